This design comes from an exercise in tuning for small area, a short achievable clock period and few clock cycles on the open sky130 flow, not from production work. In this exercise RTL edits were held to simulation tests only and were not proved equivalent to the original. Runs are listed by start time; runs that overlapped did not see each other's results, and the first one shown may already differ from the original design. The series may have gaps, and a smaller design here may also do less where the tests do not look. Power figures rest on the tool's default switching activity, not on a simulated workload.

==> design.v <==
package lbcjd_pkg;
	localparam int CORES       = 4;
	localparam int QUEUE_DEPTH = 4;
	localparam int NGROUPS     = 3;
	localparam int NCORE_ALL   = NGROUPS * CORES;
	localparam int NENT        = NCORE_ALL * QUEUE_DEPTH;
	localparam int CW   = $clog2(NCORE_ALL);
	localparam int LW   = (CORES > 1) ? $clog2(CORES) : 1;
	localparam int NW   = 3;
	localparam int QW   = (QUEUE_DEPTH > 1) ? $clog2(QUEUE_DEPTH) : 1;
	localparam int CNTW = $clog2(QUEUE_DEPTH + 1);
	localparam int AW   = $clog2(NENT);
	localparam int GW   = 2;
	localparam int FQ_DEPTH = 2;
	localparam int FQ_AW    = 1;
	localparam logic [2:0] NO_CORE = 3'd4;
	localparam logic [1:0] REG_HOST  = 2'd0;
	localparam logic [1:0] REG_CACHE = 2'd1;
	localparam logic [1:0] REG_TRANS = 2'd2;
	typedef enum logic [1:0] {
		OP_SUBMIT  = 2'd0,
		OP_ACCOUNT = 2'd1,
		OP_TICK    = 2'd2,
		OP_CLEAR   = 2'd3
	} op_t;
	typedef enum logic [1:0] {
		K_DONE    = 2'd0,
		K_QUEUED  = 2'd1,
		K_LATENCY = 2'd2,
		K_CLEARED = 2'd3
	} kind_t;
	typedef struct packed {
		op_t          op;
		logic [1:0]   grp;
		logic [NW-1:0] ncores;
		logic [31:0]  lat;
		logic [31:0]  dly;
		logic [15:0]  tag;
	} cmd_t;
	typedef struct packed {
		kind_t        kind;
		logic [1:0]   grp;
		logic [2:0]   core;
		logic [15:0]  tag;
		logic [31:0]  lat;
		logic [63:0]  etime;
		logic         status;
		logic         last;
	} res_t;
	typedef struct packed {
		logic [15:0] tag;
		logic [31:0] lat;
		logic [31:0] dly;
		logic [63:0] sub;
	} ent_t;
endpackage
import lbcjd_pkg::*;
module lbcjd_front (
	input  logic                   clk,
	input  logic                   arst_n,
	input  logic                   req_valid,
	output logic                   req_ready,
	input  logic [1:0]             operation,
	input  logic [1:0]             group,
	input  logic [31:0]            job_latency,
	input  logic [31:0]            start_delay,
	input  logic [15:0]            job_tag,
	input  logic [NGROUPS-1:0][2:0] cfg_cores,
	output logic                   cmd_valid,
	output lbcjd_pkg::cmd_t                   cmd,
	input  logic                   cmd_pop
);
	logic [86:0]       fifo_q [FQ_DEPTH];
	logic [FQ_AW-1:0]  wp_q;
	logic [FQ_AW-1:0]  rp_q;
	logic [FQ_AW:0]    cnt_q;
	logic [2:0]        raw_n;
	logic [NW-1:0]     n_sat;
	lbcjd_pkg::cmd_t              in_cmd;
	logic              push;
	logic              pop;
	always_comb begin
		case (group)
			REG_HOST:  raw_n = cfg_cores[0];
			REG_CACHE: raw_n = cfg_cores[1];
			REG_TRANS: raw_n = cfg_cores[2];
			default:   raw_n = 3'd0;
		endcase
		n_sat = (raw_n > 3'(CORES)) ? NW'(CORES) : NW'(raw_n);
	end
	assign in_cmd = {operation, group, n_sat, job_latency, start_delay, job_tag};
	assign req_ready = (cnt_q != (FQ_AW + 1)'(FQ_DEPTH));
	assign push      = req_valid && req_ready;
	assign cmd_valid = (cnt_q != '0);
	assign pop       = cmd_pop && cmd_valid;
	assign cmd       = fifo_q[rp_q];
	always_ff @(posedge clk or negedge arst_n) begin
		if (!arst_n) begin
			wp_q  <= '0;
			rp_q  <= '0;
			cnt_q <= '0;
		end else begin
			if (push) wp_q <= wp_q + 1'b1;
			if (pop) rp_q <= rp_q + 1'b1;
			if (push && !pop) cnt_q <= cnt_q + 1'b1;
			else if (pop && !push) cnt_q <= cnt_q - 1'b1;
		end
	end
	always_ff @(posedge clk) begin
		if (push) fifo_q[wp_q] <= in_cmd;
	end
endmodule
import lbcjd_pkg::*;
module lbcjd_back (
	input  logic clk,
	input  logic arst_n,
	input  logic cmd_valid,
	input  lbcjd_pkg::cmd_t cmd,
	output logic cmd_pop,
	output logic res_valid,
	output lbcjd_pkg::res_t res,
	input  logic res_ready
);
	typedef enum logic [8:0] {
		S_IDLE  = 9'b000000001,
		S_PICK  = 9'b000000010,
		S_PICK2 = 9'b000000100,
		S_ACT   = 9'b000001000,
		S_CHK   = 9'b000010000,
		S_RET   = 9'b000100000,
		S_ST1   = 9'b001000000,
		S_ST2   = 9'b010000000,
		S_FLUSH = 9'b100000000
	} state_t;
	state_t             state_q;
	logic [63:0]        time_q;
	logic [NCORE_ALL-1:0] active_q;
	logic [63:0]        busy_q [NCORE_ALL];
	logic [63:0]        fin_q  [NCORE_ALL];
	logic [CNTW-1:0]    cnt_q  [NCORE_ALL];
	logic [QW-1:0]      head_q [NCORE_ALL];
	lbcjd_pkg::cmd_t               cmd_q;
	logic [LW-1:0]      scan_i_q;
	logic [LW-1:0]      sel_q;
	logic               found_q;
	logic [63:0]        best_q;
	logic [CNTW-1:0]    qmin_q;
	logic [GW-1:0]      tg_q;
	logic [LW-1:0]      ti_q;
	lbcjd_pkg::res_t               pend_q;
	logic               pend_v_q;
	logic [64:0]        st_q;
	logic [31:0]        lat_q;
	logic [143:0]       mem_q [NENT];
	lbcjd_pkg::ent_t               rd_q;
	logic [CW-1:0]      base;
	logic [CW-1:0]      ci;
	logic               a_c;
	logic [63:0]        b_c;
	logic [63:0]        f_c;
	logic [CNTW-1:0]    cn;
	logic [QW-1:0]      hd;
	logic [QW-1:0]      hnext;
	logic [CNTW:0]      tsum;
	logic [QW-1:0]      tslot;
	logic               scan_last;
	logic               full;
	logic               due;
	logic               put_block;
	logic [32:0]        sum33;
	logic [64:0]        t65;
	logic [63:0]        fin_new;
	logic [64:0]        sd;
	logic [64:0]        st_next;
	logic [65:0]        f66;
	logic [63:0]        fin2;
	logic               mem_we;
	logic               mem_re;
	logic [AW-1:0]      wa;
	logic [AW-1:0]      ra;
	lbcjd_pkg::ent_t               wd;
	assign base = CW'(cmd_q.grp) * CW'(CORES);
	always_comb begin
		case (state_q)
			S_PICK, S_PICK2: ci = base + CW'(scan_i_q);
			S_ACT:           ci = base + CW'(sel_q);
			default:         ci = CW'(tg_q) * CW'(CORES) + CW'(ti_q);
		endcase
	end
	assign a_c   = active_q[ci];
	assign b_c   = busy_q[ci];
	assign f_c   = fin_q[ci];
	assign cn    = cnt_q[ci];
	assign hd    = head_q[ci];
	assign hnext = (hd == QW'(QUEUE_DEPTH - 1)) ? '0 : hd + 1'b1;
	assign tsum  = (CNTW + 1)'(hd) + (CNTW + 1)'(cn);
	assign tslot = (tsum >= (CNTW + 1)'(QUEUE_DEPTH)) ?
		QW'(tsum - (CNTW + 1)'(QUEUE_DEPTH)) : QW'(tsum);
	assign scan_last = (NW'(scan_i_q) == cmd_q.ncores - NW'(1));
	assign full      = (cn >= CNTW'(QUEUE_DEPTH));
	assign due       = a_c && (cn != '0) && (f_c <= time_q);
	assign put_block = pend_v_q && !res_ready;
	assign sum33   = {1'b0, cmd_q.lat} + {1'b0, cmd_q.dly};
	assign t65     = {1'b0, time_q} + 65'(sum33);
	assign fin_new = t65[64] ? '1 : t65[63:0];
	assign sd      = {1'b0, rd_q.sub} + 65'(rd_q.dly);
	assign st_next = (sd > {1'b0, time_q}) ? sd : {1'b0, time_q};
	assign f66     = {1'b0, st_q} + 66'(lat_q);
	assign fin2    = (f66[65:64] != 2'b00) ? '1 : f66[63:0];
	assign cmd_pop   = (state_q == S_IDLE) && cmd_valid;
	assign res_valid = pend_v_q && ((state_q == S_RET) || (state_q == S_FLUSH));
	always_comb begin
		res      = pend_q;
		res.last = (state_q == S_FLUSH);
	end
	assign mem_we = (state_q == S_ACT) && (cmd_q.op == OP_SUBMIT) && !full;
	assign wa     = AW'(ci) * AW'(QUEUE_DEPTH) + AW'(tslot);
	assign wd     = {cmd_q.tag, cmd_q.lat, cmd_q.dly, time_q};
	always_comb begin
		mem_re = 1'b0;
		ra     = AW'(ci) * AW'(QUEUE_DEPTH) + AW'(hd);
		if (state_q == S_CHK && tg_q != GW'(NGROUPS) && due) begin
			mem_re = 1'b1;
		end else if (state_q == S_RET && !put_block && cn > CNTW'(1)) begin
			mem_re = 1'b1;
			ra     = AW'(ci) * AW'(QUEUE_DEPTH) + AW'(hnext);
		end
	end
	always_ff @(posedge clk) begin
		if (mem_we) mem_q[wa] <= wd;
		if (mem_re) rd_q <= mem_q[ra];
	end
	always_ff @(posedge clk or negedge arst_n) begin
		if (!arst_n) begin
			state_q  <= S_IDLE;
			time_q   <= '0;
			active_q <= '0;
			for (int k = 0; k < NCORE_ALL; k++) begin
				busy_q[k] <= '0;
				fin_q[k]  <= '0;
				cnt_q[k]  <= '0;
				head_q[k] <= '0;
			end
			cmd_q    <= '0;
			scan_i_q <= '0;
			sel_q    <= '0;
			found_q  <= 1'b0;
			best_q   <= '0;
			qmin_q   <= '0;
			tg_q     <= '0;
			ti_q     <= '0;
			pend_q   <= '0;
			pend_v_q <= 1'b0;
			st_q     <= '0;
			lat_q    <= '0;
		end else begin
			case (state_q)
				S_IDLE: begin
					if (cmd_valid) begin
						cmd_q <= cmd;
						case (cmd.op)
							OP_CLEAR: begin
								for (int k = 0; k < NCORE_ALL; k++) busy_q[k] <= '0;
								pend_q <= {K_CLEARED, 2'b00, 3'b000, 16'h0000,
									32'h0, time_q, 1'b0, 1'b0};
								pend_v_q <= 1'b1;
								state_q  <= S_FLUSH;
							end
							OP_TICK: begin
								time_q  <= time_q + 64'd1;
								tg_q    <= '0;
								ti_q    <= '0;
								state_q <= S_CHK;
							end
							default: begin
								if (cmd.ncores == '0) begin
									pend_q <= {(cmd.op == OP_SUBMIT) ? K_DONE : K_LATENCY,
										cmd.grp, NO_CORE, cmd.tag, 32'h0,
										time_q, 1'b0, 1'b0};
									pend_v_q <= 1'b1;
									state_q  <= S_FLUSH;
								end else begin
									scan_i_q <= '0;
									found_q  <= 1'b0;
									state_q  <= S_PICK;
								end
							end
						endcase
					end
				end
				S_PICK: begin
					if (!a_c && (!found_q || b_c < best_q)) begin
						best_q  <= b_c;
						sel_q   <= scan_i_q;
						found_q <= 1'b1;
					end
					if (scan_last) begin
						scan_i_q <= '0;
						state_q  <= (found_q || !a_c) ? S_ACT : S_PICK2;
					end else begin
						scan_i_q <= scan_i_q + 1'b1;
					end
				end
				S_PICK2: begin
					if (scan_i_q == '0 || cn <= qmin_q) begin
						qmin_q <= cn;
						sel_q  <= scan_i_q;
					end
					if (scan_last) state_q <= S_ACT;
					else scan_i_q <= scan_i_q + 1'b1;
				end
				S_ACT: begin
					if (cmd_q.op == OP_ACCOUNT) begin
						busy_q[ci] <= b_c + 64'(cmd_q.lat);
						pend_q <= {K_LATENCY, cmd_q.grp, 3'(sel_q),
							cmd_q.tag, cmd_q.lat, time_q,
							1'b0, 1'b0};
					end else begin
						if (!full) begin
							cnt_q[ci] <= cn + 1'b1;
							if (!a_c) begin
								fin_q[ci]    <= fin_new;
								active_q[ci] <= 1'b1;
							end
						end
						pend_q <= {K_QUEUED, cmd_q.grp, 3'(sel_q),
							cmd_q.tag, cmd_q.lat, time_q,
							full, 1'b0};
					end
					pend_v_q <= 1'b1;
					state_q  <= S_FLUSH;
				end
				S_CHK: begin
					if (tg_q == GW'(NGROUPS)) begin
						state_q <= S_FLUSH;
					end else if (due) begin
						state_q <= S_RET;
					end else if (ti_q == LW'(CORES - 1)) begin
						ti_q <= '0;
						tg_q <= tg_q + 1'b1;
					end else begin
						ti_q <= ti_q + 1'b1;
					end
				end
				S_RET: begin
					if (!put_block) begin
						busy_q[ci] <= b_c + 64'(rd_q.lat);
						pend_q <= {K_DONE, tg_q, 3'(ti_q), rd_q.tag,
							rd_q.lat, time_q, 1'b0, 1'b0};
						pend_v_q     <= 1'b1;
						head_q[ci]   <= hnext;
						cnt_q[ci]    <= cn - 1'b1;
						active_q[ci] <= 1'b0;
						state_q      <= (cn > CNTW'(1)) ? S_ST1 : S_CHK;
					end
				end
				S_ST1: begin
					st_q    <= st_next;
					lat_q   <= rd_q.lat;
					state_q <= S_ST2;
				end
				S_ST2: begin
					fin_q[ci]    <= fin2;
					active_q[ci] <= 1'b1;
					state_q      <= S_CHK;
				end
				S_FLUSH: begin
					if (!pend_v_q) begin
						state_q <= S_IDLE;
					end else if (res_ready) begin
						pend_v_q <= 1'b0;
						state_q  <= S_IDLE;
					end
				end
				default: state_q <= S_IDLE;
			endcase
		end
	end
endmodule
import lbcjd_pkg::*;
module least_busy_core_job_dispatcher (
	input  logic        clk,
	input  logic        arst_n,
	input  logic        req_valid,
	output logic        req_ready,
	input  logic [1:0]  operation,
	input  logic [1:0]  group,
	input  logic [31:0] job_latency,
	input  logic [31:0] start_delay,
	input  logic [15:0] job_tag,
	output logic        rsp_valid,
	input  logic        rsp_ready,
	output logic [1:0]  kind,
	output logic [1:0]  group_out,
	output logic [2:0]  core,
	output logic [15:0] tag_out,
	output logic [31:0] latency_out,
	output logic [63:0] event_time,
	output logic        status,
	output logic        last,
	input  logic        psel,
	input  logic        penable,
	input  logic        pwrite,
	input  logic [3:0]  paddr,
	input  logic [31:0] pwdata,
	output logic [31:0] prdata,
	output logic        pready
);
	logic [NGROUPS-1:0][2:0] cfg_q;
	logic                    cmd_valid;
	lbcjd_pkg::cmd_t                    cmd;
	logic                    cmd_pop;
	logic                    res_valid;
	lbcjd_pkg::res_t                    res;
	logic                    out_free;
	logic                    out_valid_q;
	lbcjd_pkg::res_t                    out_q;
	logic                    cfg_we;
	assign pready = 1'b1;
	assign cfg_we = psel && penable && pwrite;
	always_ff @(posedge clk or negedge arst_n) begin
		if (!arst_n) begin
			cfg_q <= {NGROUPS{3'd1}};
		end else if (cfg_we) begin
			case (paddr[3:2])
				REG_HOST:  cfg_q[0] <= pwdata[2:0];
				REG_CACHE: cfg_q[1] <= pwdata[2:0];
				REG_TRANS: cfg_q[2] <= pwdata[2:0];
				default:   ;
			endcase
		end
	end
	always_comb begin
		case (paddr[3:2])
			REG_HOST:  prdata = {29'd0, cfg_q[0]};
			REG_CACHE: prdata = {29'd0, cfg_q[1]};
			REG_TRANS: prdata = {29'd0, cfg_q[2]};
			default:   prdata = '0;
		endcase
	end
	lbcjd_front u_front (
		.clk         (clk),
		.arst_n      (arst_n),
		.req_valid   (req_valid),
		.req_ready   (req_ready),
		.operation   (operation),
		.group       (group),
		.job_latency (job_latency),
		.start_delay (start_delay),
		.job_tag     (job_tag),
		.cfg_cores   (cfg_q),
		.cmd_valid   (cmd_valid),
		.cmd         (cmd),
		.cmd_pop     (cmd_pop)
	);
	lbcjd_back u_back (
		.clk       (clk),
		.arst_n    (arst_n),
		.cmd_valid (cmd_valid),
		.cmd       (cmd),
		.cmd_pop   (cmd_pop),
		.res_valid (res_valid),
		.res       (res),
		.res_ready (out_free)
	);
	assign out_free = !out_valid_q || rsp_ready;
	always_ff @(posedge clk or negedge arst_n) begin
		if (!arst_n) begin
			out_valid_q <= 1'b0;
			out_q       <= '0;
		end else if (out_free) begin
			out_valid_q <= res_valid;
			if (res_valid) out_q <= res;
		end
	end
	assign rsp_valid   = out_valid_q;
	assign kind        = out_q.kind;
	assign group_out   = out_q.grp;
	assign core        = out_q.core;
	assign tag_out     = out_q.tag;
	assign latency_out = out_q.lat;
	assign event_time  = out_q.etime;
	assign status      = out_q.status;
	assign last        = out_q.last;
endmodule
==> run.sh <==
#!/bin/bash
# synth_recipe.tcl (not shown) runs the flow's synth.tcl, then flattens the netlist and writes it again
# the make line also repeats each setting of config.mk as NAME=value (left out here)
make -C /OpenROAD-flow-scripts/flow DESIGN_CONFIG=/design/flow/config.mk WORK_HOME=/design/flow/orfs CLKGATE_MAP_FILE= SYNTH_SCRIPT=/design/flow/synth_recipe.tcl finish
==> config.mk <==
export PLATFORM = sky130hd
export DESIGN_NAME = least_busy_core_job_dispatcher
export DESIGN_NICKNAME = least_busy_core_job_dispatcher
export VERILOG_FILES = /design/flow/design.v
export SDC_FILE = /design/flow/constraint.sdc
export NUM_CORES = 4
export LEC_CHECK = 0
export CAP_MARGIN = 20
export CELL_PAD_IN_SITES_DETAIL_PLACEMENT = 1
export CELL_PAD_IN_SITES_GLOBAL_PLACEMENT = 2
export CORE_MARGIN = 2
export CORE_UTILIZATION = 25
export PLACE_DENSITY = 0.35
export SLEW_MARGIN = 20
export SYNTH_MEMORY_MAX_BITS = 16384
==> constraint.sdc <==
create_clock -name core_clock -period 10.0 [get_ports {clk}]
set_input_delay 2.0000 -clock core_clock [delete_from_list [all_inputs] [get_ports {clk}]]
set_output_delay 2.0000 -clock core_clock [all_outputs]
set_load 0.01 [all_outputs]
==> results of run 1 <==
logic make-up (layout without fill, tap and decap cells):
group / after synthesis / count (layout) / share of synthesized area [%]
compound gates: 5549 / 5549 / 9.92
simple gates: 7664 / 7664 / 8.38
mux: 1772 / 1772 / 5.83
fa+ha+maj: 369 / 369 / 1.29
buf+inv: 2066 / 4074 / 2.20
xor+xnor: 309 / 309 / 0.713
flops: 9427 / 9427 / 71.7
other cells: 2 / 126 / 0.00198
path summary, 6_finish.rpt:
check	depth (start not counted)	slack (ns)	end	startpoint
hold / removal	2	0.47	u_back.lat_q[20]$_DFFE_PN0N_	u_back.lat_q[20]$_DFFE_PN0N_
setup / recovery	25	0.74	u_back.rd_q[114]$_DFFE_PP_	u_back.state_q[7]$_DFFE_PN0P_
hold reg to reg	2	0.47	u_back.lat_q[20]$_DFFE_PN0N_	u_back.lat_q[20]$_DFFE_PN0N_
setup reg to reg	25	0.74	u_back.rd_q[114]$_DFFE_PP_	u_back.state_q[7]$_DFFE_PN0P_
max in group asynchronous	3	6.88	u_back.time_q[63]$_DFFE_PN0P_	arst_n
min in group asynchronous	1	0.60	u_back.busy_q[2][5]$_DFFE_PN0P_	arst_n
area by class of cell:
class                   count  area [um2]  area share [%]
flip-flops and latches   9427      272000            59.8
multi-input cells       15700      101000            22.2
clock buffers            1741       35000            7.69
well taps               20200       25300            5.55
repair buffers           1665       18000            3.95
clock inverters           437        2880           0.631
inverters                 231         870           0.191
diodes                     96         240          0.0527
timing repair:
item                       CTS  global route
resized for setup            0             1
setup buffers                0             5
setup endpoints to repair    0            19
layer usage:
layer  track usage [%]  vias to the layer above  routed length, um
met1              36.3                   137000             932000
met2              40.8                     6654             916000
met5                 0                        -                 87
li1                  -                   106000                  -
met4              4.39                       12              36500
met3              2.52                     1814              79600
through the flow:
step | setup TNS [ns] | worst slack [ns] | hold WS (ns)
after global placement | 0 | 0.0217 | 0.457
after floorplan | -4165.45 | -0.648 | 0.441
after detailed placement | 0 | 0.223 | 0.467
after CTS | 0 | 0.202 | 0.479
after global routing | 0 | 0.0819 | 0.489
final | 0 | 0.736 | 0.474
registers in the layout, summed over array words and instances, names as in the netlist, 2 cells and up, named ones only:
register	cells
u_back.mem_q	6912
u_back.busy_q	768
u_back.fin_q	768
u_front.fifo_q	174
u_back.rd_q	144
out_q	121
u_back.pend_q	120
u_back.cmd_q	87
u_back.st_q	65
u_back.best_q	64
u_back.time_q	64
u_back.cnt_q	36
u_back.lat_q	32
u_back.head_q	24
cfg_q	9
u_back.state_q	9
u_back.qmin_q	3
u_back.scan_i_q	2
u_back.sel_q	2
u_back.tg_q	2
u_back.ti_q	2
u_front.cnt_q	2
power by group:
part | switching (mW) | total [mW] | internal, mW | leakage, nW
registers | 1.70 | 47.8 | 46.1 | 92.0
clock network | 18.1 | 43.3 | 25.2 | 18.5
logic | 59.1 | 79.2 | 20.2 | 51.4
tightest hold or removal path, cell delays in order (launching register included):
cell     delay, ns
dfrtp_1       0.34
nand2_1       0.05
nand2_1       0.05
synthesized netlist by cell type (68+ instances only):
cell / count / share of area (%)
a21o_1: 177 / 0.35
a21oi_1: 850 / 1.1
a221oi_1: 371 / 0.86
a222oi_1: 112 / 0.30
a22o_1: 269 / 0.62
a22oi_1: 289 / 0.57
a311oi_1: 340 / 0.78
a31oi_1: 548 / 0.90
and3_1: 150 / 0.25
buf_1: 222 / 0.22
buf_2: 249 / 0.33
clkbuf_1: 1295 / 1.3
dfrtp_1: 2193 / 14
edfxtp_1: 7230 / 57
ha_1: 333 / 1.1
inv_1: 228 / 0.23
mux2_2: 755 / 2.2
mux2i_1: 741 / 2.0
mux4_2: 276 / 1.6
nand2_1: 5141 / 5.1
nand3_1: 880 / 1.2
nand4_1: 244 / 0.40
nor2_1: 869 / 0.86
nor3_1: 112 / 0.15
o21ai_0: 1359 / 1.8
o221ai_1: 393 / 0.91
o22ai_1: 255 / 0.42
o31ai_1: 68 / 0.13
xnor2_1: 230 / 0.53
xor2_1: 79 / 0.18
==> flow_summary.yaml, run 1 <==
drt:
  drtPass1Iterations: 9
  via_count: 252000
  post_drt_wl_per_cell_um: 39.7
  drt-total-wl_um: 1960000
  viasPerCell: 5.08
  drt_iter0_drc: 25300
  ant_nets: 0
  route.detailed.drc: 0
global_route:
  antenna_found_initial: 335
  grt_first_pass_wirelength_um: 2570000
  gr-total-overflow: 0
  grt_util_all_layers_pct: 25.0
  grt_pass1_vias: 258000
  grt_max_degree: 117
timing:
  drv_slew: 0
  timing.fmax_ghz: 0.108
  tightestPinTransition_ns: 1.35
  finalHoldViolations: 0
  maxSlewHeadroom_pct: 10.1
  grt_setup_unrepaired: "false"
  clock_skew_ns: 0.137
  fin_crit_sh_pct: 92.6
  setup_violations: 0
  min_period_ns: 9.26
layout:
  postLayoutCoreUtil_pct: 30.1
  syn2layout_area_growth_pct: 20.0
  layout.cells.non_filler: 49500
  mostFrequentLayoutCell: "edfxtp_1"
  final_area_um2: 456000
  n_fill_cell: 159000
  drive_gt1_share_pct: 15.5
  final_cell_mix: "edfxtp_1, nand2_1, dfrtp_1, o21ai_0, clkbuf_16"
  final_nets: 28800
critical_path:
  crit_arrival_ns: 10.30
  crit_family: "simple AND/OR/NAND/NOR gates"
  crit_type: "reg -> reg"
  max_stage_delay_ns: 0.74
  cp_num_buf_inv: 9
  critPathMaxFanout: 18
  worstSetupEndpointType: "register"
  path_common_cell: "buf_4"
  required_ns: 11.04
  crit_path_top_delay_cell: "a311oi_1"
  start_kind: "register"
synthesis:
  synth_cell_type_count: 95
  syn_inst: 27200
  syn-cell-area_um2: 380000
  async_flop_share_pct: 23.3
  syn_area_per_cell_um2: 14.0
  synth_enable_flop_cells: 7230
  ys_seq_area_share_pct: 71.7
  yosys_warnings: 7
  synth_flop_cell: "edfxtp_1"
  ys_ff_latch: 9427
clock_network:
  hold_buffers: 0
  clk_pin_slew_ns: 0.06
  cts_tree: "built"
  cts_root_buffer: "clkbuf_16"
  clockBufferDepth: 6
  numCtsBuffers: 1273
  cts_sinks: 9427
  htree_num_levels: 7
  clk_latency_ns: 1.34
die:
  die_w_um: 1240
  io_pins: 283
  die_h_um: 1240
  core_um2: 1510000
  initial_utilization_pct: 25.1
  dieArea_um2: 1530000
  rows: 452
placed_design:
  io_buffers: 221
  gp_congestion: 0.764
  post-dp-hpwl_um: 1220000
  place_inst: 47200
  place_area_um2: 417000
power:
  p_leak_nw: 162
  vdd_drop_max_uv: 573
  cellPowerDensity_nw_per_um2: 374
  power.total_mw: 170
min_path:
  min_path_type: "reg -> reg"
flow_run:
  drv_cap: 0
outcome:
  outcome: "finished clean"
Testbench counts, summed over its fixed seeds: cycles 37,555.
==> inputs of run 2 (changes only) <==
==> design.v (replaced) <==
package lbcjd_pkg;
	localparam int CORES       = 4;
	localparam int QUEUE_DEPTH = 4;
	localparam int NGROUPS     = 3;
	localparam int NCORE_ALL   = NGROUPS * CORES;
	localparam int TW = 36;
	localparam logic [1:0] OP_SUBMIT  = 2'd0;
	localparam logic [1:0] OP_ACCOUNT = 2'd1;
	localparam logic [1:0] OP_TICK    = 2'd2;
	localparam logic [1:0] OP_CLEAR   = 2'd3;
	localparam logic [1:0] K_DONE    = 2'd0;
	localparam logic [1:0] K_QUEUED  = 2'd1;
	localparam logic [1:0] K_LATENCY = 2'd2;
	localparam logic [1:0] K_CLEARED = 2'd3;
endpackage
module lbcjd_add #(parameter int W = 32) (
	input  logic [W-1:0] a,
	input  logic [W-1:0] b,
	input  logic         ci,
	output logic [W-1:0] s,
	output logic         co
);
	localparam int N = W + 1;
	localparam int L = $clog2(N);
	logic [L:0][N-1:0] g;
	logic [L:0][N-1:0] p;
	always_comb begin
		g[0] = {a & b, ci};
		p[0] = {a ^ b, 1'b0};
		for (int l = 0; l < L; l++) begin
			for (int i = 0; i < N; i++) begin
				if (((i >> l) & 1) == 1) begin
					g[l+1][i] = g[l][i] | (p[l][i] & g[l][((i >> l) << l) - 1]);
					p[l+1][i] = p[l][i] & p[l][((i >> l) << l) - 1];
				end else begin
					g[l+1][i] = g[l][i];
					p[l+1][i] = p[l][i];
				end
			end
		end
		s  = (a ^ b) ^ g[L][W-1:0];
		co = g[L][W];
	end
endmodule
module lbcjd_cout #(parameter int W = 32) (
	input  logic [W-1:0] a,
	input  logic [W-1:0] b,
	input  logic         ci,
	output logic         co
);
	localparam int N = W + 1;
	localparam int L = $clog2(N);
	localparam int M = 1 << L;
	logic [L:0][M-1:0] g;
	logic [L:0][M-1:0] p;
	always_comb begin
		g = '0;
		p = '1;
		g[0][N-1:0] = {a & b, ci};
		p[0][N-1:0] = {a | b, 1'b0};
		for (int l = 0; l < L; l++) begin
			for (int i = 0; i < (M >> (l + 1)); i++) begin
				g[l+1][i] = g[l][2*i+1] | (p[l][2*i+1] & g[l][2*i]);
				p[l+1][i] = p[l][2*i+1] & p[l][2*i];
			end
		end
		co = g[L][0];
	end
endmodule
module lbcjd_inc #(parameter int W = 32) (
	input  logic [W-1:0] a,
	output logic [W-1:0] s
);
	localparam int L = (W > 1) ? $clog2(W) : 1;
	logic [L:0][W-1:0] q;
	always_comb begin
		q[0] = a;
		for (int l = 0; l < L; l++) begin
			for (int i = 0; i < W; i++) begin
				if (((i >> l) & 1) == 1)
					q[l+1][i] = q[l][i] & q[l][((i >> l) << l) - 1];
				else
					q[l+1][i] = q[l][i];
			end
		end
		s[0] = !a[0];
		for (int i = 1; i < W; i++) s[i] = a[i] ^ q[L][i-1];
	end
endmodule
module lbcjd_add64 (
	input  logic [63:0] a,
	input  logic [31:0] b,
	output logic [63:0] s
);
	logic [31:0] lo;
	logic        c;
	logic [31:0] hi1;
	lbcjd_add #(.W(32)) u_lo (.a(a[31:0]), .b(b), .ci(1'b0), .s(lo), .co(c));
	lbcjd_inc #(.W(32)) u_hi (.a(a[63:32]), .s(hi1));
	assign s = {c ? hi1 : a[63:32], lo};
endmodule
module lbcjd_front (
	input  logic             clk,
	input  logic             arst_n,
	input  logic             req_valid,
	output logic             req_ready,
	input  logic [1:0]       operation,
	input  logic [1:0]       group,
	input  logic [31:0]      job_latency,
	input  logic [31:0]      start_delay,
	input  logic [15:0]      job_tag,
	input  logic [2:0][2:0]  cfg_cores,
	input  logic [63:0]      time_q,
	input  logic             tick_end,
	output logic             cmd_v,
	output logic [1:0]       cmd_op,
	output logic [1:0]       cmd_grp,
	output logic [2:0]       cmd_n,
	output logic [31:0]      cmd_lat,
	output logic [15:0]      cmd_tag,
	output logic [lbcjd_pkg::TW-1:0] cmd_rdy,
	output logic [lbcjd_pkg::TW-1:0] cmd_fin,
	output logic [lbcjd_pkg::TW-1:0] cmd_hret,
	output logic             cmd_lat0,
	output logic             cmd_ld1,
	input  logic             consume
);
	localparam int TW   = lbcjd_pkg::TW;
	localparam int CMDW = 2 + 2 + 3 + 32 + 32 + 16;
	logic [2:0]      raw_n;
	logic [2:0]      n_sat;
	logic [CMDW-1:0] in_cmd;
	logic [CMDW-1:0] fifo_q [2];
	logic            wp_q;
	logic            rp_q;
	logic [1:0]      cnt_q;
	logic            take;
	logic            adv;
	logic [CMDW-1:0] hw;
	logic [1:0]      h_op;
	logic [1:0]      h_grp;
	logic [2:0]      h_n;
	logic [31:0]     h_lat;
	logic [31:0]     h_dly;
	logic [15:0]     h_tag;
	always_comb begin
		case (group)
			2'd0:    raw_n = cfg_cores[0];
			2'd1:    raw_n = cfg_cores[1];
			2'd2:    raw_n = cfg_cores[2];
			default: raw_n = 3'd0;
		endcase
		n_sat = (raw_n > 3'd4) ? 3'd4 : raw_n;
	end
	assign in_cmd    = {operation, group, n_sat, job_latency, start_delay, job_tag};
	assign req_ready = (cnt_q != 2'd2);
	assign take      = req_valid && req_ready;
	assign adv       = (cnt_q != 2'd0) && (!cmd_v || consume);
	always_ff @(posedge clk or negedge arst_n) begin
		if (!arst_n) begin
			wp_q  <= 1'b0;
			rp_q  <= 1'b0;
			cnt_q <= 2'd0;
			cmd_v <= 1'b0;
		end else begin
			if (take) wp_q <= !wp_q;
			if (adv) rp_q <= !rp_q;
			if (take && !adv) cnt_q <= cnt_q + 2'd1;
			else if (adv && !take) cnt_q <= cnt_q - 2'd1;
			if (adv) cmd_v <= 1'b1;
			else if (consume) cmd_v <= 1'b0;
		end
	end
	always_ff @(posedge clk) begin
		if (take) fifo_q[wp_q] <= in_cmd;
	end
	assign hw = fifo_q[rp_q];
	assign {h_op, h_grp, h_n, h_lat, h_dly, h_tag} = hw;
	logic [TW-1:0] t0;
	logic [TW-1:0] t1;
	logic [TW-1:0] t2;
	logic [TW-1:0] rdy0, rdy1;
	logic [TW-1:0] fin0, fin1;
	logic [TW-1:0] csa_s, csa_c;
	logic          ld0, ld1, lat0;
	assign t0 = time_q[TW-1:0];
	lbcjd_inc #(.W(TW)) u_t1 (.a(t0), .s(t1));
	lbcjd_inc #(.W(TW)) u_t2 (.a(t1), .s(t2));
	lbcjd_add #(.W(TW)) u_rdy0 (.a(t0), .b(TW'(h_dly)), .ci(1'b0), .s(rdy0), .co());
	lbcjd_add #(.W(TW)) u_rdy1 (.a(t0), .b(TW'(h_dly)), .ci(1'b1), .s(rdy1), .co());
	logic [TW-1:0] lat_w, dly_w, maj;
	assign lat_w = TW'(h_lat);
	assign dly_w = TW'(h_dly);
	assign maj   = (t0 & lat_w) | (t0 & dly_w) | (lat_w & dly_w);
	assign csa_s = t0 ^ lat_w ^ dly_w;
	assign csa_c = {maj[TW-2:0], 1'b0};
	lbcjd_add #(.W(TW)) u_fin0 (.a(csa_s), .b(csa_c), .ci(1'b0), .s(fin0), .co());
	lbcjd_add #(.W(TW)) u_fin1 (.a(csa_s), .b(csa_c), .ci(1'b1), .s(fin1), .co());
	assign lat0 = (h_lat == 32'd0);
	assign ld0  = lat0 && (h_dly == 32'd0);
	assign ld1  = (lat0 && (h_dly[31:1] == 31'd0)) ||
		((h_lat == 32'd1) && (h_dly == 32'd0));
	always_ff @(posedge clk) begin
		if (adv) begin
			{cmd_op, cmd_grp, cmd_n, cmd_lat, cmd_tag} <= {h_op, h_grp, h_n, h_lat, h_tag};
			cmd_rdy  <= tick_end ? rdy1 : rdy0;
			cmd_fin  <= tick_end ? fin1 : fin0;
			cmd_hret <= ld0 ? (tick_end ? t2 : t1) : (tick_end ? fin1 : fin0);
			cmd_lat0 <= lat0;
			cmd_ld1  <= ld1;
		end
	end
endmodule
module lbcjd_back (
	input  logic         clk,
	input  logic         arst_n,
	input  logic         cmd_v,
	input  logic [1:0]   cmd_op,
	input  logic [1:0]   cmd_grp,
	input  logic [2:0]   cmd_n,
	input  logic [31:0]  cmd_lat,
	input  logic [15:0]  cmd_tag,
	input  logic [lbcjd_pkg::TW-1:0] cmd_rdy,
	input  logic [lbcjd_pkg::TW-1:0] cmd_fin,
	input  logic [lbcjd_pkg::TW-1:0] cmd_hret,
	input  logic         cmd_lat0,
	input  logic         cmd_ld1,
	output logic         consume,
	output logic [63:0]  time_o,
	output logic         tick_end,
	input  logic         can_out,
	output logic         res_v,
	output logic [120:0] res
);
	localparam int NC = lbcjd_pkg::NCORE_ALL;
	localparam int TW = lbcjd_pkg::TW;
	localparam int NW = NC * 3;
	logic [63:0]             time_q;
	logic [NC-1:0][63:0]     busy_q;
	logic [NC-1:0][2:0]      cnt_q;
	logic [NC-1:0]           due_q;
	logic [NC-1:0][2:0]      rp_q;       
	logic [NC-1:0][TW-1:0]   tail_q;
	logic [NC-1:0][15:0]     htag_q;
	logic [NC-1:0][31:0]     hlat_q;
	logic [NC-1:0][TW-1:0]   hret_q;
	logic [NW-1:0][15:0]     wtag_q;
	logic [NW-1:0][31:0]     wlat_q;
	logic [NW-1:0][TW-1:0]   wret_q;
	logic [NW-1:0]           wz_q;
	logic        go;
	logic        is_sub, is_acc, is_tick, is_clr;
	logic        has_n;
	assign time_o = time_q;
	logic [63:0]       t_next;
	logic [TW-1:0]     t_b2;     
	logic [NC-1:0]     rsel;
	logic              any_due;
	logic              rest;
	logic [3:0]        r_idx;
	logic [15:0]       r_tag;
	logic [31:0]       r_lat;
	logic [63:0]       r_busy;
	logic [2:0]        r_cnt;
	logic [15:0]       n_tag;
	logic [31:0]       n_lat;
	logic [TW-1:0]     n_ret;
	logic              n_z;
	logic              n_eq_b2;
	logic              redue;
	logic              more;
	logic [63:0]       r_sum;
	logic [NC-1:0]     due_new;
	lbcjd_inc #(.W(64)) u_tn (.a(time_q), .s(t_next));
	lbcjd_inc #(.W(TW)) u_tb2 (.a(t_next[TW-1:0]), .s(t_b2));
	assign rsel    = due_q & (~due_q + NC'(1));
	assign any_due = |due_q;
	assign rest    = |(due_q & ~rsel);
	always_comb begin
		r_idx  = '0;
		r_tag  = '0;
		r_lat  = '0;
		r_busy = '0;
		r_cnt  = '0;
		n_tag  = '0;
		n_lat  = '0;
		n_ret  = '0;
		n_z    = '0;
		for (int c = 0; c < NC; c++) begin
			if (rsel[c]) begin
				r_idx  = r_idx  | 4'(c);
				r_tag  = r_tag  | htag_q[c];
				r_lat  = r_lat  | hlat_q[c];
				r_busy = r_busy | busy_q[c];
				r_cnt  = r_cnt  | cnt_q[c];
			end
			for (int k = 0; k < 3; k++) begin
				if (rsel[c] && rp_q[c][k]) begin
					n_tag = n_tag | wtag_q[3*c+k];
					n_lat = n_lat | wlat_q[3*c+k];
					n_ret = n_ret | wret_q[3*c+k];
					n_z   = n_z   | wz_q[3*c+k];
				end
			end
		end
	end
	assign redue   = (r_cnt > 3'd1) && n_z;
	assign more    = rest || redue;
	assign n_eq_b2 = (n_ret == t_b2);
	lbcjd_add64 u_rsum (.a(r_busy), .b(r_lat), .s(r_sum));
	always_comb begin
		for (int c = 0; c < NC; c++)
			due_new[c] = (cnt_q[c] != 3'd0) && (hret_q[c] == t_b2);
	end
	logic [2:0][3:0][3:0] le;       
	logic [3:0][3:0]      lg;
	logic [3:0]           cand;
	logic [3:0]           idle;
	logic [3:0][2:0]      gcnt;
	logic [3:0][63:0]     gbusy;
	logic [3:0][TW-1:0]   gtail;
	logic [3:0][2:0]      grp1h;
	logic [3:0]           sel_i;
	logic [3:0]           sel_b;
	logic [3:0]           psel;
	logic [1:0]           p_idx;
	logic [3:0]           p_core;
	logic [2:0]           p_cnt;
	logic [2:0]           p_rp;
	logic [2:0]           p_wpos;
	logic                 full;
	logic [63:0]          a_sum;
	logic [TW-1:0]        s_ret;
	logic                 s_z;
	logic [TW-1:0]        s_tail;
	logic [3:0][63:0]     x_sum;
	logic [3:0][TW-1:0]   x_add;
	logic [3:0][TW-1:0]   x_ret;
	logic [3:0]           x_c;
	logic [3:0]           x_ge;
	for (genvar g = 0; g < 3; g++) begin : g_le
		for (genvar i = 0; i < 4; i++) begin : g_i
			for (genvar j = 0; j < 4; j++) begin : g_j
				if (j > i) begin : g_c
					lbcjd_cout #(.W(64)) u_le (.a(busy_q[4*g+j]), .b(~busy_q[4*g+i]),
						.ci(1'b1), .co(le[g][i][j]));
				end else begin : g_n
					assign le[g][i][j] = 1'b0;
				end
			end
		end
	end
	always_comb begin
		for (int i = 0; i < 4; i++) begin
			case (cmd_grp)
				2'd0: begin
					gcnt[i]  = cnt_q[i];
					gbusy[i] = busy_q[i];
					gtail[i] = tail_q[i];
					grp1h[i] = rp_q[i];
				end
				2'd1: begin
					gcnt[i]  = cnt_q[4+i];
					gbusy[i] = busy_q[4+i];
					gtail[i] = tail_q[4+i];
					grp1h[i] = rp_q[4+i];
				end
				default: begin
					gcnt[i]  = cnt_q[8+i];
					gbusy[i] = busy_q[8+i];
					gtail[i] = tail_q[8+i];
					grp1h[i] = rp_q[8+i];
				end
			endcase
			cand[i] = (3'(i) < cmd_n);
			idle[i] = cand[i] && (gcnt[i] == 3'd0);
		end
		case (cmd_grp)
			2'd0:    lg = le[0];
			2'd1:    lg = le[1];
			default: lg = le[2];
		endcase
	end
	always_comb begin
		for (int i = 0; i < 4; i++) begin
			sel_i[i] = idle[i];
			sel_b[i] = cand[i];
			for (int j = 0; j < 4; j++) begin
				if (j < i) begin
					if (idle[j] && lg[j][i]) sel_i[i] = 1'b0;
					if (cand[j] && !(gcnt[i] <= gcnt[j])) sel_b[i] = 1'b0;
				end else if (j > i) begin
					if (idle[j] && !lg[i][j]) sel_i[i] = 1'b0;
					if (cand[j] && !(gcnt[i] < gcnt[j])) sel_b[i] = 1'b0;
				end
			end
		end
		psel  = (|idle) ? sel_i : sel_b;
		p_idx = {psel[3] | psel[2], psel[3] | psel[1]};
	end
	for (genvar i = 0; i < 4; i++) begin : g_x
		lbcjd_add64 u_acc (.a(gbusy[i]), .b(cmd_lat), .s(x_sum[i]));
		lbcjd_add #(.W(TW)) u_xa (.a(gtail[i]), .b(TW'(cmd_lat)), .ci(1'b0),
			.s(x_add[i]), .co());
		lbcjd_cout #(.W(TW-1)) u_xc (.a(gtail[i][TW-2:0]), .b(~cmd_rdy[TW-2:0]),
			.ci(1'b1), .co(x_c[i]));
		assign x_ge[i]  = !(gtail[i][TW-1] ^ !cmd_rdy[TW-1] ^ x_c[i]);
		assign x_ret[i] = x_ge[i] ? x_add[i] : cmd_fin;
	end
	always_comb begin
		p_cnt = '0;
		p_rp  = '0;
		a_sum = '0;
		s_ret = '0;
		s_z   = '0;
		for (int i = 0; i < 4; i++) begin
			if (psel[i]) begin
				p_cnt = p_cnt | gcnt[i];
				p_rp  = p_rp  | grp1h[i];
				a_sum = a_sum | x_sum[i];
				s_ret = s_ret | x_ret[i];
				s_z   = s_z   | (x_ge[i] && cmd_lat0);
			end
		end
		s_tail = (p_cnt != 3'd0) ? s_ret : cmd_hret;
		case (p_cnt)
			3'd2:    p_wpos = {p_rp[1:0], p_rp[2]};
			3'd3:    p_wpos = {p_rp[0], p_rp[2:1]};
			default: p_wpos = p_rp;
		endcase
	end
	assign p_core = {cmd_grp, p_idx};
	assign full   = (p_cnt == 3'd4);
	assign is_sub   = (cmd_op == lbcjd_pkg::OP_SUBMIT);
	assign is_acc   = (cmd_op == lbcjd_pkg::OP_ACCOUNT);
	assign is_tick  = (cmd_op == lbcjd_pkg::OP_TICK);
	assign is_clr   = (cmd_op == lbcjd_pkg::OP_CLEAR);
	assign has_n    = (cmd_n != 3'd0);
	assign go       = cmd_v && can_out;
	assign consume  = go && !(is_tick && any_due && more);
	assign res_v    = go && (!is_tick || any_due);
	assign tick_end = go && is_tick && !(any_due && more);
	always_comb begin
		if (is_tick) begin
			res = {lbcjd_pkg::K_DONE, r_idx[3:2], 1'b0, r_idx[1:0], r_tag, r_lat,
				t_next, 1'b0, !more};
		end else if (is_clr) begin
			res = {lbcjd_pkg::K_CLEARED, 2'b00, 3'd0, 16'd0, 32'd0, time_q,
				1'b0, 1'b1};
		end else if (!has_n) begin
			res = {is_sub ? lbcjd_pkg::K_DONE : lbcjd_pkg::K_LATENCY, cmd_grp,
				3'd4, cmd_tag, 32'd0, time_q, 1'b0, 1'b1};
		end else begin
			res = {is_sub ? lbcjd_pkg::K_QUEUED : lbcjd_pkg::K_LATENCY, cmd_grp,
				1'b0, p_idx, cmd_tag, cmd_lat, time_q, is_sub && full, 1'b1};
		end
	end
	logic do_ret, do_sub, do_acc, do_clr;
	assign do_ret = go && is_tick && any_due;
	assign do_sub = go && is_sub && has_n && !full;
	assign do_acc = go && is_acc && has_n;
	assign do_clr = go && is_clr;
	always_ff @(posedge clk or negedge arst_n) begin
		if (!arst_n) begin
			time_q <= '0;
			busy_q <= '0;
			cnt_q  <= '0;
			due_q  <= '0;
			rp_q   <= {NC{3'b001}};
		end else begin
			if (tick_end) time_q <= t_next;
			for (int c = 0; c < NC; c++) begin
				if (do_clr) begin
					busy_q[c] <= '0;
				end else if (do_ret && rsel[c]) begin
					busy_q[c] <= r_sum;
				end else if (do_acc && p_core == 4'(c)) begin
					busy_q[c] <= a_sum;
				end
				if (do_ret && rsel[c]) begin
					cnt_q[c] <= cnt_q[c] - 3'd1;
					due_q[c] <= (cnt_q[c] > 3'd1) && (n_z || (!more && n_eq_b2));
					if (cnt_q[c] > 3'd1) rp_q[c] <= {rp_q[c][1:0], rp_q[c][2]};
				end else if (do_sub && p_core == 4'(c)) begin
					cnt_q[c] <= cnt_q[c] + 3'd1;
					if (p_cnt == 3'd0) due_q[c] <= cmd_ld1;
				end else if (tick_end) begin
					due_q[c] <= due_new[c];
				end
			end
		end
	end
	always_ff @(posedge clk) begin
		for (int c = 0; c < NC; c++) begin
			if (do_sub && p_core == 4'(c)) tail_q[c] <= s_tail;
			if (do_ret && rsel[c]) begin
				htag_q[c] <= n_tag;
				hlat_q[c] <= n_lat;
				hret_q[c] <= n_ret;
			end else if (do_sub && p_core == 4'(c) && p_cnt == 3'd0) begin
				htag_q[c] <= cmd_tag;
				hlat_q[c] <= cmd_lat;
				hret_q[c] <= cmd_hret;
			end
			for (int k = 0; k < 3; k++) begin
				if (do_sub && p_core == 4'(c) && p_cnt != 3'd0 && p_wpos[k]) begin
					wtag_q[3*c+k] <= cmd_tag;
					wlat_q[3*c+k] <= cmd_lat;
					wret_q[3*c+k] <= s_ret;
					wz_q[3*c+k]   <= s_z;
				end
			end
		end
	end
endmodule
module least_busy_core_job_dispatcher (
	input  logic        clk,
	input  logic        arst_n,
	input  logic        req_valid,
	output logic        req_ready,
	input  logic [1:0]  operation,
	input  logic [1:0]  group,
	input  logic [31:0] job_latency,
	input  logic [31:0] start_delay,
	input  logic [15:0] job_tag,
	output logic        rsp_valid,
	input  logic        rsp_ready,
	output logic [1:0]  kind,
	output logic [1:0]  group_out,
	output logic [2:0]  core,
	output logic [15:0] tag_out,
	output logic [31:0] latency_out,
	output logic [63:0] event_time,
	output logic        status,
	output logic        last,
	input  logic        psel,
	input  logic        penable,
	input  logic        pwrite,
	input  logic [3:0]  paddr,
	input  logic [31:0] pwdata,
	output logic [31:0] prdata,
	output logic        pready
);
	logic [2:0][2:0] cfg_q;
	logic            cfg_we;
	logic         cmd_v;
	logic [1:0]   cmd_op;
	logic [1:0]   cmd_grp;
	logic [2:0]   cmd_n;
	logic [31:0]  cmd_lat;
	logic [15:0]  cmd_tag;
	logic [lbcjd_pkg::TW-1:0] cmd_rdy;
	logic [lbcjd_pkg::TW-1:0] cmd_fin;
	logic [lbcjd_pkg::TW-1:0] cmd_hret;
	logic         cmd_lat0;
	logic         cmd_ld1;
	logic         consume;
	logic [63:0]  time_w;
	logic         tick_end;
	logic         res_v;
	logic [120:0] res;
	logic [120:0] ofifo_q [2];
	logic         owp_q;
	logic         orp_q;
	logic [1:0]   ocnt_q;
	logic         can_out;
	logic         opop;
	logic [120:0] oword;
	assign pready = 1'b1;
	assign cfg_we = psel && penable && pwrite;
	always_ff @(posedge clk or negedge arst_n) begin
		if (!arst_n) begin
			cfg_q <= {3{3'd1}};
		end else if (cfg_we) begin
			case (paddr[3:2])
				2'd0:    cfg_q[0] <= pwdata[2:0];
				2'd1:    cfg_q[1] <= pwdata[2:0];
				2'd2:    cfg_q[2] <= pwdata[2:0];
				default: ;
			endcase
		end
	end
	always_comb begin
		case (paddr[3:2])
			2'd0:    prdata = {29'd0, cfg_q[0]};
			2'd1:    prdata = {29'd0, cfg_q[1]};
			2'd2:    prdata = {29'd0, cfg_q[2]};
			default: prdata = '0;
		endcase
	end
	lbcjd_front u_front (
		.clk         (clk),
		.arst_n      (arst_n),
		.req_valid   (req_valid),
		.req_ready   (req_ready),
		.operation   (operation),
		.group       (group),
		.job_latency (job_latency),
		.start_delay (start_delay),
		.job_tag     (job_tag),
		.cfg_cores   (cfg_q),
		.time_q      (time_w),
		.tick_end    (tick_end),
		.cmd_v       (cmd_v),
		.cmd_op      (cmd_op),
		.cmd_grp     (cmd_grp),
		.cmd_n       (cmd_n),
		.cmd_lat     (cmd_lat),
		.cmd_tag     (cmd_tag),
		.cmd_rdy     (cmd_rdy),
		.cmd_fin     (cmd_fin),
		.cmd_hret    (cmd_hret),
		.cmd_lat0    (cmd_lat0),
		.cmd_ld1     (cmd_ld1),
		.consume     (consume)
	);
	lbcjd_back u_back (
		.clk     (clk),
		.arst_n  (arst_n),
		.cmd_v   (cmd_v),
		.cmd_op  (cmd_op),
		.cmd_grp (cmd_grp),
		.cmd_n   (cmd_n),
		.cmd_lat (cmd_lat),
		.cmd_tag (cmd_tag),
		.cmd_rdy (cmd_rdy),
		.cmd_fin (cmd_fin),
		.cmd_hret(cmd_hret),
		.cmd_lat0(cmd_lat0),
		.cmd_ld1 (cmd_ld1),
		.consume (consume),
		.time_o  (time_w),
		.tick_end(tick_end),
		.can_out (can_out),
		.res_v   (res_v),
		.res     (res)
	);
	assign can_out = (ocnt_q != 2'd2);
	assign opop    = (ocnt_q != 2'd0) && rsp_ready;
	always_ff @(posedge clk or negedge arst_n) begin
		if (!arst_n) begin
			owp_q  <= 1'b0;
			orp_q  <= 1'b0;
			ocnt_q <= 2'd0;
		end else begin
			if (res_v) owp_q <= !owp_q;
			if (opop) orp_q <= !orp_q;
			if (res_v && !opop) ocnt_q <= ocnt_q + 2'd1;
			else if (opop && !res_v) ocnt_q <= ocnt_q - 2'd1;
		end
	end
	always_ff @(posedge clk) begin
		if (res_v) ofifo_q[owp_q] <= res;
	end
	assign oword       = ofifo_q[orp_q];
	assign rsp_valid   = (ocnt_q != 2'd0);
	assign kind        = oword[120:119];
	assign group_out   = oword[118:117];
	assign core        = oword[116:114];
	assign tag_out     = oword[113:98];
	assign latency_out = oword[97:66];
	assign event_time  = oword[65:2];
	assign status      = oword[1];
	assign last        = oword[0];
endmodule
--- a/config.mk
+++ b/config.mk
@@ -11,5 +11,8 @@
 export CORE_MARGIN = 2
-export CORE_UTILIZATION = 25
-export PLACE_DENSITY = 0.35
+export CORE_UTILIZATION = 40
+export PLACE_DENSITY = 0.6
+export SETUP_SLACK_MARGIN = 4
 export SLEW_MARGIN = 20
+export SYNTH_HIERARCHICAL = 1
 export SYNTH_MEMORY_MAX_BITS = 16384
+export SYNTH_MINIMUM_KEEP_SIZE = 0
==> run 2 against run 1 <==
- final area decreased by 19%
- largest power group unchanged
- core utilization rose by 17 points
- critical path depth did not move
==> flow_summary.yaml, run 2 <==
clock_network:
  cts_root_buffer: "clkbuf_16"
  cts_sinks: 6015
  numCtsBuffers: 681
  clockBufferDepth: 4
  cts_tree: "built"
  clk_latency_ns: 1.22
  htree_num_levels: 6
  clk_pin_slew_ns: 0.06
die:
  dieArea_um2: 786000
  die_w_um: 887
  core_um2: 778000
  rows: 324
  die_h_um: 887
  initial_utilization_pct: 40.1
  io_pins: 283
power:
  vdd_drop_max_uv: 680
  intPower_mw: 82.2
  p_sw_share_pct: 48.5
  clkPwrFrac_pct: 16.0
  p_leak_nw: 135
  seq_power_share_pct: 28.1
  power_frac_comb_pct: 55.9
  switchingPower_mw: 77.3
  cellPowerDensity_nw_per_um2: 432
global_route:
  grt_pass1_vias: 252000
  grt_util_all_layers_pct: 39.1
  gr-total-overflow: 0
  grt_first_pass_wirelength_um: 2150000
  grt_max_degree: 202
  antenna_found_initial: 143
critical_path:
  crit_type: "reg -> reg"
  critPathMaxFanout: 13
  start_kind: "register"
  crit_arrival_ns: 7.18
  required_ns: 10.96
  worstSetupEndpointType: "register"
drt:
  post_drt_wl_per_cell_um: 40.2
  drt_iter0_drc: 34900
  drtPass1Iterations: 10
  dr_wl_met2_um: 714000
  top_layer_used: "met5"
  route.detailed.drc: 0
  met1_length_um: 642000
  dr_wl_met3_um: 153000
  viasPerCell: 6.55
  ant_nets: 0
  drt-total-wl_um: 1610000
  via_count: 263000
synthesis:
  yosys_warnings: 16
  syn_inst: 28400
  syn_area_per_cell_um2: 11.0
  syn-cell-area_um2: 312000
min_path:
  min_path_type: "reg -> reg"
timing:
  drv_slew: 0
  finalHoldViolations: 0
  setup_violations: 0
  tightestPinTransition_ns: 1.32
  clock_skew_ns: 0.156
  maxSlewHeadroom_pct: 12.2
  fin_setup_tns_ns: 0
  grt_setup_unrepaired: "true"
  min_period_ns: 6.21
  fin_crit_sh_pct: 62.1
  timing.fmax_ghz: 0.161
flow_run:
  drv_cap: 0
layout:
  syn2layout_area_growth_pct: 18.5
  postLayoutCoreUtil_pct: 47.5
  final_nets: 30000
  top_register: "u_back.wret_q"
  largest_reg_flops: 1296
  mostFrequentLayoutCell: "edfxtp_1"
  drive_gt1_share_pct: 16.9
  final_cell_mix: "edfxtp_1, nand2_1, nor2_1, o21ai_0, buf_4"
  largestRegisters: "u_back.wret_q: 1296 flops, u_back.wlat_q: 1152 flops, u_back.busy_q: 768 flops"
outcome:
  outcome: "finished clean"
placed_design:
  post-dp-hpwl_um: 1040000
  gp_congestion: 0.956
  io_buffers: 221
## run 2: layer usage
| layer | vias up | global-route usage (%) |
|---|---|---|
| li1 | 108000 | - |
| met1 | 137000 | 52.3 |
| met2 | 14100 | 60.4 |
| met3 | 3177 | 7.83 |
| met4 | 54 | 20.4 |
| met5 | - | 0 |
## run 2: cell type report
class                   count  area, um2
flip-flops and latches   6015     176000
diodes                     76        190
well taps               10300      12800
repair buffers           1879      21200
clock buffers             905      18200
inverters                1119       4350
multi-input cells       19500     132000
repair inverters            3       33.8
fillers                 81200     408000
clock inverters           342       3940
## run 2: timing repair
item	4_1_cts	5_1_grt
endpoints found under the setup margin	7440	5186
hold endpoints to repair	0	0
pin swaps	138	294
hold buffers	0	0
gates cloned	71	44
setup buffers	322	122
gates resized for setup	835	1142
## run 2: through the flow
step,std cells,cell area (um2),power (mW),hold WS [ns],worst slack (ns)
after floorplan,28400,312000,86.2,0.456,2.65
after global placement,38200,333000,122,0.476,1.34
after detailed placement,38200,333000,124,0.480,1.37
after CTS,39800,364000,155,0.491,3.72
after global routing,40000,369000,164,0.509,3.82
final,40100,369000,159,0.487,3.79
## run 2: critical path, stage by stage (launching register included)
cell and delay [ns]:
dfrtp_1 0.40, buf_4 0.26, nand2b_1 0.17, buf_12 0.22, nor2_4 0.07, buf_12 0.15
buf_12 0.15, clkbuf_16 0.21, a222oi_1 0.31, and3_1 0.26, nand3_2 0.30, ha_4 0.45
nand2_4 0.10, o21ai_4 0.26, a211oi_4 0.10, buf_12 0.15, o311ai_4 0.34, o21a_4 0.22
a311oi_4 0.12, fa_2 0.51, inv_16 0.15, buf_12 0.13, buf_12 0.14, mux2_4 0.39
a21oi_2 0.18, o21ai_1 0.09
## run 2: worst paths after layout
path | end | slack, ns | cells past startpoint | start
worst max-delay path | u_back.busy_q[228]$_DFFE_PN0P_ | 3.79 | 25 | u_back.due_q[5]$_DFFE_PN0P_
worst min-delay path | ocnt_q[1]$_DFFE_PN0P_ | 0.49 | 1 | ocnt_q[1]$_DFFE_PN0P_
worst max register to register | u_back.busy_q[228]$_DFFE_PN0P_ | 3.79 | 25 | u_back.due_q[5]$_DFFE_PN0P_
worst min register to register | ocnt_q[1]$_DFFE_PN0P_ | 0.49 | 1 | ocnt_q[1]$_DFFE_PN0P_
max in group asynchronous | u_back.busy_q[392]$_DFFE_PN0P_ | 6.93 | 3 | arst_n
min in group asynchronous | u_back.busy_q[148]$_DFFE_PN0P_ | 0.81 | 1 | arst_n
## run 2: power by group through the flow
stage	Clock [mW]	Sequential [mW]	Combinational, mW
after CTS	25.7	44.7	84.7
after global routing	26.6	45.0	92.7
after global placement	0	45.2	76.8
after floorplan	0	45.0	41.1
after detailed placement	0	45.3	79.1
final	25.5	44.8	89.2
Testbench counts for the RTL of run 2, summed over its fixed seeds: cycles 3,838.
==> inputs of run 3 (changes only) <==
--- a/design.v
+++ b/design.v
@@ -122,3 +122,3 @@
 	output logic [lbcjd_pkg::TW-1:0] cmd_fin,
-	output logic [lbcjd_pkg::TW-1:0] cmd_hret,
+	output logic             cmd_ld0,
 	output logic             cmd_lat0,
@@ -179,4 +179,2 @@
 	logic [TW-1:0] t0;
-	logic [TW-1:0] t1;
-	logic [TW-1:0] t2;
 	logic [TW-1:0] rdy0, rdy1;
@@ -186,4 +184,2 @@
 	assign t0 = time_q[TW-1:0];
-	lbcjd_inc #(.W(TW)) u_t1 (.a(t0), .s(t1));
-	lbcjd_inc #(.W(TW)) u_t2 (.a(t1), .s(t2));
 	lbcjd_add #(.W(TW)) u_rdy0 (.a(t0), .b(TW'(h_dly)), .ci(1'b0), .s(rdy0), .co());
@@ -207,3 +203,3 @@
 			cmd_fin  <= tick_end ? fin1 : fin0;
-			cmd_hret <= ld0 ? (tick_end ? t2 : t1) : (tick_end ? fin1 : fin0);
+			cmd_ld0  <= ld0;
 			cmd_lat0 <= lat0;
@@ -224,3 +220,3 @@
 	input  logic [lbcjd_pkg::TW-1:0] cmd_fin,
-	input  logic [lbcjd_pkg::TW-1:0] cmd_hret,
+	input  logic         cmd_ld0,
 	input  logic         cmd_lat0,
@@ -241,2 +237,4 @@
 	logic [NC-1:0]           due_q;
+	logic [NC-1:0]           rsel_q;     
+	logic                    rest_q;     
 	logic [NC-1:0][2:0]      rp_q;       
@@ -254,2 +252,4 @@
 	assign time_o = time_q;
+	logic [TW-1:0] cmd_hret;
+	assign cmd_hret = cmd_ld0 ? t_next[TW-1:0] : cmd_fin;
 	logic [63:0]       t_next;
@@ -274,6 +274,9 @@
 	lbcjd_inc #(.W(64)) u_tn (.a(time_q), .s(t_next));
-	lbcjd_inc #(.W(TW)) u_tb2 (.a(t_next[TW-1:0]), .s(t_b2));
-	assign rsel    = due_q & (~due_q + NC'(1));
+	logic [TW-1:0] tb2_q;
+	logic [TW-1:0] tb2_inc;
+	assign t_b2 = tb2_q;
+	lbcjd_inc #(.W(TW)) u_tb2 (.a(tb2_q), .s(tb2_inc));
+	assign rsel    = rsel_q;
 	assign any_due = |due_q;
-	assign rest    = |(due_q & ~rsel);
+	assign rest    = rest_q;
 	always_comb begin
@@ -327,10 +330,3 @@
 	logic [3:0]           p_core;
-	logic [2:0]           p_cnt;
-	logic [2:0]           p_rp;
-	logic [2:0]           p_wpos;
 	logic                 full;
-	logic [63:0]          a_sum;
-	logic [TW-1:0]        s_ret;
-	logic                 s_z;
-	logic [TW-1:0]        s_tail;
 	logic [3:0][63:0]     x_sum;
@@ -340,2 +336,3 @@
 	logic [3:0]           x_ge;
+	logic [3:0]           x_z;
 	for (genvar g = 0; g < 3; g++) begin : g_le
@@ -374,26 +371,37 @@
 			endcase
-			cand[i] = (3'(i) < cmd_n);
-			idle[i] = cand[i] && (gcnt[i] == 3'd0);
 		end
-		case (cmd_grp)
-			2'd0:    lg = le[0];
-			2'd1:    lg = le[1];
-			default: lg = le[2];
-		endcase
 	end
+	logic [NC-1:0] pk;
+	logic [NC-1:0] pk_c;      
+	logic [NC-1:0] pk_i;      
+	logic [NC-1:0] pk_si;     
+	logic [NC-1:0] pk_sb;     
 	always_comb begin
-		for (int i = 0; i < 4; i++) begin
-			sel_i[i] = idle[i];
-			sel_b[i] = cand[i];
-			for (int j = 0; j < 4; j++) begin
-				if (j < i) begin
-					if (idle[j] && lg[j][i]) sel_i[i] = 1'b0;
-					if (cand[j] && !(gcnt[i] <= gcnt[j])) sel_b[i] = 1'b0;
-				end else if (j > i) begin
-					if (idle[j] && !lg[i][j]) sel_i[i] = 1'b0;
-					if (cand[j] && !(gcnt[i] < gcnt[j])) sel_b[i] = 1'b0;
+		for (int c = 0; c < NC; c++) begin
+			pk_c[c] = (3'(c % 4) < cmd_n);
+			pk_i[c] = pk_c[c] && (cnt_q[c] == 3'd0);
+		end
+		for (int g = 0; g < 3; g++) begin
+			for (int i = 0; i < 4; i++) begin
+				pk_si[4*g+i] = pk_i[4*g+i];
+				pk_sb[4*g+i] = pk_c[4*g+i];
+				for (int j = 0; j < 4; j++) begin
+					if (j < i) begin
+						if (pk_i[4*g+j] && le[g][j][i]) pk_si[4*g+i] = 1'b0;
+						if (pk_c[4*g+j] && !(cnt_q[4*g+i] <= cnt_q[4*g+j])) pk_sb[4*g+i] = 1'b0;
+					end else if (j > i) begin
+						if (pk_i[4*g+j] && !le[g][i][j]) pk_si[4*g+i] = 1'b0;
+						if (pk_c[4*g+j] && !(cnt_q[4*g+i] < cnt_q[4*g+j])) pk_sb[4*g+i] = 1'b0;
+					end
 				end
+				pk[4*g+i] = (|pk_i[4*g+:4]) ? pk_si[4*g+i] : pk_sb[4*g+i];
 			end
 		end
-		psel  = (|idle) ? sel_i : sel_b;
+	end
+	always_comb begin
+		case (cmd_grp)
+			2'd0:    psel = pk[3:0];
+			2'd1:    psel = pk[7:4];
+			default: psel = pk[11:8];
+		endcase
 		p_idx = {psel[3] | psel[2], psel[3] | psel[1]};
@@ -408,27 +416,18 @@
 		assign x_ret[i] = x_ge[i] ? x_add[i] : cmd_fin;
+		assign x_z[i]   = x_ge[i] && cmd_lat0;
 	end
+	logic [3:0]      gfull;
+	logic [3:0][2:0] gwpos;
 	always_comb begin
-		p_cnt = '0;
-		p_rp  = '0;
-		a_sum = '0;
-		s_ret = '0;
-		s_z   = '0;
 		for (int i = 0; i < 4; i++) begin
-			if (psel[i]) begin
-				p_cnt = p_cnt | gcnt[i];
-				p_rp  = p_rp  | grp1h[i];
-				a_sum = a_sum | x_sum[i];
-				s_ret = s_ret | x_ret[i];
-				s_z   = s_z   | (x_ge[i] && cmd_lat0);
-			end
+			gfull[i] = (gcnt[i] == 3'd4);
+			case (gcnt[i])
+				3'd2:    gwpos[i] = {grp1h[i][1:0], grp1h[i][2]};
+				3'd3:    gwpos[i] = {grp1h[i][0], grp1h[i][2:1]};
+				default: gwpos[i] = grp1h[i];
+			endcase
 		end
-		s_tail = (p_cnt != 3'd0) ? s_ret : cmd_hret;
-		case (p_cnt)
-			3'd2:    p_wpos = {p_rp[1:0], p_rp[2]};
-			3'd3:    p_wpos = {p_rp[0], p_rp[2:1]};
-			default: p_wpos = p_rp;
-		endcase
+		full = |(psel & gfull);
 	end
 	assign p_core = {cmd_grp, p_idx};
-	assign full   = (p_cnt == 3'd4);
 	assign is_sub   = (cmd_op == lbcjd_pkg::OP_SUBMIT);
@@ -458,2 +457,3 @@
 	logic do_ret, do_sub, do_acc, do_clr;
+	logic [NC-1:0] due_d;
 	assign do_ret = go && is_tick && any_due;
@@ -462,2 +462,27 @@
 	assign do_clr = go && is_clr;
+	logic [NC-1:0] hit;
+	logic [NC-1:0] en_sub;
+	logic [NC-1:0] en_acc;
+	logic          sub_ok, acc_ok;
+	assign sub_ok = go && is_sub && has_n;
+	assign acc_ok = go && is_acc && has_n;
+	always_comb begin
+		for (int c = 0; c < NC; c++) begin
+			hit[c]    = (cmd_grp == 2'(c / 4)) && pk[c];
+			en_sub[c] = sub_ok && (cnt_q[c] != 3'd4) && (cmd_grp == 2'(c / 4)) && pk[c];
+			en_acc[c] = acc_ok && (cmd_grp == 2'(c / 4)) && pk[c];
+		end
+	end
+	always_comb begin
+		for (int c = 0; c < NC; c++) begin
+			if (do_ret && rsel[c])
+				due_d[c] = (cnt_q[c] > 3'd1) && (n_z || (!more && n_eq_b2));
+			else if (en_sub[c] && cnt_q[c] == 3'd0)
+				due_d[c] = cmd_ld1;
+			else if (tick_end)
+				due_d[c] = due_new[c];
+			else
+				due_d[c] = due_q[c];
+		end
+	end
 	always_ff @(posedge clk or negedge arst_n) begin
@@ -465,2 +490,3 @@
 			time_q <= '0;
+			tb2_q  <= TW'(2);
 			busy_q <= '0;
@@ -468,5 +494,13 @@
 			due_q  <= '0;
+			rsel_q <= '0;
+			rest_q <= 1'b0;
 			rp_q   <= {NC{3'b001}};
 		end else begin
-			if (tick_end) time_q <= t_next;
+			if (tick_end) begin
+				time_q <= t_next;
+				tb2_q  <= tb2_inc;
+			end
+			due_q  <= due_d;
+			rsel_q <= due_d & (~due_d + NC'(1));
+			rest_q <= |(due_d & (due_d - NC'(1)));
 			for (int c = 0; c < NC; c++) begin
@@ -476,4 +510,4 @@
 					busy_q[c] <= r_sum;
-				end else if (do_acc && p_core == 4'(c)) begin
-					busy_q[c] <= a_sum;
+				end else if (en_acc[c]) begin
+					busy_q[c] <= x_sum[c % 4];
 				end
@@ -481,9 +515,5 @@
 					cnt_q[c] <= cnt_q[c] - 3'd1;
-					due_q[c] <= (cnt_q[c] > 3'd1) && (n_z || (!more && n_eq_b2));
 					if (cnt_q[c] > 3'd1) rp_q[c] <= {rp_q[c][1:0], rp_q[c][2]};
-				end else if (do_sub && p_core == 4'(c)) begin
+				end else if (en_sub[c]) begin
 					cnt_q[c] <= cnt_q[c] + 3'd1;
-					if (p_cnt == 3'd0) due_q[c] <= cmd_ld1;
-				end else if (tick_end) begin
-					due_q[c] <= due_new[c];
 				end
@@ -494,3 +524,4 @@
 		for (int c = 0; c < NC; c++) begin
-			if (do_sub && p_core == 4'(c)) tail_q[c] <= s_tail;
+			if (en_sub[c])
+				tail_q[c] <= (cnt_q[c] != 3'd0) ? x_ret[c % 4] : cmd_hret;
 			if (do_ret && rsel[c]) begin
@@ -499,3 +530,3 @@
 				hret_q[c] <= n_ret;
-			end else if (do_sub && p_core == 4'(c) && p_cnt == 3'd0) begin
+			end else if (en_sub[c] && cnt_q[c] == 3'd0) begin
 				htag_q[c] <= cmd_tag;
@@ -505,7 +536,7 @@
 			for (int k = 0; k < 3; k++) begin
-				if (do_sub && p_core == 4'(c) && p_cnt != 3'd0 && p_wpos[k]) begin
+				if (en_sub[c] && cnt_q[c] != 3'd0 && gwpos[c % 4][k]) begin
 					wtag_q[3*c+k] <= cmd_tag;
 					wlat_q[3*c+k] <= cmd_lat;
-					wret_q[3*c+k] <= s_ret;
-					wz_q[3*c+k]   <= s_z;
+					wret_q[3*c+k] <= x_ret[c % 4];
+					wz_q[3*c+k]   <= x_z[c % 4];
 				end
@@ -553,3 +584,3 @@
 	logic [lbcjd_pkg::TW-1:0] cmd_fin;
-	logic [lbcjd_pkg::TW-1:0] cmd_hret;
+	logic         cmd_ld0;
 	logic         cmd_lat0;
@@ -611,3 +642,3 @@
 		.cmd_fin     (cmd_fin),
-		.cmd_hret    (cmd_hret),
+		.cmd_ld0     (cmd_ld0),
 		.cmd_lat0    (cmd_lat0),
@@ -627,3 +658,3 @@
 		.cmd_fin (cmd_fin),
-		.cmd_hret(cmd_hret),
+		.cmd_ld0 (cmd_ld0),
 		.cmd_lat0(cmd_lat0),
--- a/config.mk
+++ b/config.mk
@@ -13,3 +13,3 @@
 export PLACE_DENSITY = 0.6
-export SETUP_SLACK_MARGIN = 4
+export SETUP_SLACK_MARGIN = 5
 export SLEW_MARGIN = 20
@@ -18 +18,2 @@
 export SYNTH_MINIMUM_KEEP_SIZE = 0
+export TNS_END_PERCENT = 0
==> run 3 against run 2 <==
- count of clock-buffer cells in the layout grew 2
- register-to-register slack improved by 0.37 ns
- first-iteration DRC count rose by 16%
- fmax increased by 6.3%
- clock power rose by 2%
- still clean on timing, DRC and antenna
- synthesized area up 1.2%
- highest routed layer unchanged
- critical path type unchanged
- wire length up 6.8%
==> flow_summary.yaml, run 3 <==
critical_path:
  crit_type: "reg -> reg"
  worstSetupEndpointType: "register"
  required_ns: 10.91
  critPathMaxFanout: 49
  start_kind: "register"
  crit_arrival_ns: 6.76
min_path:
  min_path_type: "reg -> reg"
global_route:
  gr-total-overflow: 0
  antenna_found_initial: 144
  grt_max_degree: 140
  grt_pass1_vias: 260000
  grt_first_pass_wirelength_um: 2280000
  grt_util_all_layers_pct: 41.4
layout:
  multiInputGateArea_um2: 134000
  final_nets: 30000
  drive_gt1_share_pct: 13.9
  final_area_um2: 368000
  final_cell_mix: "edfxtp_1, nand2_1, nor2_1, o21ai_0, a21oi_1"
  syn2layout_area_growth_pct: 16.6
  n_fill_cell: 82500
  largestRegisters: "u_back.wret_q: 1296 flops, u_back.wlat_q: 1152 flops, u_back.busy_q: 768 flops"
  regArea_um2: 176000
  largest_reg_flops: 1296
  top_register: "u_back.wret_q"
  mostFrequentLayoutCell: "edfxtp_1"
power:
  intPower_mw: 81.7
  clkPwrFrac_pct: 16.0
  p_sw_share_pct: 49.6
  p_leak_nw: 135
  cellPowerDensity_nw_per_um2: 441
  power.total_mw: 162
  power_frac_comb_pct: 57.3
  seq_power_share_pct: 26.7
  vdd_drop_max_uv: 502
  switchingPower_mw: 80.3
clock_network:
  cts_tree: "built"
  clk_latency_ns: 1.31
  clk_pin_slew_ns: 0.06
  cts_sinks: 6028
  numCtsBuffers: 692
  cts_root_buffer: "clkbuf_16"
  clockBufferDepth: 4
  htree_num_levels: 6
die:
  initial_utilization_pct: 40.1
  die_h_um: 892
  core_um2: 787000
  die_w_um: 892
  dieArea_um2: 796000
  rows: 326
  io_pins: 283
timing:
  grt_setup_unrepaired: "true"
  maxSlewHeadroom_pct: 18.5
  setup_violations: 0
  min_period_ns: 5.84
  fin_setup_tns_ns: 0
  tightestPinTransition_ns: 1.21
  whs_ns: 0.514
  fin_crit_sh_pct: 58.4
  drv_slew: 0
  finalHoldViolations: 0
  timing.fmax_ghz: 0.171
  clock_skew_ns: 0.153
synthesis:
  yosys_warnings: 16
  syn-cell-area_um2: 316000
  syn_inst: 28800
  syn_area_per_cell_um2: 11.0
placed_design:
  post-dp-hpwl_um: 1070000
  io_buffers: 221
  place_area_um2: 334000
  gp_congestion: 0.966
drt:
  post_drt_wl_per_cell_um: 42.6
  drt_iter0_drc: 40400
  via_count: 273000
  drt-total-wl_um: 1720000
  route.detailed.drc: 0
  ant_nets: 0
  drtPass1Iterations: 10
  viasPerCell: 6.75
outcome:
  outcome: "finished clean"
flow_run:
  drv_cap: 0
## run 3: cell count changes in the layout (fill, tap and decap cells not counted), moves of 207 or more
cell / previous run / this run
a21oi_2: 414 / 36
a21oi_1: 1122 / 1478
nand3_1: 371 / 1229
nand2_1: 4187 / 3178
a222oi_1: 465 / 38
o31ai_1: 49 / 366
a22o_1: 219 / 436
mux2i_1: 539 / 885
nor2_1: 1835 / 2115
o21ai_1: 530 / 138
buf_4: 1135 / 928
## run 3: worst max-delay path: stages, from the launching register on
cell and delay, ns:
dfrtp_2 0.61, inv_1 0.49, o22ai_1 0.19, nor4_1 0.55, nand3_1 0.41, a31oi_2 0.49
nand3_1 0.14, o21ai_1 0.52, o211ai_1 0.21, o31ai_1 0.24, nand2_2 0.44, nor3_4 0.50
buf_12 0.49
## run 3: area by class of cell
type                    instances  area share, %
flip-flops and latches       6028           47.9
repair inverters                4         0.0102
well taps                   10500           3.57
repair buffers               1547           4.68
inverters                    1242           1.35
clock inverters               352           1.06
clock buffers                 907           5.04
diodes                        105         0.0714
multi-input cells           19700           36.3
## run 3: metal layers
| layer | up-vias | wire [um] | global-route usage, % |
|---|---|---|---|
| met4 | 66 | 126000 | 24.5 |
| met1 | 142000 | 666000 | 54.5 |
| met2 | 17000 | 748000 | 63.0 |
| met3 | 4051 | 180000 | 8.89 |
| met5 | - | 750 | 0 |
| li1 | 109000 | - | - |
## run 3: worst paths after layout
path / startpoint / endpoint / slack (ns) / cells after the start
setup reg to reg: u_back.busy_q[703]$_DFFE_PN0P_ / u_back.wtag_q[519]$_DFFE_PP_ / 4.16 / 12
min in group asynchronous: arst_n / u_back.busy_q[485]$_DFFE_PN0P_ / 0.75 / 1
hold reg to reg: u_front.cnt_q[1]$_DFFE_PN0P_ / u_front.cnt_q[1]$_DFFE_PN0P_ / 0.51 / 1
setup / recovery: u_back.busy_q[703]$_DFFE_PN0P_ / u_back.wtag_q[519]$_DFFE_PP_ / 4.16 / 12
hold / removal: u_front.cnt_q[1]$_DFFE_PN0P_ / u_front.cnt_q[1]$_DFFE_PN0P_ / 0.51 / 1
max in group asynchronous: arst_n / u_back.busy_q[138]$_DFFE_PN0P_ / 7.00 / 3
## run 3: power by group through the flow
stage / Sequential [mW] / Combinational (mW) / Clock (mW)
after detailed placement: 43.7 / 79.5 / 0
final: 43.3 / 92.9 / 25.9
after global placement: 43.5 / 77.9 / 0
after CTS: 43.1 / 87.8 / 25.9
after global routing: 43.5 / 95.8 / 26.8
after floorplan: 41.8 / 43.8 / 0
## run 3: what timing repair did
item / 4_1_cts / 5_1_grt
resized for setup: 957 / 285
setup buffers: 292 / 99
pin swaps: 134 / 88
endpoints found under the setup margin: 8147 / 7153
endpoints found under the hold margin: 0 / 0
cloned: 47 / 16
hold buffers: 0 / 0
## run 3: per-stage QoR
stage | setup slack [ns] | util (%) | instances
after floorplan | 3.02 | - | 28900
after global placement | 2.21 | 42.4 | 38500
after detailed placement | 2.22 | 42.4 | 38500
after CTS | 4.46 | 46.4 | 40100
after global routing | 4.36 | 46.7 | 40300
final | 4.16 | 46.7 | 40400
Testbench counts for the RTL of run 3, summed over its fixed seeds: cycles 3,838.
==> inputs of run 4 (changes only) <==
--- a/config.mk
+++ b/config.mk
@@ -8,7 +8,7 @@
 export CAP_MARGIN = 20
-export CELL_PAD_IN_SITES_DETAIL_PLACEMENT = 1
-export CELL_PAD_IN_SITES_GLOBAL_PLACEMENT = 2
+export CELL_PAD_IN_SITES_DETAIL_PLACEMENT = 0
+export CELL_PAD_IN_SITES_GLOBAL_PLACEMENT = 1
 export CORE_MARGIN = 2
-export CORE_UTILIZATION = 40
-export PLACE_DENSITY = 0.6
+export CORE_UTILIZATION = 50
+export PLACE_DENSITY = 0.7
 export SETUP_SLACK_MARGIN = 5
==> run 4 against run 3 <==
- still clean on timing, DRC and antenna
- final area decreased by 0.93%
- worst setup slack improved by 0.17 ns
- wire length decreased by 10%
- worst hold slack got worse by 0.029 ns
- non-clock buffer count decreased by 17
- die area decreased by 20%
- first-iteration DRC count increased by 22%
- synthesized cell count unchanged
- core utilization increased by 11 points
- sequential share of layout area increased by 0.45 points
- critical path type unchanged
- critical endpoint is now u_back.rest_q$_DFF_PN0_
- highest routed layer unchanged
==> flow_summary.yaml, run 4 <==
timing:
  tightestPinTransition_ns: 1.30
  fin_setup_tns_ns: 0
  maxSlewHeadroom_pct: 13.1
  clock_skew_ns: 0.112
  worst_slack_ns: 4.33
  drv_slew: 0
  grt_setup_unrepaired: "true"
  fin_crit_sh_pct: 56.7
  finalHoldViolations: 0
  whs_ns: 0.486
  min_period_ns: 5.67
  timing.fmax_ghz: 0.176
  setup_violations: 0
global_route:
  grt_pass1_vias: 242000
  grt_first_pass_wirelength_um: 2040000
  gr-total-overflow: 0
  antenna_found_initial: 122
  grt_util_all_layers_pct: 46.1
  grt_max_degree: 164
drt:
  post_drt_wl_per_cell_um: 40.5
  drtPass1Iterations: 9
  via_count: 272000
  viasPerCell: 7.12
  drt-total-wl_um: 1550000
  ant_nets: 0
  route.detailed.drc: 0
  drt_iter0_drc: 49300
clock_network:
  cts_root_buffer: "clkbuf_16"
  hold_buffers: 0
  htree_num_levels: 6
  numCtsBuffers: 656
  clk_pin_slew_ns: 0.06
  cts_sinks: 6028
  clockBufferDepth: 4
  clk_latency_ns: 1.21
  cts_tree: "built"
synthesis:
  syn_inst: 28800
  syn_area_per_cell_um2: 11.0
  syn-cell-area_um2: 316000
  yosys_warnings: 16
power:
  vdd_drop_max_uv: 611
  cellPowerDensity_nw_per_um2: 430
  p_leak_nw: 135
  power.total_mw: 157
critical_path:
  r2r_cells: 17
  worstSetupEndpointType: "register"
  start_kind: "register"
  required_ns: 11.05
  crit_arrival_ns: 6.72
  critPathMaxFanout: 19
  crit_type: "reg -> reg"
die:
  io_pins: 283
  dieArea_um2: 637000
  initial_utilization_pct: 50.2
  die_w_um: 798
  rows: 291
  core_um2: 628000
  die_h_um: 798
layout:
  drive_gt1_share_pct: 13.8
  syn2layout_area_growth_pct: 15.5
  largestRegisters: "u_back.wret_q: 1296 flops, u_back.wlat_q: 1152 flops, u_back.busy_q: 768 flops"
  final_cell_mix: "edfxtp_1, nand2_1, nor2_1, o21ai_0, a21oi_1"
  n_fill_cell: 52500
  top_register: "u_back.wret_q"
  multiInputGateArea_um2: 134000
  final_nets: 30000
  largest_reg_flops: 1296
  mostFrequentLayoutCell: "edfxtp_1"
  regArea_um2: 176000
min_path:
  holdPathStages: 1
  min_path_type: "reg -> reg"
placed_design:
  dp_slack_ns: 2.31
  io_buffers: 221
  post-dp-hpwl_um: 943000
  gp_congestion: 1.01
outcome:
  outcome: "finished clean"
flow_run:
  drv_cap: 0
[run 4: area by class of cell]
| type | instances | area share, % |
|---|---|---|
| Tap cell | 8350 | 2.87 |
| Timing Repair Buffer | 1530 | 4.73 |
| Sequential cell | 6028 | 48.4 |
| Clock inverter | 339 | 1.04 |
| Clock buffer | 863 | 4.84 |
| Multi-Input combinational cell | 19700 | 36.7 |
| Inverter | 1242 | 1.37 |
| Timing Repair inverter | 4 | 0.0117 |
| Antenna cell | 140 | 0.0961 |
[run 4: worst paths after layout]
| path | start | to | slack (ns) |
|---|---|---|---|
| max | u_back.rp_q[18]$_DFFE_PN1P_ | u_back.rest_q$_DFF_PN0_ | 4.33 |
| min | ocnt_q[1]$_DFFE_PN0P_ | ocnt_q[1]$_DFFE_PN0P_ | 0.49 |
| max reg2reg | u_back.rp_q[18]$_DFFE_PN1P_ | u_back.rest_q$_DFF_PN0_ | 4.33 |
| min reg2reg | ocnt_q[1]$_DFFE_PN0P_ | ocnt_q[1]$_DFFE_PN0P_ | 0.49 |
| max in group asynchronous | arst_n | u_back.busy_q[441]$_DFFE_PN0P_ | 7.14 |
| min in group asynchronous | arst_n | u_back.busy_q[675]$_DFFE_PN0P_ | 0.84 |
[run 4: routing by layer]
| layer | global-route usage, % | vias up | routed length [um] |
|---|---|---|---|
| met2 | 66.5 | 23100 | 642000 |
| li1 | - | 109000 | - |
| met4 | 31.3 | 62 | 134000 |
| met5 | 0.435 | - | 1390 |
| met1 | 59.5 | 134000 | 551000 |
| met3 | 14.3 | 5303 | 220000 |
[run 4: per-stage QoR]
step,cell area (um2),utilization [%],cells
after floorplan,316000,-,28900
after global placement,330000,52.5,36400
after detailed placement,330000,52.5,36400
after CTS,359000,57.2,37800
after global routing,364000,57.9,38100
final,364000,58.0,38200
[run 4: where the power goes]
group | switching, mW | internal [mW]
combinational | 60.5 | 28.4
sequential | 4.76 | 38.3
clock | 11.0 | 13.7
total | 76.3 | 80.4
[run 4: timing repair]
item	4_1_cts	5_1_grt
cloned	46	45
gates resized for setup	833	550
setup buffers	231	169
endpoints found under the hold margin	0	0
setup endpoints to repair	7643	6913
pin swaps	115	133
[run 4: worst max-delay path, cell delays in order, from the launching register on]
cell	delay, ns
dfstp_2	0.55
buf_4	0.52
buf_4	0.56
and2_4	0.53
buf_4	0.53
a22oi_1	0.13
nand3_1	0.19
nor4_4	0.05
buf_4	0.29
xnor2_1	0.23
nor4_1	0.34
nand4_1	0.34
or2_4	0.41
o211ai_4	0.26
buf_4	0.16
a21bo_2	0.13
a221oi_2	0.06
o211ai_1	0.10
==> inputs of run 5 (changes only) <==
--- a/design.v
+++ b/design.v
@@ -113,3 +113,3 @@
 	input  logic [63:0]      time_q,
-	input  logic             tick_end,
+	input  logic             t_inc,
 	output logic             cmd_v,
@@ -201,4 +201,4 @@
 			{cmd_op, cmd_grp, cmd_n, cmd_lat, cmd_tag} <= {h_op, h_grp, h_n, h_lat, h_tag};
-			cmd_rdy  <= tick_end ? rdy1 : rdy0;
-			cmd_fin  <= tick_end ? fin1 : fin0;
+			cmd_rdy  <= t_inc ? rdy1 : rdy0;
+			cmd_fin  <= t_inc ? fin1 : fin0;
 			cmd_ld0  <= ld0;
@@ -225,3 +225,3 @@
 	output logic [63:0]  time_o,
-	output logic         tick_end,
+	output logic         t_inc,
 	input  logic         can_out,
@@ -234,2 +234,4 @@
 	logic [63:0]             time_q;
+	logic                    cont_q;     
+	logic                    tick_end;
 	logic [NC-1:0][63:0]     busy_q;
@@ -251,5 +253,3 @@
 	logic        has_n;
-	assign time_o = time_q;
-	logic [TW-1:0] cmd_hret;
-	assign cmd_hret = cmd_ld0 ? t_next[TW-1:0] : cmd_fin;
+	assign time_o  = time_q;
 	logic [63:0]       t_next;
@@ -274,2 +274,4 @@
 	lbcjd_inc #(.W(64)) u_tn (.a(time_q), .s(t_next));
+	logic [TW-1:0] cmd_hret;
+	assign cmd_hret = cmd_ld0 ? t_next[TW-1:0] : cmd_fin;
 	logic [TW-1:0] tb2_q;
@@ -441,2 +443,3 @@
 	assign tick_end = go && is_tick && !(any_due && more);
+	assign t_inc    = go && is_tick && !cont_q;
 	always_comb begin
@@ -444,3 +447,3 @@
 			res = {lbcjd_pkg::K_DONE, r_idx[3:2], 1'b0, r_idx[1:0], r_tag, r_lat,
-				t_next, 1'b0, !more};
+				t_next, 1'b0, !more};   
 		end else if (is_clr) begin
@@ -490,2 +493,3 @@
 			time_q <= '0;
+			cont_q <= 1'b0;
 			tb2_q  <= TW'(2);
@@ -498,4 +502,5 @@
 		end else begin
+			if (t_inc) time_q <= t_next;
+			if (go && is_tick) cont_q <= !tick_end;
 			if (tick_end) begin
-				time_q <= t_next;
 				tb2_q  <= tb2_inc;
@@ -589,12 +594,8 @@
 	logic [63:0]  time_w;
-	logic         tick_end;
+	logic         t_inc;
 	logic         res_v;
 	logic [120:0] res;
-	logic [120:0] ofifo_q [2];
-	logic         owp_q;
-	logic         orp_q;
-	logic [1:0]   ocnt_q;
+	logic [56:0]  out_q;
+	logic         out_v_q;
 	logic         can_out;
-	logic         opop;
-	logic [120:0] oword;
 	assign pready = 1'b1;
@@ -633,3 +634,3 @@
 		.time_q      (time_w),
-		.tick_end    (tick_end),
+		.t_inc       (t_inc),
 		.cmd_v       (cmd_v),
@@ -663,3 +664,3 @@
 		.time_o  (time_w),
-		.tick_end(tick_end),
+		.t_inc   (t_inc),
 		.can_out (can_out),
@@ -668,14 +669,8 @@
 	);
-	assign can_out = (ocnt_q != 2'd2);
-	assign opop    = (ocnt_q != 2'd0) && rsp_ready;
+	assign can_out = !out_v_q || rsp_ready;
 	always_ff @(posedge clk or negedge arst_n) begin
 		if (!arst_n) begin
-			owp_q  <= 1'b0;
-			orp_q  <= 1'b0;
-			ocnt_q <= 2'd0;
-		end else begin
-			if (res_v) owp_q <= !owp_q;
-			if (opop) orp_q <= !orp_q;
-			if (res_v && !opop) ocnt_q <= ocnt_q + 2'd1;
-			else if (opop && !res_v) ocnt_q <= ocnt_q - 2'd1;
+			out_v_q <= 1'b0;
+		end else if (can_out) begin
+			out_v_q <= res_v;
 		end
@@ -683,14 +678,13 @@
 	always_ff @(posedge clk) begin
-		if (res_v) ofifo_q[owp_q] <= res;
+		if (can_out && res_v) out_q <= {res[120:66], res[1:0]};
 	end
-	assign oword       = ofifo_q[orp_q];
-	assign rsp_valid   = (ocnt_q != 2'd0);
-	assign kind        = oword[120:119];
-	assign group_out   = oword[118:117];
-	assign core        = oword[116:114];
-	assign tag_out     = oword[113:98];
-	assign latency_out = oword[97:66];
-	assign event_time  = oword[65:2];
-	assign status      = oword[1];
-	assign last        = oword[0];
+	assign rsp_valid   = out_v_q;
+	assign kind        = out_q[56:55];
+	assign group_out   = out_q[54:53];
+	assign core        = out_q[52:50];
+	assign tag_out     = out_q[49:34];
+	assign latency_out = out_q[33:2];
+	assign event_time  = time_w;
+	assign status      = out_q[1];
+	assign last        = out_q[0];
 endmodule
--- a/config.mk
+++ b/config.mk
@@ -12,2 +12,4 @@
 export CORE_UTILIZATION = 50
+export CTS_CLUSTER_DIAMETER = 60
+export CTS_CLUSTER_SIZE = 35
 export PLACE_DENSITY = 0.7
==> run 5 against run 4 <==
- sequential cell count down 187
- first-iteration DRC count down 5.4%
- global-route usage up 0.059 points
- clock skew up 0.065 ns
- largest cell class unchanged
- register-to-register slack worse by 0.09 ns
- critical path depth unchanged
- non-clock buffer count down 111
- via count down 4.0%
- worst hold slack better by 0.017 ns
- final area down 4.0%
- sequential share of layout area up 0.43 points
==> flow_summary.yaml, run 5 <==
timing:
  finalHoldViolations: 0
  min_period_ns: 5.76
  setup_violations: 0
  fin_setup_tns_ns: 0
  fin_crit_sh_pct: 57.6
  grt_setup_unrepaired: "true"
  clock_skew_ns: 0.178
  maxSlewHeadroom_pct: 11.1
  timing.fmax_ghz: 0.173
  drv_slew: 0
  tightestPinTransition_ns: 1.32
critical_path:
  start_kind: "register"
  required_ns: 11.08
  crit_type: "reg -> reg"
  crit_family: "simple AND/OR/NAND/NOR gates"
  max_stage_delay_ns: 0.59
  worstSetupEndpointType: "register"
  crit_arrival_ns: 6.84
  critPathMaxFanout: 26
  crit_path_top_delay_cell: "and2_4"
  cp_num_buf_inv: 5
  crit_path_cell_trace: "buf_12 > buf_4 > and2_4 > buf_6 > a222oi_1 > and4bb_2 > nand4_1 > nor4b_2 > nand4_1 > nor4_4 > buf_4 > buf_4 > nand2_1 > o211a_1 > maj3_2 > o211a_1 > o2bb2ai_2"
  path_common_cell: "buf_4"
die:
  die_w_um: 788
  rows: 288
  initial_utilization_pct: 50.1
  dieArea_um2: 621000
  die_h_um: 788
  core_um2: 614000
  io_pins: 283
clock_network:
  htree_num_levels: 5
  cts_root_buffer: "clkbuf_16"
  hold_buffers: 0
  cts_tree: "built"
  numCtsBuffers: 477
  clk_pin_slew_ns: 0.09
  clk_latency_ns: 1.21
  clockBufferDepth: 4
  cts_sinks: 5841
synthesis:
  syn_area_per_cell_um2: 11.1
  syn-cell-area_um2: 307000
  yosys_warnings: 16
  syn_inst: 27800
global_route:
  grt_pass1_vias: 234000
  grt_first_pass_wirelength_um: 1990000
  antenna_found_initial: 120
  gr-total-overflow: 0
  grt_util_all_layers_pct: 46.2
  grt_max_degree: 171
layout:
  multiInputGateArea_um2: 130000
  mostFrequentLayoutCell: "edfxtp_1"
  regArea_um2: 171000
  largest_reg_flops: 1296
  largestRegisters: "u_back.wret_q: 1296 flops, u_back.wlat_q: 1152 flops, u_back.busy_q: 768 flops"
  final_area_um2: 350000
  final_nets: 28700
  drive_gt1_share_pct: 13.2
  top_register: "u_back.wret_q"
  syn2layout_area_growth_pct: 13.8
  final_cell_mix: "edfxtp_1, nand2_1, nor2_1, o21ai_0, a21oi_1"
  n_fill_cell: 51500
drt:
  post_drt_wl_per_cell_um: 40.8
  viasPerCell: 7.15
  drt_iter0_drc: 46700
  ant_nets: 0
  route.detailed.drc: 0
  via_count: 261000
  drt-total-wl_um: 1490000
  drtPass1Iterations: 8
power:
  vdd_drop_max_uv: 506
  cellPowerDensity_nw_per_um2: 413
  p_leak_nw: 128
outcome:
  outcome: "finished clean"
placed_design:
  gp_congestion: 1.00
  post-dp-hpwl_um: 922000
  io_buffers: 221
  place_area_um2: 322000
flow_run:
  drv_cap: 0
min_path:
  min_path_type: "reg -> reg"
[run 5: layout make-up]
class,instances,share of cell area [%]
Clock inverter,396,1.50
Clock buffer,515,3.53
Inverter,1259,1.43
Timing Repair Buffer,1419,4.57
Tap cell,8120,2.91
Multi-Input combinational cell,18900,37.2
Timing Repair inverter,4,0.0104
Sequential cell,5841,48.8
Antenna cell,115,0.0823
[run 5: final timing paths]
check                                                    from                             end  slack, ns  cells after the start
worst max-delay path               u_back.rsel_q[3]$_DFF_PN0_         u_back.rest_q$_DFF_PN0_       4.24                     17
worst min-delay path            u_back.busy_q[10]$_DFFE_PN0P_   u_back.busy_q[10]$_DFFE_PN0P_       0.50                      2
worst max register to register     u_back.rsel_q[3]$_DFF_PN0_         u_back.rest_q$_DFF_PN0_       4.24                     17
worst min register to register  u_back.busy_q[10]$_DFFE_PN0P_   u_back.busy_q[10]$_DFFE_PN0P_       0.50                      2
max in group asynchronous                              arst_n  u_back.busy_q[260]$_DFFE_PN0P_       6.93                      3
min in group asynchronous                              arst_n  u_back.busy_q[422]$_DFFE_PN0P_       0.86                      1
[run 5: per-layer routing]
metal  wire length [um]  global-route usage [%]
met1             530000                    58.8
met2             625000                    67.2
met3             207000                    14.7
met4             128000                    31.5
met5               1260                   0.511
[run 5: repair_timing]
action / 4_1_cts / 5_1_grt
gates resized for setup: 826 / 118
gates cloned: 61 / 8
setup buffers: 289 / 29
pin swaps: 131 / 30
setup endpoints to repair: 7396 / 6744
[run 5: metrics by stage]
| stage | hold slack (ns) | setup slack [ns] | power (mW) | instances | util [%] |
|---|---|---|---|---|---|
| final | 0.503 | 4.24 | 144 | 36500 | 57.0 |
| after global routing | 0.540 | 4.53 | 148 | 36400 | 56.9 |
| after CTS | 0.504 | 4.66 | 140 | 36400 | 56.8 |
| after detailed placement | 0.489 | 2.52 | 112 | 35100 | 52.5 |
| after global placement | 0.488 | 2.51 | 111 | 35100 | 52.4 |
| after floorplan | 0.461 | 3.75 | 81.0 | 27900 | - |
[run 5: worst reg2reg max path, delay by kind of cell (launching register included)]
family / cells / cell delay, ns
compound gates: 4 / 0.80
flops: 1 / 0.52
fa+ha+maj: 1 / 0.32
buf+inv: 5 / 1.54
simple gates: 7 / 2.55
[run 5: power by group]
group,internal (mW),switching (mW)
clock network,10.6,10.8
logic,26.3,55.3
registers,36.6,4.74
total,73.5,70.9
Testbench counts for the RTL of run 5, summed over its fixed seeds: cycles 3,838.
==> inputs of run 6 (changes only) <==
--- a/config.mk
+++ b/config.mk
@@ -11,6 +11,6 @@
 export CORE_MARGIN = 2
-export CORE_UTILIZATION = 50
-export CTS_CLUSTER_DIAMETER = 60
-export CTS_CLUSTER_SIZE = 35
-export PLACE_DENSITY = 0.7
+export CORE_UTILIZATION = 53
+export CTS_CLUSTER_DIAMETER = 70
+export CTS_CLUSTER_SIZE = 40
+export PLACE_DENSITY = 0.72
 export SETUP_SLACK_MARGIN = 5
==> run 6 against run 5 <==
- combinational power rose by 0.5%
- final cell count is 1.4% lower
- critical path type unchanged
- highest routed layer unchanged
- die area shrank 5.6%
- synthesized cell count stayed put
- sequential share of layout area is 0.31 points higher
- count of clock-buffer cells in the layout shrank 78
- worst hold slack improved by 0.014 ns
- worst setup slack worse by 0.082 ns
- sequential cell count stayed put
- fmax is 1.4% lower
- clock power down 9%
==> flow_summary.yaml, run 6 <==
clock_network:
  numCtsBuffers: 411
  clockBufferDepth: 4
  htree_num_levels: 5
  cts_tree: "built"
  clk_pin_slew_ns: 0.09
  hold_buffers: 0
  cts_sinks: 5841
  clk_latency_ns: 1.17
  cts_root_buffer: "clkbuf_16"
drt:
  drtPass1Iterations: 10
  dr_wl_met2_um: 595000
  route.detailed.drc: 0
  met1_length_um: 519000
  viasPerCell: 7.33
  ant_nets: 0
  post_drt_wl_per_cell_um: 41.4
  dr_wl_met3_um: 249000
  top_layer_used: "met5"
  via_count: 264000
  drt_iter0_drc: 52500
  drt-total-wl_um: 1490000
timing:
  drv_slew: 0
  setup_violations: 0
  clock_skew_ns: 0.161
  finalHoldViolations: 0
  fin_crit_sh_pct: 58.5
  fin_setup_tns_ns: 0
  timing.fmax_ghz: 0.171
  worst_slack_ns: 4.15
  min_period_ns: 5.85
  maxSlewHeadroom_pct: 11.8
  grt_setup_unrepaired: "true"
  tightestPinTransition_ns: 1.32
layout:
  largestRegisters: "u_back.wret_q: 1296 flops, u_back.wlat_q: 1152 flops, u_back.busy_q: 768 flops"
  final_nets: 28600
  drive_gt1_share_pct: 13.1
  syn2layout_area_growth_pct: 13.1
  n_fill_cell: 47200
  largest_reg_flops: 1296
  final_area_um2: 348000
  layout.cells.non_filler: 36000
  final_cell_mix: "edfxtp_1, nand2_1, nor2_1, o21ai_0, a21oi_1"
  top_register: "u_back.wret_q"
  mostFrequentLayoutCell: "edfxtp_1"
placed_design:
  io_buffers: 221
  gp_congestion: 1.01
  place_inst: 34700
  dp_slack_ns: 2.46
  place_area_um2: 321000
  post-dp-hpwl_um: 909000
flow_run:
  drv_cap: 0
global_route:
  gr-total-overflow: 0
  grt_pass1_vias: 235000
  grt_first_pass_wirelength_um: 1980000
  antenna_found_initial: 146
  grt_max_degree: 165
  grt_util_all_layers_pct: 49.1
power:
  cellPowerDensity_nw_per_um2: 411
  vdd_drop_max_uv: 570
  p_leak_nw: 127
die:
  die_h_um: 766
  dieArea_um2: 586000
  initial_utilization_pct: 53.2
  core_um2: 577000
  io_pins: 283
  die_w_um: 766
  rows: 279
critical_path:
  start_kind: "register"
  crit_type: "reg -> reg"
  crit_arrival_ns: 6.91
  required_ns: 11.06
  worstSetupEndpointType: "register"
  critPathMaxFanout: 35
synthesis:
  yosys_warnings: 16
  syn_area_per_cell_um2: 11.1
  syn_inst: 27800
  syn-cell-area_um2: 307000
min_path:
  min_path_type: "reg -> reg"
outcome:
  outcome: "finished clean"
-- run 6: power breakdown --
group | switching [mW] | leakage [nW] | internal [mW]
registers | 4.79 | 56.9 | 36.6
clock network | 10.5 | 7.31 | 8.88
logic | 56.2 | 62.4 | 25.9
-- run 6: repair_timing --
action | CTS | global route
endpoints found under the setup margin | 7448 | 7067
setup buffers | 266 | 56
pin swaps | 140 | 66
resized for setup | 963 | 193
gates cloned | 85 | 5
-- run 6: path summary, 6_finish.rpt --
check                                               start                              to  slack (ns)  depth (start not counted)
max                            u_back.rsel_q[9]$_DFF_PN0_         u_back.rest_q$_DFF_PN0_        4.15                         18
min                        u_back.busy_q[298]$_DFFE_PN0P_  u_back.busy_q[298]$_DFFE_PN0P_        0.52                          2
max reg2reg                    u_back.rsel_q[9]$_DFF_PN0_         u_back.rest_q$_DFF_PN0_        4.15                         18
min reg2reg                u_back.busy_q[298]$_DFFE_PN0P_  u_back.busy_q[298]$_DFFE_PN0P_        0.52                          2
max in group asynchronous                          arst_n  u_back.busy_q[677]$_DFFE_PN0P_        7.11                          3
min in group asynchronous                          arst_n  u_back.busy_q[665]$_DFFE_PN0P_        0.81                          1
-- run 6: layer usage --
metal,vias to the layer above,global-route usage [%]
met5,-,1.14
met4,104,32.2
met3,5368,19.5
met2,23400,68.0
met1,130000,63.7
li1,105000,-
-- run 6: final cells by class --
cell class                      instances  area (um2)  share of cell area [%]
Timing Repair inverter                  5        51.3                  0.0148
Timing Repair Buffer                 1398       15900                    4.58
Inverter                             1259        5000                    1.44
Clock inverter                        337        4600                    1.32
Multi-Input combinational cell      18900      131000                    37.6
Tap cell                             7727        9670                    2.78
Clock buffer                          437       10600                    3.04
Antenna cell                          140         350                   0.101
Sequential cell                      5841      171000                    49.1
-- run 6: stage by stage --
stage | total power [mW] | utilization (%) | hold slack [ns]
final | 143 | 60.2 | 0.517
after floorplan | 81.0 | - | 0.461
after detailed placement | 111 | 55.6 | 0.494
after global placement | 110 | 55.6 | 0.488
after global routing | 146 | 60.2 | 0.535
after CTS | 137 | 59.9 | 0.510
-- run 6: critical path: stages (launching register included) --
cell,delay (ns)
dfrtp_4,0.63
buf_4,0.21
buf_6,0.22
buf_12,0.25
and2_4,0.37
buf_4,0.29
a22o_1,0.25
nor4_2,0.52
a31oi_1,0.26
nor4b_4,0.47
nand4_1,0.51
nor4_4,0.34
buf_4,0.20
buf_4,0.14
nand2_1,0.07
o211a_1,0.24
maj3_2,0.31
o211a_1,0.12
o2bb2ai_2,0.10
==> inputs of run 7 (changes only) <==
--- a/design.v
+++ b/design.v
@@ -122,2 +122,3 @@
 	output logic [lbcjd_pkg::TW-1:0] cmd_fin,
+	output logic [lbcjd_pkg::TW-1:0] cmd_rdym1,
 	output logic             cmd_ld0,
@@ -192,2 +193,6 @@
 	assign csa_c = {maj[TW-2:0], 1'b0};
+	logic [TW-1:0] rm1_s, rm1_c, rdym1_0;
+	assign rm1_s = ~(t0 ^ dly_w);
+	assign rm1_c = {(t0[TW-2:0] | dly_w[TW-2:0]), 1'b0};
+	lbcjd_add #(.W(TW)) u_rm1 (.a(rm1_s), .b(rm1_c), .ci(1'b0), .s(rdym1_0), .co());
 	lbcjd_add #(.W(TW)) u_fin0 (.a(csa_s), .b(csa_c), .ci(1'b0), .s(fin0), .co());
@@ -203,2 +208,3 @@
 			cmd_fin  <= t_inc ? fin1 : fin0;
+			cmd_rdym1 <= t_inc ? rdy0 : rdym1_0;
 			cmd_ld0  <= ld0;
@@ -220,2 +226,3 @@
 	input  logic [lbcjd_pkg::TW-1:0] cmd_fin,
+	input  logic [lbcjd_pkg::TW-1:0] cmd_rdym1,
 	input  logic         cmd_ld0,
@@ -250,2 +257,3 @@
 	logic [NW-1:0]           wz_q;
+	logic [NW-1:0]           wz1_q;      
 	logic        go;
@@ -268,2 +276,3 @@
 	logic              n_z;
+	logic              n_z1;
 	logic              n_eq_b2;
@@ -293,2 +302,3 @@
 		n_z    = '0;
+		n_z1   = '0;
 		for (int c = 0; c < NC; c++) begin
@@ -307,2 +317,3 @@
 					n_z   = n_z   | wz_q[3*c+k];
+					n_z1  = n_z1  | wz1_q[3*c+k];
 				end
@@ -313,3 +324,3 @@
 	assign more    = rest || redue;
-	assign n_eq_b2 = (n_ret == t_b2);
+	assign n_eq_b2 = n_z1;
 	lbcjd_add64 u_rsum (.a(r_busy), .b(r_lat), .s(r_sum));
@@ -339,2 +350,3 @@
 	logic [3:0]           x_z;
+	logic [3:0]           x_z1;
 	for (genvar g = 0; g < 3; g++) begin : g_le
@@ -419,2 +431,3 @@
 		assign x_z[i]   = x_ge[i] && cmd_lat0;
+		assign x_z1[i]  = x_ge[i] ? cmd_lat1 : (cmd_lat0 && (gtail[i] == cmd_rdym1));
 	end
@@ -434,2 +447,4 @@
 	assign p_core = {cmd_grp, p_idx};
+	logic cmd_lat1;
+	assign cmd_lat1 = (cmd_lat == 32'd1);
 	assign is_sub   = (cmd_op == lbcjd_pkg::OP_SUBMIT);
@@ -546,2 +561,3 @@
 					wz_q[3*c+k]   <= x_z[c % 4];
+					wz1_q[3*c+k]  <= x_z1[c % 4];
 				end
@@ -589,2 +605,3 @@
 	logic [lbcjd_pkg::TW-1:0] cmd_fin;
+	logic [lbcjd_pkg::TW-1:0] cmd_rdym1;
 	logic         cmd_ld0;
@@ -643,2 +660,3 @@
 		.cmd_fin     (cmd_fin),
+		.cmd_rdym1   (cmd_rdym1),
 		.cmd_ld0     (cmd_ld0),
@@ -659,2 +677,3 @@
 		.cmd_fin (cmd_fin),
+		.cmd_rdym1(cmd_rdym1),
 		.cmd_ld0 (cmd_ld0),
--- a/config.mk
+++ b/config.mk
@@ -11,6 +11,6 @@
 export CORE_MARGIN = 2
-export CORE_UTILIZATION = 53
-export CTS_CLUSTER_DIAMETER = 70
-export CTS_CLUSTER_SIZE = 40
-export PLACE_DENSITY = 0.72
+export CORE_UTILIZATION = 50
+export CTS_CLUSTER_DIAMETER = 60
+export CTS_CLUSTER_SIZE = 35
+export PLACE_DENSITY = 0.7
 export SETUP_SLACK_MARGIN = 5
==> run 7 against run 6 <==
- combinational power decreased by 3.8%
- via count decreased by 2.1%
- first-iteration DRC count decreased by 15%
- count of clock-buffer cells in the layout increased by 71
- fmax increased by 5.4%
- core utilization decreased by 3.4 points
- die area increased by 7.6%
- wire length decreased by 2.0%
==> flow_summary.yaml, run 7 <==
outcome:
  outcome: "finished clean"
timing:
  grt_setup_unrepaired: "true"
  worst_slack_ns: 4.45
  fin_setup_tns_ns: 0
  finalHoldViolations: 0
  maxSlewHeadroom_pct: 12.5
  drv_slew: 0
  tightestPinTransition_ns: 1.30
  min_period_ns: 5.55
  timing.fmax_ghz: 0.180
  setup_violations: 0
  fin_crit_sh_pct: 55.5
  clock_skew_ns: 0.160
layout:
  n_fill_cell: 52200
  largest_reg_flops: 1296
  mostFrequentLayoutCell: "edfxtp_1"
  drive_gt1_share_pct: 13.1
  syn2layout_area_growth_pct: 13.4
  final_area_um2: 354000
  final_cell_mix: "edfxtp_1, nand2_1, nor2_1, a21oi_1, o21ai_0"
  final_nets: 28900
  top_register: "u_back.wret_q"
  largestRegisters: "u_back.wret_q: 1296 flops, u_back.wlat_q: 1152 flops, u_back.busy_q: 768 flops"
critical_path:
  crit_family: "simple AND/OR/NAND/NOR gates"
  critPathMaxFanout: 39
  max_stage_delay_ns: 0.67
  crit_arrival_ns: 6.36
  crit_path_cell_trace: "inv_1 > o22ai_1 > nor4_1 > nand3_2 > a31oi_1 > nand3_1 > o21ai_2 > o21ai_0 > a221o_1 > o41ai_1 > nand2_1 > or2_2 > nor2_4 > buf_12 > bufbuf_16"
  r2r_cells: 15
  crit_type: "reg -> reg"
  cp_num_buf_inv: 3
  r2r_start: "u_back.busy_q[191]$_DFFE_PN0P_"
  timing.rr.end: "u_back.wret_q[284]$_DFFE_PP_"
  start_kind: "register"
  worstSetupEndpointType: "register"
  rrSetupSlack_ns: 4.45
  required_ns: 10.81
  crit_path_top_delay_cell: "dfrtp_1"
clock_network:
  hold_buffers: 0
  clockBufferDepth: 4
  htree_num_levels: 5
  clk_pin_slew_ns: 0.09
  numCtsBuffers: 478
  cts_root_buffer: "clkbuf_16"
  cts_tree: "built"
  clk_latency_ns: 1.23
  cts_sinks: 5913
drt:
  via_count: 259000
  post_drt_wl_per_cell_um: 39.7
  drt-total-wl_um: 1460000
  drtPass1Iterations: 10
  drt_iter0_drc: 44700
  ant_nets: 0
  route.detailed.drc: 0
  viasPerCell: 7.02
global_route:
  grt_first_pass_wirelength_um: 1960000
  grt_util_all_layers_pct: 44.5
  grt_max_degree: 169
  grt_pass1_vias: 234000
  antenna_found_initial: 95
  gr-total-overflow: 0
die:
  io_pins: 283
  die_w_um: 794
  dieArea_um2: 631000
  core_um2: 623000
  initial_utilization_pct: 50.1
  rows: 290
  die_h_um: 794
placed_design:
  post-dp-hpwl_um: 893000
  dp_slack_ns: 2.62
  place_area_um2: 326000
  gp_congestion: 1.00
  io_buffers: 221
synthesis:
  yosys_warnings: 16
  syn_inst: 27900
  syn_area_per_cell_um2: 11.2
  syn-cell-area_um2: 312000
power:
  power.total_mw: 143
  cellPowerDensity_nw_per_um2: 403
  vdd_drop_max_uv: 598
  p_leak_nw: 129
flow_run:
  drv_cap: 0
min_path:
  min_path_type: "reg -> reg"
  whs_endpoint: "u_back.busy_q[511]$_DFFE_PN0P_"
  holdPathStages: 2
  worst_hold_startpoint: "u_back.busy_q[511]$_DFFE_PN0P_"
==> run 7: final cells by class <==
cell class / count / area [um2] / share of cell area, %
Sequential cell: 5913 / 173000 / 48.8
Multi-Input combinational cell: 18900 / 132000 / 37.4
Timing Repair Buffer: 1323 / 15200 / 4.28
Clock buffer: 508 / 12200 / 3.45
Tap cell: 8322 / 10400 / 2.94
Inverter: 1391 / 5400 / 1.53
Clock inverter: 401 / 5260 / 1.49
Antenna cell: 95 / 238 / 0.0672
Timing Repair inverter: 1 / 8.76 / 0.00248
==> run 7: report_power, final <==
| part | switching (mW) | total (mW) | internal (mW) |
|---|---|---|---|
| clock network | 10.9 | 21.4 | 10.5 |
| logic | 53.9 | 79.0 | 25.1 |
| registers | 5.11 | 42.2 | 37.0 |
| total | 69.9 | 143 | 72.6 |
==> run 7: tightest hold or removal path, stage by stage (launching register included) <==
cell and delay, ns:
dfrtp_1 0.35, nand2_1 0.05, o31ai_1 0.06
==> run 7: worst max path at each step <==
stage	slack, ns	from	depth (start not counted)	to
finish	4.45	u_back.busy_q[191]$_DFFE_PN0P_	15	u_back.wret_q[284]$_DFFE_PP_
global route	4.51	u_back.busy_q[127]$_DFFE_PN0P_	17	u_back.rest_q$_DFF_PN0_
CTS	4.67	u_back.rsel_q[3]$_DFF_PN0_	21	u_back.busy_q[564]$_DFFE_PN0P_
detailed placement	2.62	u_front.cmd_grp[0]$_DFFE_PP_	19	u_back.busy_q[620]$_DFFE_PN0P_
global placement	2.60	u_front.cmd_grp[0]$_DFFE_PP_	19	u_back.busy_q[744]$_DFFE_PN0P_
floorplan	3.64	rsp_ready	6	u_front.cmd_fin[0]$_DFFE_PP_
==> run 7: metal layers <==
layer,GRT usage (%),wire length (um),share of wire [%],vias to the layer above
li1,-,-,-,106000
met1,58.6,535000,37,129000
met2,66.0,623000,43,19700
met3,11.0,188000,13,4061
met4,28.2,114000,7.8,38
met5,0,809,0.055,-
==> run 7: repair_timing <==
item | 4_1_cts | 5_1_grt
setup buffers | 221 | 50
pin swaps | 132 | 57
endpoints found under the setup margin | 7449 | 6751
resized for setup | 864 | 124
cloned | 87 | 13
==> run 7: metrics by stage <==
step | cells | hold WS [ns] | utilization (%)
floorplan | 28000 | 0.461 | -
global placement | 35500 | 0.464 | 52.4
detailed placement | 35500 | 0.473 | 52.4
CTS | 36700 | 0.488 | 56.6
global route | 36800 | 0.545 | 56.8
finish | 36800 | 0.491 | 56.8
Testbench counts for the RTL of run 7, summed over its fixed seeds: cycles 3,838.
==> inputs of run 8 (changes only) <==
--- a/design.v
+++ b/design.v
@@ -122,3 +122,2 @@
 	output logic [lbcjd_pkg::TW-1:0] cmd_fin,
-	output logic [lbcjd_pkg::TW-1:0] cmd_rdym1,
 	output logic             cmd_ld0,
@@ -193,6 +192,2 @@
 	assign csa_c = {maj[TW-2:0], 1'b0};
-	logic [TW-1:0] rm1_s, rm1_c, rdym1_0;
-	assign rm1_s = ~(t0 ^ dly_w);
-	assign rm1_c = {(t0[TW-2:0] | dly_w[TW-2:0]), 1'b0};
-	lbcjd_add #(.W(TW)) u_rm1 (.a(rm1_s), .b(rm1_c), .ci(1'b0), .s(rdym1_0), .co());
 	lbcjd_add #(.W(TW)) u_fin0 (.a(csa_s), .b(csa_c), .ci(1'b0), .s(fin0), .co());
@@ -208,3 +203,2 @@
 			cmd_fin  <= t_inc ? fin1 : fin0;
-			cmd_rdym1 <= t_inc ? rdy0 : rdym1_0;
 			cmd_ld0  <= ld0;
@@ -226,3 +220,2 @@
 	input  logic [lbcjd_pkg::TW-1:0] cmd_fin,
-	input  logic [lbcjd_pkg::TW-1:0] cmd_rdym1,
 	input  logic         cmd_ld0,
@@ -257,3 +250,2 @@
 	logic [NW-1:0]           wz_q;
-	logic [NW-1:0]           wz1_q;      
 	logic        go;
@@ -276,3 +268,2 @@
 	logic              n_z;
-	logic              n_z1;
 	logic              n_eq_b2;
@@ -302,3 +293,2 @@
 		n_z    = '0;
-		n_z1   = '0;
 		for (int c = 0; c < NC; c++) begin
@@ -317,3 +307,2 @@
 					n_z   = n_z   | wz_q[3*c+k];
-					n_z1  = n_z1  | wz1_q[3*c+k];
 				end
@@ -324,3 +313,3 @@
 	assign more    = rest || redue;
-	assign n_eq_b2 = n_z1;
+	assign n_eq_b2 = (n_ret == t_b2);
 	lbcjd_add64 u_rsum (.a(r_busy), .b(r_lat), .s(r_sum));
@@ -350,3 +339,2 @@
 	logic [3:0]           x_z;
-	logic [3:0]           x_z1;
 	for (genvar g = 0; g < 3; g++) begin : g_le
@@ -431,3 +419,2 @@
 		assign x_z[i]   = x_ge[i] && cmd_lat0;
-		assign x_z1[i]  = x_ge[i] ? cmd_lat1 : (cmd_lat0 && (gtail[i] == cmd_rdym1));
 	end
@@ -447,4 +434,2 @@
 	assign p_core = {cmd_grp, p_idx};
-	logic cmd_lat1;
-	assign cmd_lat1 = (cmd_lat == 32'd1);
 	assign is_sub   = (cmd_op == lbcjd_pkg::OP_SUBMIT);
@@ -561,3 +546,2 @@
 					wz_q[3*c+k]   <= x_z[c % 4];
-					wz1_q[3*c+k]  <= x_z1[c % 4];
 				end
@@ -605,3 +589,2 @@
 	logic [lbcjd_pkg::TW-1:0] cmd_fin;
-	logic [lbcjd_pkg::TW-1:0] cmd_rdym1;
 	logic         cmd_ld0;
@@ -660,3 +643,2 @@
 		.cmd_fin     (cmd_fin),
-		.cmd_rdym1   (cmd_rdym1),
 		.cmd_ld0     (cmd_ld0),
@@ -677,3 +659,2 @@
 		.cmd_fin (cmd_fin),
-		.cmd_rdym1(cmd_rdym1),
 		.cmd_ld0 (cmd_ld0),
--- a/config.mk
+++ b/config.mk
@@ -20,2 +20,2 @@
 export SYNTH_MINIMUM_KEEP_SIZE = 0
-export TNS_END_PERCENT = 0
+export TNS_END_PERCENT = 5
==> run 8 against run 7 <==
- critical path type unchanged
- sequential share of layout area shrank 0.45 points
- global-route usage is 1.7 points higher
- synthesized area is 1.5% lower
- worst setup slack got worse by 0.32 ns
- the layout now fails its checks (slew limit)
==> flow_summary.yaml, run 8 <==
outcome:
  outcome: "failed layout checks"
  failed_checks: "slew limit"
timing:
  worst_slack_ns: 4.13
  fin_setup_tns_ns: 0
  min_period_ns: 5.87
  clock_skew_ns: 0.168
  maxSlewHeadroom_pct: -4.75
  finalHoldViolations: 0
  timing.fmax_ghz: 0.170
  fin_crit_sh_pct: 58.7
  drv_slew: 82
  grt_setup_unrepaired: "true"
  setup_violations: 0
  tightestPinTransition_ns: 1.57
die:
  rows: 288
  core_um2: 614000
  initial_utilization_pct: 50.1
  dieArea_um2: 621000
  die_w_um: 788
  die_h_um: 788
  io_pins: 283
clock_network:
  cts_sinks: 5841
  htree_num_levels: 5
  clockBufferDepth: 4
  hold_buffers: 0
  numCtsBuffers: 474
  cts_tree: "built"
  cts_root_buffer: "clkbuf_16"
  clk_pin_slew_ns: 0.08
  clk_latency_ns: 1.20
drt:
  viasPerCell: 7.20
  via_count: 264000
  drt_iter0_drc: 50400
  drt-total-wl_um: 1500000
  post_drt_wl_per_cell_um: 41.0
  route.detailed.drc: 0
  ant_nets: 0
  drtPass1Iterations: 19
placed_design:
  dp_slack_ns: 2.49
  post-dp-hpwl_um: 919000
  place_inst: 35100
  gp_congestion: 1.01
  io_buffers: 221
layout:
  postLayoutCoreUtil_pct: 57.5
  mostFrequentLayoutCell: "edfxtp_1"
  final_nets: 28800
  final_cell_mix: "edfxtp_1, nand2_1, nor2_1, o21ai_0, a21oi_1"
  top_register: "u_back.wret_q"
  drive_gt1_share_pct: 14.4
  largestRegisters: "u_back.wret_q: 1296 flops, u_back.wlat_q: 1152 flops, u_back.busy_q: 768 flops"
  largest_reg_flops: 1296
  syn2layout_area_growth_pct: 14.7
  layout.cells.non_filler: 36600
power:
  clkPwrFrac_pct: 14.4
  power_frac_comb_pct: 57.4
  p_leak_nw: 129
  seq_power_share_pct: 28.2
  power.total_mw: 147
  p_sw_share_pct: 49.3
  intPower_mw: 74.7
  vdd_drop_max_uv: 508
  switchingPower_mw: 72.7
  cellPowerDensity_nw_per_um2: 418
synthesis:
  syn_inst: 27800
  syn-cell-area_um2: 307000
  yosys_warnings: 16
  syn_area_per_cell_um2: 11.1
critical_path:
  critPathLaunch: "u_back.busy_q[61]$_DFFE_PN0P_"
  cp-endpoint: "u_back.wtag_q[4]$_DFFE_PP_"
  worstSetupEndpointType: "register"
  r2r_cells: 14
  timing.rr.end: "u_back.wtag_q[4]$_DFFE_PP_"
  crit_arrival_ns: 6.60
  r2r_start: "u_back.busy_q[61]$_DFFE_PN0P_"
  required_ns: 10.74
  rrSetupSlack_ns: 4.13
  critPathMaxFanout: 85
  crit_type: "reg -> reg"
  start_kind: "register"
global_route:
  grt_pass1_vias: 234000
  grt_util_all_layers_pct: 46.2
  antenna_found_initial: 130
  grt_max_degree: 174
  gr-total-overflow: 0
  grt_first_pass_wirelength_um: 1990000
min_path:
  min_path_type: "reg -> reg"
  worst_hold_startpoint: "u_back.busy_q[261]$_DFFE_PN0P_"
flow_run:
  drv_cap: 0
[run 8: area by class of cell]
| cell class | count | area [um2] |
|---|---|---|
| Fill cell | 51200 | 261000 |
| Sequential cell | 5841 | 171000 |
| Multi-Input combinational cell | 18900 | 132000 |
| Timing Repair Buffer | 1502 | 17300 |
| Clock buffer | 492 | 12100 |
| Tap cell | 8120 | 10200 |
| Clock inverter | 404 | 5220 |
| Inverter | 1259 | 5040 |
| Antenna cell | 116 | 290 |
| Timing Repair inverter | 9 | 55.1 |
[run 8: how the worst min path moves through the flow]
stage,end,slack (ns),cells after the start
floorplan,u_front.wp_q$_DFFE_PN0P_,0.46,1
global placement,u_back.busy_q[309]$_DFFE_PN0P_,0.49,2
global route,u_back.busy_q[261]$_DFFE_PN0P_,0.54,2
detailed placement,u_back.busy_q[261]$_DFFE_PN0P_,0.49,2
CTS,u_back.busy_q[261]$_DFFE_PN0P_,0.51,2
finish,u_back.busy_q[261]$_DFFE_PN0P_,0.50,2
[run 8: worst max-delay path, cell delays in order, from the launching register on]
cell and delay (ns):
dfrtp_1 0.49, inv_1 0.30, o22ai_1 0.14, nor2_1 0.34
and3_1 0.28, nand3_1 0.33, a31oi_1 0.72, nand3_1 0.25
o21ai_2 0.39, o221ai_1 0.17, o32ai_1 0.21, buf_4 0.24
nand2_1 0.32, nor3_4 0.32, buf_12 0.72
[run 8: power by group through the flow]
| stage | clock network [mW] | logic, mW | registers, mW |
|---|---|---|---|
| 2_1_floorplan | 0 | 41.0 | 40.0 |
| 3_3_place_gp | 0 | 68.7 | 41.7 |
| 3_5_place_dp | 0 | 69.9 | 41.7 |
| 4_1_cts | 21.1 | 76.5 | 41.2 |
| 5_1_grt | 22.0 | 87.2 | 41.6 |
| 6_report | 21.2 | 84.7 | 41.5 |
[run 8: metrics by stage]
| step | hold slack [ns] | area [um2] |
|---|---|---|
| 2_1_floorplan | 0.461 | 308000 |
| 3_3_place_gp | 0.485 | 321000 |
| 3_5_place_dp | 0.491 | 321000 |
| 4_1_cts | 0.505 | 349000 |
| 5_1_grt | 0.537 | 352000 |
| 6_report | 0.502 | 353000 |
[run 8: repair_timing]
item                                    4_1_cts  5_1_grt
resized for setup                           993      491
setup buffers                               280      159
cloned                                       88       24
pin swaps                                   107      128
endpoints found under the setup margin     7383     7013
[run 8: routing by layer]
metal	routed length [um]	vias to the layer above	share of wire (%)	global-route usage, %
met1	546000	131000	36	61.9
li1	-	106000	-	-
met3	227000	4575	15	15.1
met4	114000	90	7.6	28.4
met2	614000	21900	41	65.0
met5	1270	-	0.085	0.221
Testbench counts for the RTL of run 8, summed over its fixed seeds: cycles 3,838.
==> inputs of run 9 (changes only) <==
--- a/design.v
+++ b/design.v
@@ -122,2 +122,3 @@
 	output logic [lbcjd_pkg::TW-1:0] cmd_fin,
+	output logic [lbcjd_pkg::TW-1:0] cmd_rdym1,
 	output logic             cmd_ld0,
@@ -192,2 +193,6 @@
 	assign csa_c = {maj[TW-2:0], 1'b0};
+	logic [TW-1:0] rm1_s, rm1_c, rdym1_0;
+	assign rm1_s = ~(t0 ^ dly_w);
+	assign rm1_c = {(t0[TW-2:0] | dly_w[TW-2:0]), 1'b0};
+	lbcjd_add #(.W(TW)) u_rm1 (.a(rm1_s), .b(rm1_c), .ci(1'b0), .s(rdym1_0), .co());
 	lbcjd_add #(.W(TW)) u_fin0 (.a(csa_s), .b(csa_c), .ci(1'b0), .s(fin0), .co());
@@ -203,2 +208,3 @@
 			cmd_fin  <= t_inc ? fin1 : fin0;
+			cmd_rdym1 <= t_inc ? rdy0 : rdym1_0;
 			cmd_ld0  <= ld0;
@@ -220,2 +226,3 @@
 	input  logic [lbcjd_pkg::TW-1:0] cmd_fin,
+	input  logic [lbcjd_pkg::TW-1:0] cmd_rdym1,
 	input  logic         cmd_ld0,
@@ -250,2 +257,3 @@
 	logic [NW-1:0]           wz_q;
+	logic [NW-1:0]           wz1_q;      
 	logic        go;
@@ -268,2 +276,3 @@
 	logic              n_z;
+	logic              n_z1;
 	logic              n_eq_b2;
@@ -293,2 +302,3 @@
 		n_z    = '0;
+		n_z1   = '0;
 		for (int c = 0; c < NC; c++) begin
@@ -307,2 +317,3 @@
 					n_z   = n_z   | wz_q[3*c+k];
+					n_z1  = n_z1  | wz1_q[3*c+k];
 				end
@@ -313,3 +324,3 @@
 	assign more    = rest || redue;
-	assign n_eq_b2 = (n_ret == t_b2);
+	assign n_eq_b2 = n_z1;
 	lbcjd_add64 u_rsum (.a(r_busy), .b(r_lat), .s(r_sum));
@@ -339,2 +350,3 @@
 	logic [3:0]           x_z;
+	logic [3:0]           x_z1;
 	for (genvar g = 0; g < 3; g++) begin : g_le
@@ -419,2 +431,3 @@
 		assign x_z[i]   = x_ge[i] && cmd_lat0;
+		assign x_z1[i]  = x_ge[i] ? cmd_lat1 : (cmd_lat0 && (gtail[i] == cmd_rdym1));
 	end
@@ -434,2 +447,4 @@
 	assign p_core = {cmd_grp, p_idx};
+	logic cmd_lat1;
+	assign cmd_lat1 = (cmd_lat == 32'd1);
 	assign is_sub   = (cmd_op == lbcjd_pkg::OP_SUBMIT);
@@ -546,2 +561,3 @@
 					wz_q[3*c+k]   <= x_z[c % 4];
+					wz1_q[3*c+k]  <= x_z1[c % 4];
 				end
@@ -589,2 +605,3 @@
 	logic [lbcjd_pkg::TW-1:0] cmd_fin;
+	logic [lbcjd_pkg::TW-1:0] cmd_rdym1;
 	logic         cmd_ld0;
@@ -643,2 +660,3 @@
 		.cmd_fin     (cmd_fin),
+		.cmd_rdym1   (cmd_rdym1),
 		.cmd_ld0     (cmd_ld0),
@@ -659,2 +677,3 @@
 		.cmd_fin (cmd_fin),
+		.cmd_rdym1(cmd_rdym1),
 		.cmd_ld0 (cmd_ld0),
==> run 9 against run 8 <==
- the run now finishes clean
- synthesized area increased by 1.5%
- first-iteration DRC count decreased by 11%
- sequential power increased by 1%
- combinational power decreased by 1%
- clock power about the same
- total power decreased by 0.27%
- count of clock-buffer cells in the layout increased by 18
==> flow_summary.yaml, run 9 <==
outcome:
  outcome: "finished clean"
timing:
  maxSlewHeadroom_pct: 5.17
  fin_crit_sh_pct: 55.7
  min_period_ns: 5.57
  drv_slew: 0
  timing.fmax_ghz: 0.180
  finalHoldViolations: 0
  grt_setup_unrepaired: "true"
  tightestPinTransition_ns: 1.42
  setup_violations: 0
  worst_slack_ns: 4.43
  fin_setup_tns_ns: 0
  clock_skew_ns: 0.156
placed_design:
  place_area_um2: 326000
  gp_congestion: 1.01
  dp_slack_ns: 2.41
  io_buffers: 221
  post-dp-hpwl_um: 896000
drt:
  drtPass1Iterations: 10
  post_drt_wl_per_cell_um: 39.9
  route.detailed.drc: 0
  ant_nets: 0
  drt_iter0_drc: 44600
  viasPerCell: 7.02
  drt-total-wl_um: 1480000
  via_count: 260000
die:
  die_w_um: 794
  die_h_um: 794
  dieArea_um2: 631000
  io_pins: 283
  core_um2: 623000
  initial_utilization_pct: 50.1
  rows: 290
critical_path:
  start_kind: "register"
  worstSetupEndpointType: "register"
  crit_arrival_ns: 6.40
  crit_type: "reg -> reg"
  max_stage_delay_ns: 0.72
  required_ns: 10.83
  critPathMaxFanout: 29
  crit_path_top_delay_cell: "dfrtp_1"
  crit_path_cell_trace: "o22a_1 > o21ai_0 > nor4_4 > nand2_1 > nor4_2 > a211oi_4 > o21ai_2 > o211ai_1 > o31a_1 > buf_4 > or3_1 > nor2_4 > buf_6 > buf_8"
global_route:
  grt_first_pass_wirelength_um: 1970000
  antenna_found_initial: 90
  gr-total-overflow: 0
  grt_pass1_vias: 236000
  grt_max_degree: 185
  grt_util_all_layers_pct: 44.8
clock_network:
  cts_tree: "built"
  numCtsBuffers: 477
  cts_sinks: 5913
  hold_buffers: 0
  clk_latency_ns: 1.23
  clockBufferDepth: 4
  clk_pin_slew_ns: 0.09
  htree_num_levels: 5
  cts_root_buffer: "clkbuf_16"
layout:
  largest_reg_flops: 1296
  final_nets: 29100
  final_area_um2: 358000
  drive_gt1_share_pct: 14.4
  syn2layout_area_growth_pct: 14.7
  final_cell_mix: "edfxtp_1, nand2_1, nor2_1, a21oi_1, o21ai_0"
  n_fill_cell: 51900
  top_register: "u_back.wret_q"
  largestRegisters: "u_back.wret_q: 1296 flops, u_back.wlat_q: 1152 flops, u_back.busy_q: 768 flops"
  mostFrequentLayoutCell: "edfxtp_1"
  postLayoutCoreUtil_pct: 57.5
synthesis:
  yosys_warnings: 16
  syn_inst: 27900
  syn_area_per_cell_um2: 11.2
  syn-cell-area_um2: 312000
min_path:
  min_path_type: "reg -> reg"
power:
  p_leak_nw: 131
  power_frac_comb_pct: 56.9
  p_sw_share_pct: 48.9
  power.total_mw: 147
  clkPwrFrac_pct: 14.6
  cellPowerDensity_nw_per_um2: 411
  seq_power_share_pct: 28.6
  vdd_drop_max_uv: 537
  intPower_mw: 75.1
  switchingPower_mw: 71.9
flow_run:
  drv_cap: 0
[run 9: layout make-up]
cell class,count,area [um2],area share (%)
inverters,1391,5390,1.50
well taps,8322,10400,2.91
repair inverters,3,58.8,0.0164
repair buffers,1557,18000,5.02
multi-input cells,18900,134000,37.3
flip-flops and latches,5913,173000,48.3
clock buffers,510,12300,3.42
clock inverters,399,5340,1.49
diodes,92,230,0.0643
[run 9: metrics by stage]
step / hold slack, ns / instances
2_1_floorplan: 0.461 / 28000
3_3_place_gp: 0.505 / 35500
5_1_grt: 0.561 / 37000
6_report: 0.544 / 37100
4_1_cts: 0.530 / 36800
3_5_place_dp: 0.508 / 35500
[run 9: routing by layer]
layer  vias up  part of all wire (%)  GRT usage, %  wire (um)
met3      4429                    13          11.2     192000
met2     19700                    43          66.4     630000
met5         -                 0.022             0        323
li1     107000                     -             -          -
met1    130000                    36          58.5     535000
met4        46                   8.2          29.7     121000
[run 9: path summary, 6_finish.rpt]
| check | slack [ns] | from | cells after the start | end |
|---|---|---|---|---|
| min | 0.54 | u_back.tb2_q[22]$_DFFE_PN0N_ | 2 | u_back.tb2_q[22]$_DFFE_PN0N_ |
| max | 4.43 | u_back.busy_q[414]$_DFFE_PN0P_ | 14 | u_back.wtag_q[203]$_DFFE_PP_ |
| max in group asynchronous | 6.92 | arst_n | 3 | u_back.busy_q[54]$_DFFE_PN0P_ |
| max reg2reg | 4.43 | u_back.busy_q[414]$_DFFE_PN0P_ | 14 | u_back.wtag_q[203]$_DFFE_PP_ |
| min in group asynchronous | 0.95 | arst_n | 1 | u_back.busy_q[532]$_DFFE_PN0P_ |
| min reg2reg | 0.54 | u_back.tb2_q[22]$_DFFE_PN0N_ | 2 | u_back.tb2_q[22]$_DFFE_PN0N_ |
[run 9: repair_timing]
action	CTS	global route
gates resized for setup	1091	299
setup buffers	346	111
cloned	107	26
endpoints found under the setup margin	7842	6615
pin swaps	180	91
[run 9: worst max-delay path: cells and delay by family (launching register included)]
kind | cells | cell delay, ns
flip-flops | 1 | 0.72
AND/OR/NAND/NOR | 5 | 1.90
buffers and inverters | 3 | 1.08
AO/OA/AOI/OAI | 6 | 1.41
[run 9: power groups by stage]
stage                     registers, mW  clock network, mW  logic [mW]
after floorplan                    40.4                  0        41.9
after global placement             42.2                  0        69.7
after detailed placement           42.2                  0        70.7
after CTS                          41.7               21.4        78.6
after global routing               42.0               22.2        86.5
final                              42.0               21.4        83.6
Testbench counts for the RTL of run 9, summed over its fixed seeds: cycles 3,838.

[what the ideal ports hide]
In the flow no input, the clock included, has a driving cell. The finished layouts below were timed again as built, in two steps.
Step 1: set_driving_cell puts a clkbuf_16 on clk and a buf_2 on each other input, an assumption about the parent block.
Step 2 also shifts input and output timing later by t, the mid clock arrival at the registers, as if the neighbouring blocks saw the same clock.
Three values: ideal, step 1, step 2; two values: the first two.
| run | t, ns | setup slack, ns | worst setup path after step 2 |
|---|---|---|---|
| run 1 | 1.443 | 0.736 / 0.736 / 0.736 | register to register |
| run 2 | 1.313 | 3.789 / 3.789 / 3.789 | register to register |
| run 3 | 1.343 | 4.156 / 4.156 / 4.156 | register to register |
| run 4 | 1.309 | 4.329 / 4.329 / 4.329 | register to register |
| run 5 | 1.273 | 4.235 / 4.235 / 3.446 | input to register |
| run 6 | 1.246 | 4.153 / 4.153 / 3.451 | input to register |
| run 7 | 1.301 | 4.453 / 4.453 / 3.339 | input to register |
| run 8 | 1.265 | 4.134 / 4.134 / 3.198 | input to register |
| run 9 | 1.307 | 4.431 / 4.431 / 3.352 | input to register |
For run 7, which loses most, drivers alone change the setup slack by 0.000 ns; drivers and shift together by -1.114 ns.
